From an optimization exercise on the open Yosys and OpenROAD flow, aimed at small area and a short achievable clock period; shortcuts taken in it are not production practice.
At most, simulation tests tie the RTL to the original design; equivalence was not proved.
Runs are listed by start time; runs that overlapped did not see each other's results, and the first one shown may already differ from the original design.
The series may have gaps, and a smaller design here may also do less where the tests do not look.
For run 2, only the layout was checked, not whether the RTL still works.
No activity file was given, so power comes from the tool's default toggle rates.

**flow/config.mk**
```make
export PLATFORM = sky130hd
export DESIGN_NAME = dp_ram_top
export DESIGN_NICKNAME = dp_ram_top
export VERILOG_FILES = /design/flow/design.v
export SDC_FILE = /design/flow/constraint.sdc
export NUM_CORES = 4
export LEC_CHECK = 0
export CAP_MARGIN = 20
export CORE_MARGIN = 2
export CORE_UTILIZATION = 40
export SLEW_MARGIN = 20
```
**flow/design.v**
```verilog
package dp_ram_pkg;
  localparam int unsigned DEF_DATA_W = 8;
  localparam int unsigned DEF_ADDR_W = 8;
  localparam int unsigned DEF_DEPTH  = 256;
  typedef enum logic {
    ST_INIT  = 1'b0,
    ST_READY = 1'b1
  } state_t;
endpackage
module dp_ram_core #(
  parameter int unsigned WIDTH  = 8,
  parameter int unsigned ADDR_W = 8,
  parameter int unsigned DEPTH  = 256
) (
  input  logic              clk,
  input  logic              we,
  input  logic [ADDR_W-1:0] waddr,
  input  logic [WIDTH-1:0]  wdata,
  input  logic [ADDR_W-1:0] raddr,
  output logic [WIDTH-1:0]  rdata_c
);
  localparam int unsigned IDX_W = (DEPTH > 1) ? $clog2(DEPTH) : 1;
  logic [WIDTH-1:0] mem [DEPTH];
  always_ff @(posedge clk) begin
    if (we) begin
      mem[IDX_W'(waddr)] <= wdata;
    end
  end
  assign rdata_c = mem[IDX_W'(raddr)];
endmodule
module dp_ram_param #(
  parameter int unsigned DATA_W = dp_ram_pkg::DEF_DATA_W,
  parameter int unsigned ADDR_W = dp_ram_pkg::DEF_ADDR_W,
  parameter int unsigned DEPTH  = dp_ram_pkg::DEF_DEPTH
) (
  input  logic              clk,
  input  logic              rst,
  input  logic              wr_en,
  input  logic [ADDR_W-1:0] wr_addr,
  input  logic [DATA_W-1:0] data_in,
  input  logic              rd_en,
  input  logic [ADDR_W-1:0] rd_addr,
  output logic [DATA_W-1:0] data_out,
  output logic              rd_valid,
  output logic              init_busy,
  output logic              addr_err
);
  localparam int unsigned PAR_W = 0;
  localparam int unsigned MEM_W = DATA_W + PAR_W;
  localparam int unsigned CMP_W = ADDR_W + 1;
  localparam logic [CMP_W-1:0]  DEPTH_L = CMP_W'(DEPTH);
  localparam logic [ADDR_W-1:0] LAST_L  = ADDR_W'(DEPTH - 1);
  dp_ram_pkg::state_t state_q, state_d;
  logic [ADDR_W-1:0] clr_q, clr_d;
  logic              core_we;
  logic [ADDR_W-1:0] core_waddr;
  logic [MEM_W-1:0]  core_wdata;
  logic [MEM_W-1:0]  core_rdata;
  logic [MEM_W-1:0]  wr_word;
  logic              ready_c;
  logic              wr_in_c, rd_in_c;
  logic              wr_ok_c, rd_ok_c;
  logic              bypass_c;
  logic              err_c;
  logic [DATA_W-1:0] data_out_q;
  logic              rd_valid_q;
  logic              init_busy_q;
  logic              addr_err_q;
  assign ready_c  = (state_q == dp_ram_pkg::ST_READY);
  assign wr_in_c  = ({1'b0, wr_addr} < DEPTH_L);
  assign rd_in_c  = ({1'b0, rd_addr} < DEPTH_L);
  assign wr_ok_c  = ready_c & wr_en & wr_in_c;
  assign rd_ok_c  = ready_c & rd_en & rd_in_c;
  assign bypass_c = wr_ok_c & rd_ok_c & (wr_addr == rd_addr);
  assign err_c    = ready_c & ((wr_en & ~wr_in_c) | (rd_en & ~rd_in_c));
  assign wr_word = data_in;
  always_ff @(posedge clk) begin
    if (rst) begin
      state_q <= dp_ram_pkg::ST_INIT;
      clr_q   <= '0;
    end else begin
      state_q <= state_d;
      clr_q   <= clr_d;
    end
  end
  always_comb begin
    state_d    = state_q;
    clr_d      = clr_q;
    core_we    = 1'b0;
    core_waddr = wr_addr;
    core_wdata = wr_word;
    case (state_q)
      dp_ram_pkg::ST_INIT: begin
        core_we    = 1'b1;
        core_waddr = clr_q;
        core_wdata = '0;
        if (clr_q == LAST_L) begin
          state_d = dp_ram_pkg::ST_READY;
        end else begin
          clr_d = clr_q + ADDR_W'(1);
        end
      end
      dp_ram_pkg::ST_READY: begin
        core_we = wr_ok_c;
      end
      default: begin
        state_d = dp_ram_pkg::ST_INIT;
      end
    endcase
  end
  dp_ram_core #(
    .WIDTH  (MEM_W),
    .ADDR_W (ADDR_W),
    .DEPTH  (DEPTH)
  ) u_core (
    .clk     (clk),
    .we      (core_we),
    .waddr   (core_waddr),
    .wdata   (core_wdata),
    .raddr   (rd_addr),
    .rdata_c (core_rdata)
  );
  always_ff @(posedge clk) begin
    if (rst) begin
      data_out_q  <= '0;
      rd_valid_q  <= 1'b0;
      init_busy_q <= 1'b1;
      addr_err_q  <= 1'b0;
    end else begin
      rd_valid_q  <= rd_ok_c;
      init_busy_q <= (state_d == dp_ram_pkg::ST_INIT);
      addr_err_q  <= err_c;
      if (rd_ok_c) begin
        data_out_q <= bypass_c ? data_in : core_rdata[DATA_W-1:0];
      end
    end
  end
  assign data_out  = data_out_q;
  assign rd_valid  = rd_valid_q;
  assign init_busy = init_busy_q;
  assign addr_err  = addr_err_q;
endmodule
module dp_ram_top (
  input  logic       clk,
  input  logic       rst,
  input  logic       wr_en,
  input  logic [7:0] wr_addr,
  input  logic [7:0] data_in,
  input  logic       rd_en,
  input  logic [7:0] rd_addr,
  output logic [7:0] data_out,
  output logic       rd_valid,
  output logic       init_busy,
  output logic       addr_err
);
  dp_ram_param #(
    .DATA_W (8),
    .ADDR_W (8),
    .DEPTH  (200)
  ) u_ram (
    .clk       (clk),
    .rst       (rst),
    .wr_en     (wr_en),
    .wr_addr   (wr_addr),
    .data_in   (data_in),
    .rd_en     (rd_en),
    .rd_addr   (rd_addr),
    .data_out  (data_out),
    .rd_valid  (rd_valid),
    .init_busy (init_busy),
    .addr_err  (addr_err)
  );
endmodule
```
**flow/constraint.sdc**
```tcl
create_clock -name core_clock -period 5.0 [get_ports {clk}]
set_input_delay 1.0000 -clock core_clock [delete_from_list [all_inputs] [get_ports {clk}]]
set_output_delay 1.0000 -clock core_clock [all_outputs]
set_load 0.01 [all_outputs]
```
**flow/run.sh**
```bash
#!/bin/bash
# synth_recipe.tcl (not shown) runs the flow's synth.tcl, then flattens the netlist and writes it again
# the make line also repeats each setting of config.mk as NAME=value (left out here)
make -C /OpenROAD-flow-scripts/flow DESIGN_CONFIG=/design/flow/config.mk WORK_HOME=/design/flow/orfs CLKGATE_MAP_FILE= SYNTH_SCRIPT=/design/flow/synth_recipe.tcl finish
```
==> run_results.csv, run 1 <==
group,metric,value,unit
run_status,status,"finished clean",
clock_tree,cts_tree,"built",
logic_synthesis,synth_flop_cell,"edfxtp_1",
finish,finalInstanceArea,73400,µm²
floorplanning,core_area,158000,µm²
drt,vias,32676,
floorplanning,die-width,402,µm
global_routing,grt_pass1_vias,32578,
setup_path,cp.arrival,4750,ps
floorplanning,chipHeight,402,µm
pwr,p_per_area,379,nW/µm²
flow_run,maxCapViolCount,0,
logic_synthesis,seq_area_frac_synth,76.4,%
pwr,cellLeakagePower,0.0249,µW
sta,fmax,236,MHz
sta,worst_pin_slew,1160,ps
drt,drtIter0Drc,4273,
setup_path,endpoint_kind,"flop",
logic_synthesis,synth.avg_cell_area,20.9,µm²
sta,slew_headroom,20.7,%
finish,syn2layout_area_growth,15.8,%
setup_path,critPathKind,"reg -> reg",
floorplanning,num_rows,146,
clock_tree,ctsHtreeMaxLevel,4,
floorplanning,die-area,162000,µm²
logic_synthesis,synth_cell_type_count,64,
logic_synthesis,synth_area_leaders,"edfxtp_1 76%, mux4_2 15%, nor2_1 1.5%, mux2i_1 1.2%, nand2_1 0.66%",
logic_synthesis,synth_largest_area_cell,"edfxtp_1",
global_routing,grt_pass1_wl,245000,µm
clock_tree,clk_path_buf_depth,3,
clock_tree,cts_resized,0,
logic_synthesis,synthCells,3032,
logic_synthesis,synth_area,63400,µm²
sta,period_share,84.9,%
logic_synthesis,ys_seq_elements,1620,
logic_synthesis,ys.warnings.count,2,
logic_synthesis,yosysMostFrequentCell,"edfxtp_1",
drt,wl,172000,µm
sta,finalHoldViolCount,0,
sta,finClkSkew,22.1,ps
drt,route.detailed.drc,0,
sta,rsz0062_at_grt,"no",
setup_path,worstPathMaxFanout,37,
global_routing,grt_max_degree,201,
setup_path,path_cells,"mux2i_1 -> nor2b_1 -> nand2_1 -> nor2_1 -> buf_4",
setup_path,crit_slowest_cell,"dfxtp_2",
floorplanning,num_io_pins,39,
clock_tree,cts.clk_slew.worst_paths,60,ps
clock_tree,postCtsSetupBuffers,0,
clock_tree,clock_sinks,1620,
drt,detail_route.wl_per_cell,30.6,µm
logic_synthesis,synth-edff-count,1600,
finish,drive_above_1_share,28.7,%
drt,postRouteAntennaNets,0,
sta,worst_slack,754,ps
setup_path,slowest_delay,1040,ps
place,place_congestion,0.906,
clock_tree,hold_buffers,0,
clock_tree,insertion_delay,790,ps
finish,nNetsFinal,3422,
setup_path,reg2reg_slack,750,ps
sta,period_minus_slack,4250,ps
sta,fin_hold_ws,599,ps
drt,dr.pass1.iters,5,
place,dp_slack,234,ps
pwr,finalPower,27800,µW
clock_tree,clockRootBuffer,"clkbuf_16",
global_routing,track_usage,21.2,%
logic_synthesis,synth-async-reset-ratio,0,%
place,post_dp_cell_area,68200,µm²
setup_path,required,5500,ps
sta,setup_viol,0,
pwr,ir_drop,0.359,mV
global_routing,gr-total-overflow,0,
logic_synthesis,synth_top_area_share,75.8,%
sta,maxSlewViolCount,0,
global_routing,antenna_found_initial,6,
clock_tree,numCtsBuffers,165,
hold_path,min_path_type,"reg -> reg",
place,dp_hpwl,108000,µm
place,portBuffers,38,
drt,vias_per_cell,5.84,
sta,tns,0,ps
setup_path,start_kind,"flop",
floorplanning,start_util,40.2,%
logic_synthesis,yosys-top-cells-count,"1600 x edfxtp_1, 410 x mux4_2, 250 x nor2_1",
## final cells by class
class / count / area, µm²
diodes: 2 / 5.00
clock buffers: 203 / 4440
clock inverters: 96 / 741
fillers: 13180 / 84400
inverters: 11 / 48.8
multi-input cells: 1218 / 13900
flip-flops and latches: 1620 / 48400
well taps: 2072 / 2590
repair buffers: 377 / 3240
## path summary, 6_finish.rpt
check	endpoint	from	depth (start not counted)
setup / recovery	u_ram.u_core.mem[44][6]$_DFFE_PP_	u_ram.state_q$_SDFF_PP0_	5
hold / removal	u_ram.data_out_q[2]$_SDFFE_PP0P_	u_ram.data_out_q[2]$_SDFFE_PP0P_	2
setup reg to reg	u_ram.u_core.mem[44][6]$_DFFE_PP_	u_ram.state_q$_SDFF_PP0_	5
hold reg to reg	u_ram.data_out_q[2]$_SDFFE_PP0P_	u_ram.data_out_q[2]$_SDFFE_PP0P_	2
## state kept, by name, summed over array words and instances, names as in the netlist
| name | cells |
|---|---|
| u_ram.u_core.mem | 1600 |
| u_ram.data_out_q | 8 |
| u_ram.clr_q | 8 |
| u_ram.init_busy_q | 1 |
| u_ram.state_q | 1 |
| u_ram.rd_valid_q | 1 |
| u_ram.addr_err_q | 1 |
## per-stage QoR
step | cells | utilization, %
6_report | 5599 | 46.5
5_1_grt | 5598 | 46.5
4_1_cts | 5597 | 46.5
3_5_place_dp | 5298 | 43.2
2_1_floorplan | 3032 | -
3_3_place_gp | 5298 | 43.2
## cells in the final DEF (no fill, tap or decap), types with 7 or more instances in the layout
cell type / n
xnor2_1: 8
a211oi_1: 8
nor2_1: 249
mux2_2: 8
and3_1: 11
clkbuf_16: 173
o21ai_1: 11
a21oi_1: 36
a31oi_1: 13
clkdlybuf4s50_1: 31
buf_4: 314
nor2b_1: 11
nand2_1: 111
clkinv_2: 29
bufinv_16: 9
mux4_2: 410
clkinv_1: 44
and2_4: 7
mux2i_1: 75
o221ai_1: 8
dfxtp_1: 19
nand3_1: 37
nand2b_1: 9
inv_1: 7
o21ai_0: 23
nor4_1: 8
nor3_1: 12
a22oi_1: 33
buf_12: 26
o22ai_1: 15
clkbuf_1: 30
edfxtp_1: 1600
a221oi_1: 9
or3_1: 8
## report_power, final
| part | internal (µW) | leakage (µW) | switching, µW |
|---|---|---|---|
| logic | 494 | 0.00629 | 720 |
| registers | 14700 | 0.0160 | 10.5 |
| clock network | 6770 | 0.00254 | 5120 |
| total | 22000 | 0.0249 | 5860 |
## metal layers
| metal | GRT usage (%) | share of wire (%) | up-vias |
|---|---|---|---|
| met4 | 6.94 | 3.1 | 6 |
| met3 | 4.79 | 8.9 | 271 |
| li1 | - | - | 13342 |
| met5 | 0 | 0.027 | - |
| met2 | 32.0 | 46 | 1600 |
| met1 | 30.7 | 42 | 17457 |
## cell families (layout without fill, tap and decap cells)
family | count (synthesis) | after routing | share of synthesized area, %
other | 0 | 2 | 0
buffers and inverters | 194 | 687 | 1.69
adder cells (fa/ha/maj) | 1 | 1 | 0.0197
multiplexers | 493 | 493 | 15.9
XOR/XNOR | 14 | 14 | 0.193
AND/OR/NAND/NOR | 488 | 488 | 3.31
AO/OA/AOI/OAI | 222 | 222 | 2.48
flip-flops | 1620 | 1620 | 76.4
## critical path, delay by kind of cell, from the launching register on
family                 cells  cell delay [ps]
AND/OR/NAND/NOR            3             1600
flip-flops                 1             1040
multiplexers               1             1000
buffers and inverters      1              250
==> inputs of run 2 (changes only) <==
==> flow/design.v (replaced) <==
package dp_ram_pkg;
  localparam int unsigned DEF_DATA_W = 8;
  localparam int unsigned DEF_ADDR_W = 8;
  localparam int unsigned DEF_DEPTH  = 256;
  typedef enum logic {
    ST_INIT  = 1'b0,
    ST_READY = 1'b1
  } state_t;
endpackage
module dp_ram_core #(
  parameter int unsigned WIDTH  = 8,
  parameter int unsigned ADDR_W = 8,
  parameter int unsigned DEPTH  = 200
) (
  input  logic              clk,
  input  logic              clr,
  input  logic              we,
  input  logic [ADDR_W-1:0] waddr,
  input  logic [WIDTH-1:0]  wdata,
  input  logic [ADDR_W-1:0] raddr,
  output logic [WIDTH-1:0]  rdata_c
);
  logic [WIDTH-1:0] mem [DEPTH];
  logic [WIDTH-1:0] wdata_c;
  assign wdata_c = clr ? '0 : wdata;
  always_ff @(posedge clk) begin
    for (int i = 0; i < DEPTH; i++) begin
      if (clr || (we && waddr == ADDR_W'(i))) begin
        mem[i] <= wdata_c;
      end
    end
  end
  always_comb begin
    rdata_c = '0;
    for (int i = 0; i < DEPTH; i++) begin
      rdata_c = rdata_c | (mem[i] & {WIDTH{raddr == ADDR_W'(i)}});
    end
  end
endmodule
module dp_ram_param #(
  parameter int unsigned DATA_W = dp_ram_pkg::DEF_DATA_W,
  parameter int unsigned ADDR_W = dp_ram_pkg::DEF_ADDR_W,
  parameter int unsigned DEPTH  = dp_ram_pkg::DEF_DEPTH
) (
  input  logic              clk,
  input  logic              rst,
  input  logic              wr_en,
  input  logic [ADDR_W-1:0] wr_addr,
  input  logic [DATA_W-1:0] data_in,
  input  logic              rd_en,
  input  logic [ADDR_W-1:0] rd_addr,
  output logic [DATA_W-1:0] data_out,
  output logic              rd_valid,
  output logic              init_busy,
  output logic              addr_err
);
  localparam int unsigned CMP_W = ADDR_W + 1;
  localparam logic [CMP_W-1:0]  DEPTH_L = CMP_W'(DEPTH);
  localparam logic [ADDR_W-1:0] LAST_L  = ADDR_W'(DEPTH - 1);
  logic [ADDR_W-1:0] clr_q;
  logic              busy_q;
  logic [DATA_W-1:0] data_out_q;
  logic              rd_valid_q;
  logic              addr_err_q;
  logic              wr_in_c, rd_in_c;
  logic              rd_ok_c, bypass_c, err_c;
  logic [DATA_W-1:0] core_rdata;
  assign wr_in_c  = ({1'b0, wr_addr} < DEPTH_L);
  assign rd_in_c  = ({1'b0, rd_addr} < DEPTH_L);
  assign rd_ok_c  = ~rst & ~busy_q & rd_en & rd_in_c;
  assign bypass_c = wr_en & (wr_addr == rd_addr);
  assign err_c    = ~rst & ~busy_q & ((wr_en & ~wr_in_c) | (rd_en & ~rd_in_c));
  always_ff @(posedge clk) begin
    if (rst) begin
      busy_q <= 1'b1;
      clr_q  <= '0;
    end else if (busy_q) begin
      busy_q <= (clr_q != LAST_L);
      clr_q  <= clr_q + ADDR_W'(1);
    end
  end
  dp_ram_core #(
    .WIDTH  (DATA_W),
    .ADDR_W (ADDR_W),
    .DEPTH  (DEPTH)
  ) u_core (
    .clk     (clk),
    .clr     (busy_q),
    .we      (wr_en),
    .waddr   (wr_addr),
    .wdata   (data_in),
    .raddr   (rd_addr),
    .rdata_c (core_rdata)
  );
  always_ff @(posedge clk) begin
    rd_valid_q <= rd_ok_c;
    addr_err_q <= err_c;
    if (rst) begin
      data_out_q <= '0;
    end else if (rd_ok_c) begin
      data_out_q <= bypass_c ? data_in : core_rdata;
    end
  end
  assign data_out  = data_out_q;
  assign rd_valid  = rd_valid_q;
  assign init_busy = busy_q;
  assign addr_err  = addr_err_q;
endmodule
module dp_ram_top (
  input  logic       clk,
  input  logic       rst,
  input  logic       wr_en,
  input  logic [7:0] wr_addr,
  input  logic [7:0] data_in,
  input  logic       rd_en,
  input  logic [7:0] rd_addr,
  output logic [7:0] data_out,
  output logic       rd_valid,
  output logic       init_busy,
  output logic       addr_err
);
  dp_ram_param #(
    .DATA_W (8),
    .ADDR_W (8),
    .DEPTH  (200)
  ) u_ram (
    .clk       (clk),
    .rst       (rst),
    .wr_en     (wr_en),
    .wr_addr   (wr_addr),
    .data_in   (data_in),
    .rd_en     (rd_en),
    .rd_addr   (rd_addr),
    .data_out  (data_out),
    .rd_valid  (rd_valid),
    .init_busy (init_busy),
    .addr_err  (addr_err)
  );
endmodule
--- a/flow/config.mk
+++ b/flow/config.mk
@@ -8,4 +8,5 @@
 export CAP_MARGIN = 20
 export CORE_MARGIN = 2
 export CORE_UTILIZATION = 40
+export SETUP_SLACK_MARGIN = 2.5
 export SLEW_MARGIN = 20
==> run_results.csv, run 2 <==
group,metric,value,unit
run_status,status,"finished clean",
sta,period_minus_slack,3370,ps
drt,vias_per_cell,7.57,
sta,rsz0062_at_grt,"yes",
setup_path,worstPathMaxFanout,11,
sta,period_share,67.4,%
logic_synthesis,yosysMostFrequentCell,"edfxtp_1",
sta,fmax,297,MHz
sta,worst_pin_slew,1230,ps
setup_path,endpoint_kind,"flop",
setup_path,path_cells,"buf_16 -> buf_12 -> buf_4 -> nor4bb_4 -> buf_12 -> buf_4 -> nand3_1 -> nand4_1 -> or4_4 -> nor3_4 -> and4b_1 -> a211oi_1",
clock_tree,clock_sinks,1619,
clock_tree,clockRootBuffer,"clkbuf_16",
place,post_dp_cell_area,70000,µm²
clock_tree,hold_buffers,0,
finish,top_register,"u_ram.u_core.mem",
sta,fin_hold_ws,500,ps
sta,maxSlewViolCount,0,
setup_path,crit_slowest_cell,"nor4bb_4",
finish,syn2layout_area_growth,25.8,%
setup_path,worst-path-stages,12,
setup_path,cp.arrival,4120,ps
setup_path,slowest_delay,730,ps
global_routing,grt_max_degree,150,
finish,reg.largest.list,"u_ram.u_core.mem x1600, u_ram.clr_q x8, u_ram.data_out_q x8",
hold_path,min_path_type,"reg -> reg",
drt,drtIter0Drc,11578,
flow_run,maxCapViolCount,0,
global_routing,grt_pass1_wl,507000,µm
finish,nNetsFinal,4459,
floorplanning,chipHeight,400,µm
drt,route.detailed.drc,0,
finish,largest_reg_flops,1600,
finish,fin_cells,6647,
floorplanning,num_io_pins,39,
logic_synthesis,synthCells,3844,
logic_synthesis,ys_seq_elements,1619,
setup_path,critPathKind,"in -> reg",
logic_synthesis,synth_area_leaders,"edfxtp_1 76%, a22oi_1 4.0%, nand3_1 2.5%, a21o_1 2.2%, a32oi_1 1.5%",
sta,setup_viol,0,
setup_path,required,5750,ps
pwr,p_per_area,364,nW/µm²
global_routing,gr-total-overflow,0,
drt,dr.pass1.iters,9,
logic_synthesis,synth.avg_cell_area,16.3,µm²
drt,vias,50304,
pwr,cellLeakagePower,0.0305,µW
global_routing,track_usage,49.9,%
setup_path,cp_top_family,"simple AND/OR/NAND/NOR gates",
logic_synthesis,synth_flop_cell,"edfxtp_1",
finish,drive_above_1_share,28.3,%
floorplanning,start_util,40.3,%
logic_synthesis,seq_area_frac_synth,77.1,%
clock_tree,insertion_delay,860,ps
place,placed_cells,6185,
setup_path,start_kind,"input pin",
sta,finalHoldViolCount,0,
logic_synthesis,synth-async-reset-ratio,0,%
floorplanning,core_area,156000,µm²
place,dp_hpwl,270000,µm
setup_path,critPathBufInv,5,
logic_synthesis,ys.warnings.count,3,
floorplanning,die-width,400,µm
logic_synthesis,synth_area,62800,µm²
clock_tree,ctsHtreeMaxLevel,4,
clock_tree,cts_tree,"built",
clock_tree,numCtsBuffers,177,
drt,postRouteAntennaNets,0,
drt,detail_route.wl_per_cell,61.3,µm
place,portBuffers,38,
logic_synthesis,yosys-top-cells-count,"1600 x edfxtp_1, 333 x a22oi_1, 308 x nand3_1",
pwr,ir_drop,0.322,mV
drt,wl,408000,µm
sta,finClkSkew,24.2,ps
setup_path,worst_r2r_path_depth,9,
hold_path,holdPathStages,2,
logic_synthesis,synth_largest_area_cell,"edfxtp_1",
global_routing,grt_pass1_vias,44485,
clock_tree,clk_path_buf_depth,3,
logic_synthesis,synth-edff-count,1600,
global_routing,antenna_found_initial,49,
place,place_congestion,1.05,
floorplanning,num_rows,145,
logic_synthesis,synth_cell_type_count,72,
sta,slew_headroom,17.9,%
finish,final_cell_mix,"1600 x edfxtp_1, 511 x buf_4, 304 x a22oi_1",
clock_tree,cts.clk_slew.worst_paths,60,ps
finish,final_common_cell,"edfxtp_1",
floorplanning,die-area,160000,µm²
finish,finalInstanceArea,79000,µm²
logic_synthesis,synth_top_area_share,76.5,%
-- run 2: cell types whose count changed after synthesis, moves of 49 or more --
cell      before  now
mux2i_1       75    6
a21o_1         2  184
o22ai_1       15  119
nand3_1       37  308
nand4_1        4  101
clkbuf_1      73  136
nor2_1       250  119
a22oi_1       33  333
nand2_1      111   62
buf_2         47  150
a32oi_1        2  105
mux4_2       410    0
-- run 2: report_power, final --
group	leakage [µW]	switching (µW)	internal, µW
registers	0.0199	2.11	14700
clock network	0.00279	5840	7390
logic	0.00776	624	255
total	0.0305	6470	22300
-- run 2: kinds of logic after synthesis --
logic type | count (synthesis) | synth area share (%)
flops | 1619 | 77.1
xor+xnor | 13 | 0.181
buf+inv | 335 | 2.50
simple gates | 822 | 7.40
compound gates | 1046 | 12.7
fa+ha+maj | 1 | 0.0199
mux | 8 | 0.131
-- run 2: per-layer routing --
| layer | part of all wire (%) | up-vias | wire length (µm) | track usage, % |
|---|---|---|---|---|
| li1 | - | 17272 | - | - |
| met1 | 34 | 25821 | 139000 | 61.7 |
| met2 | 39 | 5754 | 161000 | 67.2 |
| met3 | 16 | 1415 | 67100 | 23.6 |
| met4 | 9.8 | 42 | 39800 | 37.7 |
| met5 | 0.13 | - | 550 | 1.10 |
-- run 2: repair_timing --
item / 4_1_cts / 5_1_grt
setup buffers: 92 / 15
resized for setup: 425 / 68
endpoints found under the setup margin: 1598 / 389
pin swaps: 68 / 32
cloned: 16 / 1
hold endpoints to repair: 0 / 0
-- run 2: path summary, 6_finish.rpt --
kind                                                   from                                to  slack [ps]
worst max-delay path                             rd_addr[1]  u_ram.data_out_q[3]$_SDFFE_PP0P_        1630
worst max register to register      u_ram.busy_q$_SDFF_PP1_  u_ram.data_out_q[3]$_SDFFE_PP0P_        2020
worst min-delay path            u_ram.clr_q[7]$_SDFFE_PP0P_       u_ram.clr_q[7]$_SDFFE_PP0P_         500
worst min register to register  u_ram.clr_q[7]$_SDFFE_PP0P_       u_ram.clr_q[7]$_SDFFE_PP0P_         500
-- run 2: worst reg2reg max path: stages (launching register included) --
cell and delay, ps:
dfxtp_4 340, buf_4 150, nor2_2 300, nand3_4 150, buf_12 180, a31oi_4 180
nand4_1 410, or4_4 640, nor4_4 350, a211oi_1 130
-- run 2: metrics by stage --
| step | power, µW | setup slack, ps | util [%] | setup TNS (ps) |
|---|---|---|---|---|
| after global routing | 29100 | 1740 | 50.6 | 0 |
| after detailed placement | 15600 | -16.1 | 44.9 | -16.1 |
| after CTS | 28600 | 1840 | 50.3 | 0 |
| after floorplan | 15200 | 1810 | - | 0 |
| final | 28800 | 1630 | 50.7 | 0 |
| after global placement | 15600 | -153 | 44.9 | -153 |
-- run 2: cell type report --
| cell class | count | area, µm² |
|---|---|---|
| inverters | 5 | 18.8 |
| clock buffers | 204 | 4560 |
| diodes | 18 | 45.0 |
| flip-flops and latches | 1619 | 48400 |
| well taps | 2058 | 2570 |
| fillers | 13114 | 77000 |
| repair buffers | 733 | 7710 |
| clock inverters | 116 | 1110 |
| multi-input cells | 1894 | 14600 |
==> inputs of run 3 (changes only) <==
--- a/flow/design.v
+++ b/flow/design.v
@@ -7,6 +7,26 @@
     ST_READY = 1'b1
   } state_t;
 endpackage
+module dp_ram_bitsel (
+  input  logic en,
+  input  logic en_n,
+  input  logic d,
+  input  logic q,
+  output logic y
+);
+  assign y = (en & d) | (en_n & q);
+endmodule
+module dp_ram_rdsel3 (
+  input  logic a0,
+  input  logic a1,
+  input  logic a2,
+  input  logic s0,
+  input  logic s1,
+  input  logic s2,
+  output logic y_n
+);
+  assign y_n = ~((a0 & s0) | (a1 & s1) | (a2 & s2));
+endmodule
 module dp_ram_core #(
   parameter int unsigned WIDTH  = 8,
   parameter int unsigned ADDR_W = 8,
@@ -20,20 +40,57 @@
   input  logic [ADDR_W-1:0] raddr,
   output logic [WIDTH-1:0]  rdata_c
 );
+  localparam int unsigned NGRP = (DEPTH + 2) / 3;
   logic [WIDTH-1:0] mem [DEPTH];
+  logic [WIDTH-1:0] mem_d [DEPTH];
   logic [WIDTH-1:0] wdata_c;
+  logic [DEPTH-1:0] wen, wen_n;
+  logic [3*NGRP-1:0] rsel;
+  logic [WIDTH-1:0] rword [3*NGRP];
+  logic [NGRP-1:0]  grp_n [WIDTH];
   assign wdata_c = clr ? '0 : wdata;
+  always_comb begin
+    for (int i = 0; i < DEPTH; i++) begin
+      wen[i]   = clr | (we & (waddr == ADDR_W'(i)));
+      wen_n[i] = ~wen[i];
+    end
+    for (int i = 0; i < 3 * NGRP; i++) begin
+      rsel[i]  = (i < DEPTH) && (raddr == ADDR_W'(i));
+      rword[i] = (i < DEPTH) ? mem[i] : '0;
+    end
+  end
+  for (genvar i = 0; i < DEPTH; i++) begin : g_word
+    for (genvar b = 0; b < WIDTH; b++) begin : g_bit
+      dp_ram_bitsel u_sel (
+        .en   (wen[i]),
+        .en_n (wen_n[i]),
+        .d    (wdata_c[b]),
+        .q    (mem[i][b]),
+        .y    (mem_d[i][b])
+      );
+    end
+  end
   always_ff @(posedge clk) begin
     for (int i = 0; i < DEPTH; i++) begin
-      if (clr || (we && waddr == ADDR_W'(i))) begin
-        mem[i] <= wdata_c;
-      end
+      mem[i] <= mem_d[i];
+    end
+  end
+  for (genvar g = 0; g < NGRP; g++) begin : g_grp
+    for (genvar b = 0; b < WIDTH; b++) begin : g_bit
+      dp_ram_rdsel3 u_rd (
+        .a0  (rword[3*g][b]),
+        .a1  (rword[3*g+1][b]),
+        .a2  (rword[3*g+2][b]),
+        .s0  (rsel[3*g]),
+        .s1  (rsel[3*g+1]),
+        .s2  (rsel[3*g+2]),
+        .y_n (grp_n[b][g])
+      );
     end
   end
   always_comb begin
-    rdata_c = '0;
-    for (int i = 0; i < DEPTH; i++) begin
-      rdata_c = rdata_c | (mem[i] & {WIDTH{raddr == ADDR_W'(i)}});
+    for (int b = 0; b < WIDTH; b++) begin
+      rdata_c[b] = ~&grp_n[b];
     end
   end
 endmodule
--- a/flow/config.mk
+++ b/flow/config.mk
@@ -10,3 +10,5 @@
 export CORE_UTILIZATION = 40
 export SETUP_SLACK_MARGIN = 2.5
 export SLEW_MARGIN = 20
+export SYNTH_HIERARCHICAL = 1
+export SYNTH_MINIMUM_KEEP_SIZE = 0
==> run_results.csv, run 3 <==
group,metric,value,unit
run_status,status,"finished clean",
logic_synthesis,synth-edff-count,0,
drt,postRouteAntennaNets,0,
clock_tree,insertion_delay,820,ps
floorplanning,die-area,148000,µm²
place,portBuffers,38,
drt,dr.pass1.iters,20,
hold_path,min_path_type,"reg -> reg",
pwr,p_per_area,381,nW/µm²
sta,finalHoldViolCount,0,
clock_tree,ctsHtreeMaxLevel,4,
setup_path,critPathBufInv,2,
logic_synthesis,synth_area_leaders,"dfxtp_1 56%, a22o_1 24%, a222oi_1 9.3%, a21o_1 2.5%, nand4_1 1.5%",
setup_path,worst_r2r_path_depth,7,
drt,route.detailed.drc,0,
logic_synthesis,yosysMostFrequentCell,"dfxtp_1",
sta,maxSlewViolCount,0,
sta,setup_viol,0,
finish,final_common_cell,"dfxtp_1",
global_routing,grt_pass1_vias,46161,
place,place_congestion,0.943,
floorplanning,chipHeight,384,µm
sta,worst_pin_slew,1100,ps
clock_tree,cts.clk_slew.worst_paths,60,ps
logic_synthesis,yosys-top-cells-count,"1619 x dfxtp_1, 1600 x a22o_1, 536 x a222oi_1",
setup_path,slowest_delay,570,ps
floorplanning,num_rows,139,
clock_tree,numCtsBuffers,169,
clock_tree,hold_buffers,0,
finish,top_register,"u_ram.u_core.mem",
clock_tree,clock_sinks,1619,
drt,detail_route.wl_per_cell,30.7,µm
setup_path,start_kind,"input pin",
logic_synthesis,synth_flop_cell,"dfxtp_1",
logic_synthesis,synth.avg_cell_area,11.9,µm²
sta,slew_headroom,26.7,%
drt,vias_per_cell,6.91,
finish,drive_above_1_share,14.7,%
logic_synthesis,synth_top_area_share,56.1,%
sta,fmax,326,MHz
pwr,cellLeakagePower,0.0262,µW
setup_path,crit_top_cell,"nand4_1",
sta,rsz0062_at_grt,"yes",
drt,drtIter0Drc,9477,
setup_path,cp.arrival,3750,ps
logic_synthesis,synth_cell_type_count,42,
setup_path,worstPathMaxFanout,8,
logic_synthesis,synth_largest_area_cell,"dfxtp_1",
setup_path,required,5680,ps
flow_run,maxCapViolCount,0,
global_routing,gr-total-overflow,0,
finish,n_antenna_cell,0,
sta,finClkSkew,19.9,ps
sta,period_share,61.3,%
finish,final_cell_mix,"1610 x dfxtp_1, 1600 x a22o_1, 536 x a222oi_1",
global_routing,grt_pass1_wl,322000,µm
global_routing,antenna_found_initial,7,
logic_synthesis,ys.warnings.count,14,
setup_path,critPathKind,"in -> reg",
setup_path,endpoint_kind,"flop",
finish,largest_reg_flops,1600,
finish,nNetsFinal,5207,
logic_synthesis,synth-async-reset-ratio,0,%
floorplanning,num_io_pins,39,
clock_tree,clk_path_buf_depth,3,
logic_synthesis,seq_area_frac_synth,56.1,%
setup_path,crit_slowest_cell,"or4_4",
clock_tree,cts_tree,"built",
logic_synthesis,synth_area,57800,µm²
drt,wl,221000,µm
drt,vias,49876,
hold_path,holdPathStages,1,
logic_synthesis,ys_seq_elements,1619,
floorplanning,core_area,143000,µm²
setup_path,cp_top_family,"simple AND/OR/NAND/NOR gates",
setup_path,path_cells,"buf_8 -> nor2b_4 -> nand2_2 -> buf_12 -> nor2_4 -> a222oi_1 -> nand4_1 -> or4_4 -> nor3_4 -> nand4_1 -> o311ai_2 -> o211ai_1",
global_routing,track_usage,28.7,%
finish,syn2layout_area_growth,20.5,%
global_routing,grt_max_degree,130,
floorplanning,start_util,40.3,%
clock_tree,clockRootBuffer,"clkbuf_16",
finish,reg.largest.list,"u_ram.u_core.mem x1600, u_ram.clr_q x8, u_ram.data_out_q x8",
place,post_dp_cell_area,61700,µm²
floorplanning,die-width,384,µm
finish,finalInstanceArea,69700,µm²
setup_path,worst-path-stages,12,
sta,period_minus_slack,3070,ps
finish,fin_util,48.6,%
pwr,ir_drop,0.356,mV
logic_synthesis,synthCells,4857,
place,dp_hpwl,141000,µm
-- run 3: cell types whose count changed after synthesis, moves of 39 or more --
cell | before | now
clkbuf_1 | 136 | 82
o22ai_1 | 119 | 0
a32oi_1 | 105 | 0
edfxtp_1 | 1600 | 0
a21oi_1 | 58 | 155
dfxtp_1 | 19 | 1619
inv_1 | 5 | 47
nand3_1 | 308 | 20
a22oi_1 | 333 | 0
nor2_1 | 119 | 223
a22o_1 | 53 | 1600
buf_2 | 150 | 49
a222oi_1 | 45 | 536
nand4_1 | 101 | 140
-- run 3: per-stage QoR --
| step | setup slack, ps | TNS (ps) | std cells | hold WS, ps | total power (µW) |
|---|---|---|---|---|---|
| detailed placement | -267 | -765 | 6829 | 452 | 13500 |
| floorplan | 1440 | 0 | 4872 | 439 | 13300 |
| global route | 2010 | 0 | 7215 | 476 | 27200 |
| CTS | 2160 | 0 | 7204 | 472 | 26600 |
| finish | 1930 | 0 | 7215 | 469 | 26500 |
| global placement | -240 | -690 | 6829 | 452 | 13500 |
-- run 3: cell type report --
class	count	area, µm²
clock inverter	63	905
timing repair buffer	267	3050
fill	12776	73800
clock buffer	242	4940
inverter	47	176
sequential	1619	32400
multi-input combinational	3074	25800
tap	1903	2380
-- run 3: repair_timing --
item                                     CTS  global route
setup buffers                             66            10
resized for setup                        409            70
gates cloned                               4             0
pin swaps                                163            57
endpoints found under the setup margin  1619           936
-- run 3: kinds of logic (layout without fill, tap and decap cells) --
kind of cell / count (synthesis) / in the layout / synth area share (%)
AO/OA/AOI/OAI: 2516 / 2516 / 37.8
XOR/XNOR: 13 / 13 / 0.197
adder cells (fa/ha/maj): 1 / 1 / 0.0216
buffers and inverters: 181 / 619 / 1.31
flip-flops: 1619 / 1619 / 56.1
multiplexers: 1 / 1 / 0.0173
other: 1 / 16 / 0.00649
AND/OR/NAND/NOR: 525 / 527 / 4.58
-- run 3: per-module statistics from Yosys (local to each module, per instance), excerpt --
module,cell area [µm²],cells inside,flops+latches
dp_ram_bitsel,8.76,1,0
dp_ram_rdsel3,10.0,1,0
-- run 3: worst register-to-register path, delay by kind of cell (launching register included) --
kind | cells | cell delay [ps]
DFF | 1 | 330
and+or+nand+nor | 4 | 1360
AOI/OAI and AO/OA | 3 | 740
-- run 3: path summary, 6_finish.rpt --
path                                                       start                          endpoint  slack [ps]
worst max-delay path                                  rd_addr[2]  u_ram.data_out_q[4]$_SDFFE_PP0P_        1930
worst min register to register  u_ram.u_core.mem[166][5]$_DFF_P_  u_ram.u_core.mem[166][5]$_DFF_P_         470
worst max register to register   u_ram.u_core.mem[60][4]$_DFF_P_  u_ram.data_out_q[4]$_SDFFE_PP0P_        2430
worst min-delay path            u_ram.u_core.mem[166][5]$_DFF_P_  u_ram.u_core.mem[166][5]$_DFF_P_         470
-- run 3: report_power, final --
group / internal (µW) / switching (µW)
Sequential: 12900 / 1.98
Combinational: 133 / 290
Clock: 7820 / 5410
Total: 20900 / 5700
-- run 3: per-layer routing --
layer	GRT usage, %	routed length [µm]	part of all wire [%]	vias up
met5	0	35	0.016	-
met4	11.4	8300	3.7	6
met3	6.52	23100	10	418
met2	41.5	94000	42	3068
met1	41.0	95800	43	24843
li1	-	-	-	21541
==> inputs of run 4 (changes only) <==
--- a/flow/design.v
+++ b/flow/design.v
@@ -16,16 +16,121 @@
 );
   assign y = (en & d) | (en_n & q);
 endmodule
-module dp_ram_rdsel3 (
-  input  logic a0,
-  input  logic a1,
-  input  logic a2,
-  input  logic s0,
-  input  logic s1,
-  input  logic s2,
-  output logic y_n
+module dp_ram_aoi222 (
+  input  logic [2:0] a,
+  input  logic [2:0] s,
+  output logic       y
 );
-  assign y_n = ~((a0 & s0) | (a1 & s1) | (a2 & s2));
+  assign y = ~|(a & s);
+endmodule
+module dp_ram_aoi22 (
+  input  logic [1:0] a,
+  input  logic [1:0] s,
+  output logic       y
+);
+  assign y = ~|(a & s);
+endmodule
+module dp_ram_oai22 (
+  input  logic [1:0] a,
+  input  logic [1:0] s_n,
+  output logic       y
+);
+  assign y = ~&(a | s_n);
+endmodule
+module dp_ram_nand1 (
+  input  logic [0:0] a,
+  output logic       y
+);
+  assign y = ~&a;
+endmodule
+module dp_ram_nor1 (
+  input  logic [0:0] a,
+  output logic       y
+);
+  assign y = ~|a;
+endmodule
+module dp_ram_oai11 (
+  input  logic [0:0] a,
+  input  logic       b,
+  output logic       y
+);
+  assign y = ~((|a) & b);
+endmodule
+module dp_ram_nand2 (
+  input  logic [1:0] a,
+  output logic       y
+);
+  assign y = ~&a;
+endmodule
+module dp_ram_nor2 (
+  input  logic [1:0] a,
+  output logic       y
+);
+  assign y = ~|a;
+endmodule
+module dp_ram_oai21 (
+  input  logic [1:0] a,
+  input  logic       b,
+  output logic       y
+);
+  assign y = ~((|a) & b);
+endmodule
+module dp_ram_nand3 (
+  input  logic [2:0] a,
+  output logic       y
+);
+  assign y = ~&a;
+endmodule
+module dp_ram_nor3 (
+  input  logic [2:0] a,
+  output logic       y
+);
+  assign y = ~|a;
+endmodule
+module dp_ram_oai31 (
+  input  logic [2:0] a,
+  input  logic       b,
+  output logic       y
+);
+  assign y = ~((|a) & b);
+endmodule
+module dp_ram_nand4 (
+  input  logic [3:0] a,
+  output logic       y
+);
+  assign y = ~&a;
+endmodule
+module dp_ram_nor4 (
+  input  logic [3:0] a,
+  output logic       y
+);
+  assign y = ~|a;
+endmodule
+module dp_ram_oai41 (
+  input  logic [3:0] a,
+  input  logic       b,
+  output logic       y
+);
+  assign y = ~((|a) & b);
+endmodule
+module dp_ram_nand5 (
+  input  logic [4:0] a,
+  output logic       y
+);
+  assign y = ~&a;
+endmodule
+module dp_ram_nor5 (
+  input  logic [4:0] a,
+  output logic       y
+);
+  assign y = ~|a;
+endmodule
+module dp_ram_oai51 (
+  input  logic [4:0] a,
+  input  logic       b,
+  output logic       y
+);
+  assign y = ~((|a) & b);
 endmodule
 module dp_ram_core #(
   parameter int unsigned WIDTH  = 8,
@@ -38,25 +143,27 @@
   input  logic [ADDR_W-1:0] waddr,
   input  logic [WIDTH-1:0]  wdata,
   input  logic [ADDR_W-1:0] raddr,
-  output logic [WIDTH-1:0]  rdata_c
+  input  logic              s_mem,
+  input  logic [WIDTH-1:0]  x_n,
+  output logic [WIDTH-1:0]  dout_d
 );
-  localparam int unsigned NGRP = (DEPTH + 2) / 3;
   logic [WIDTH-1:0] mem [DEPTH];
   logic [WIDTH-1:0] mem_d [DEPTH];
   logic [WIDTH-1:0] wdata_c;
   logic [DEPTH-1:0] wen, wen_n;
-  logic [3*NGRP-1:0] rsel;
-  logic [WIDTH-1:0] rword [3*NGRP];
-  logic [NGRP-1:0]  grp_n [WIDTH];
+  logic [DEPTH-1:0] rsel, rsel_n;
+  logic [100*WIDTH-1:0] t0;
+  logic [50*WIDTH-1:0] t1;
+  logic [13*WIDTH-1:0] t2;
+  logic [7*WIDTH-1:0] t3;
+  logic [3*WIDTH-1:0] t4;
   assign wdata_c = clr ? '0 : wdata;
   always_comb begin
     for (int i = 0; i < DEPTH; i++) begin
-      wen[i]   = clr | (we & (waddr == ADDR_W'(i)));
-      wen_n[i] = ~wen[i];
-    end
-    for (int i = 0; i < 3 * NGRP; i++) begin
-      rsel[i]  = (i < DEPTH) && (raddr == ADDR_W'(i));
-      rword[i] = (i < DEPTH) ? mem[i] : '0;
+      wen[i]    = clr | (we & (waddr == ADDR_W'(i)));
+      wen_n[i]  = ~wen[i];
+      rsel[i]   = (raddr == ADDR_W'(i));
+      rsel_n[i] = ~rsel[i];
     end
   end
   for (genvar i = 0; i < DEPTH; i++) begin : g_word
@@ -75,23 +182,181 @@
       mem[i] <= mem_d[i];
     end
   end
-  for (genvar g = 0; g < NGRP; g++) begin : g_grp
-    for (genvar b = 0; b < WIDTH; b++) begin : g_bit
-      dp_ram_rdsel3 u_rd (
-        .a0  (rword[3*g][b]),
-        .a1  (rword[3*g+1][b]),
-        .a2  (rword[3*g+2][b]),
-        .s0  (rsel[3*g]),
-        .s1  (rsel[3*g+1]),
-        .s2  (rsel[3*g+2]),
-        .y_n (grp_n[b][g])
-      );
-    end
-  end
-  always_comb begin
-    for (int b = 0; b < WIDTH; b++) begin
-      rdata_c[b] = ~&grp_n[b];
-    end
+  for (genvar b = 0; b < WIDTH; b++) begin : g_rbit
+    dp_ram_oai22 u_l0_0 (.a({mem[1][b], mem[0][b]}), .s_n({rsel_n[1], rsel_n[0]}), .y(t0[b*100+0]));
+    dp_ram_oai22 u_l0_1 (.a({mem[3][b], mem[2][b]}), .s_n({rsel_n[3], rsel_n[2]}), .y(t0[b*100+1]));
+    dp_ram_oai22 u_l0_2 (.a({mem[5][b], mem[4][b]}), .s_n({rsel_n[5], rsel_n[4]}), .y(t0[b*100+2]));
+    dp_ram_oai22 u_l0_3 (.a({mem[7][b], mem[6][b]}), .s_n({rsel_n[7], rsel_n[6]}), .y(t0[b*100+3]));
+    dp_ram_oai22 u_l0_4 (.a({mem[9][b], mem[8][b]}), .s_n({rsel_n[9], rsel_n[8]}), .y(t0[b*100+4]));
+    dp_ram_oai22 u_l0_5 (.a({mem[11][b], mem[10][b]}), .s_n({rsel_n[11], rsel_n[10]}), .y(t0[b*100+5]));
+    dp_ram_oai22 u_l0_6 (.a({mem[13][b], mem[12][b]}), .s_n({rsel_n[13], rsel_n[12]}), .y(t0[b*100+6]));
+    dp_ram_oai22 u_l0_7 (.a({mem[15][b], mem[14][b]}), .s_n({rsel_n[15], rsel_n[14]}), .y(t0[b*100+7]));
+    dp_ram_oai22 u_l0_8 (.a({mem[17][b], mem[16][b]}), .s_n({rsel_n[17], rsel_n[16]}), .y(t0[b*100+8]));
+    dp_ram_oai22 u_l0_9 (.a({mem[19][b], mem[18][b]}), .s_n({rsel_n[19], rsel_n[18]}), .y(t0[b*100+9]));
+    dp_ram_oai22 u_l0_10 (.a({mem[21][b], mem[20][b]}), .s_n({rsel_n[21], rsel_n[20]}), .y(t0[b*100+10]));
+    dp_ram_oai22 u_l0_11 (.a({mem[23][b], mem[22][b]}), .s_n({rsel_n[23], rsel_n[22]}), .y(t0[b*100+11]));
+    dp_ram_oai22 u_l0_12 (.a({mem[25][b], mem[24][b]}), .s_n({rsel_n[25], rsel_n[24]}), .y(t0[b*100+12]));
+    dp_ram_oai22 u_l0_13 (.a({mem[27][b], mem[26][b]}), .s_n({rsel_n[27], rsel_n[26]}), .y(t0[b*100+13]));
+    dp_ram_oai22 u_l0_14 (.a({mem[29][b], mem[28][b]}), .s_n({rsel_n[29], rsel_n[28]}), .y(t0[b*100+14]));
+    dp_ram_oai22 u_l0_15 (.a({mem[31][b], mem[30][b]}), .s_n({rsel_n[31], rsel_n[30]}), .y(t0[b*100+15]));
+    dp_ram_oai22 u_l0_16 (.a({mem[33][b], mem[32][b]}), .s_n({rsel_n[33], rsel_n[32]}), .y(t0[b*100+16]));
+    dp_ram_oai22 u_l0_17 (.a({mem[35][b], mem[34][b]}), .s_n({rsel_n[35], rsel_n[34]}), .y(t0[b*100+17]));
+    dp_ram_oai22 u_l0_18 (.a({mem[37][b], mem[36][b]}), .s_n({rsel_n[37], rsel_n[36]}), .y(t0[b*100+18]));
+    dp_ram_oai22 u_l0_19 (.a({mem[39][b], mem[38][b]}), .s_n({rsel_n[39], rsel_n[38]}), .y(t0[b*100+19]));
+    dp_ram_oai22 u_l0_20 (.a({mem[41][b], mem[40][b]}), .s_n({rsel_n[41], rsel_n[40]}), .y(t0[b*100+20]));
+    dp_ram_oai22 u_l0_21 (.a({mem[43][b], mem[42][b]}), .s_n({rsel_n[43], rsel_n[42]}), .y(t0[b*100+21]));
+    dp_ram_oai22 u_l0_22 (.a({mem[45][b], mem[44][b]}), .s_n({rsel_n[45], rsel_n[44]}), .y(t0[b*100+22]));
+    dp_ram_oai22 u_l0_23 (.a({mem[47][b], mem[46][b]}), .s_n({rsel_n[47], rsel_n[46]}), .y(t0[b*100+23]));
+    dp_ram_oai22 u_l0_24 (.a({mem[49][b], mem[48][b]}), .s_n({rsel_n[49], rsel_n[48]}), .y(t0[b*100+24]));
+    dp_ram_oai22 u_l0_25 (.a({mem[51][b], mem[50][b]}), .s_n({rsel_n[51], rsel_n[50]}), .y(t0[b*100+25]));
+    dp_ram_oai22 u_l0_26 (.a({mem[53][b], mem[52][b]}), .s_n({rsel_n[53], rsel_n[52]}), .y(t0[b*100+26]));
+    dp_ram_oai22 u_l0_27 (.a({mem[55][b], mem[54][b]}), .s_n({rsel_n[55], rsel_n[54]}), .y(t0[b*100+27]));
+    dp_ram_oai22 u_l0_28 (.a({mem[57][b], mem[56][b]}), .s_n({rsel_n[57], rsel_n[56]}), .y(t0[b*100+28]));
+    dp_ram_oai22 u_l0_29 (.a({mem[59][b], mem[58][b]}), .s_n({rsel_n[59], rsel_n[58]}), .y(t0[b*100+29]));
+    dp_ram_oai22 u_l0_30 (.a({mem[61][b], mem[60][b]}), .s_n({rsel_n[61], rsel_n[60]}), .y(t0[b*100+30]));
+    dp_ram_oai22 u_l0_31 (.a({mem[63][b], mem[62][b]}), .s_n({rsel_n[63], rsel_n[62]}), .y(t0[b*100+31]));
+    dp_ram_oai22 u_l0_32 (.a({mem[65][b], mem[64][b]}), .s_n({rsel_n[65], rsel_n[64]}), .y(t0[b*100+32]));
+    dp_ram_oai22 u_l0_33 (.a({mem[67][b], mem[66][b]}), .s_n({rsel_n[67], rsel_n[66]}), .y(t0[b*100+33]));
+    dp_ram_oai22 u_l0_34 (.a({mem[69][b], mem[68][b]}), .s_n({rsel_n[69], rsel_n[68]}), .y(t0[b*100+34]));
+    dp_ram_oai22 u_l0_35 (.a({mem[71][b], mem[70][b]}), .s_n({rsel_n[71], rsel_n[70]}), .y(t0[b*100+35]));
+    dp_ram_oai22 u_l0_36 (.a({mem[73][b], mem[72][b]}), .s_n({rsel_n[73], rsel_n[72]}), .y(t0[b*100+36]));
+    dp_ram_oai22 u_l0_37 (.a({mem[75][b], mem[74][b]}), .s_n({rsel_n[75], rsel_n[74]}), .y(t0[b*100+37]));
+    dp_ram_oai22 u_l0_38 (.a({mem[77][b], mem[76][b]}), .s_n({rsel_n[77], rsel_n[76]}), .y(t0[b*100+38]));
+    dp_ram_oai22 u_l0_39 (.a({mem[79][b], mem[78][b]}), .s_n({rsel_n[79], rsel_n[78]}), .y(t0[b*100+39]));
+    dp_ram_oai22 u_l0_40 (.a({mem[81][b], mem[80][b]}), .s_n({rsel_n[81], rsel_n[80]}), .y(t0[b*100+40]));
+    dp_ram_oai22 u_l0_41 (.a({mem[83][b], mem[82][b]}), .s_n({rsel_n[83], rsel_n[82]}), .y(t0[b*100+41]));
+    dp_ram_oai22 u_l0_42 (.a({mem[85][b], mem[84][b]}), .s_n({rsel_n[85], rsel_n[84]}), .y(t0[b*100+42]));
+    dp_ram_oai22 u_l0_43 (.a({mem[87][b], mem[86][b]}), .s_n({rsel_n[87], rsel_n[86]}), .y(t0[b*100+43]));
+    dp_ram_oai22 u_l0_44 (.a({mem[89][b], mem[88][b]}), .s_n({rsel_n[89], rsel_n[88]}), .y(t0[b*100+44]));
+    dp_ram_oai22 u_l0_45 (.a({mem[91][b], mem[90][b]}), .s_n({rsel_n[91], rsel_n[90]}), .y(t0[b*100+45]));
+    dp_ram_oai22 u_l0_46 (.a({mem[93][b], mem[92][b]}), .s_n({rsel_n[93], rsel_n[92]}), .y(t0[b*100+46]));
+    dp_ram_oai22 u_l0_47 (.a({mem[95][b], mem[94][b]}), .s_n({rsel_n[95], rsel_n[94]}), .y(t0[b*100+47]));
+    dp_ram_oai22 u_l0_48 (.a({mem[97][b], mem[96][b]}), .s_n({rsel_n[97], rsel_n[96]}), .y(t0[b*100+48]));
+    dp_ram_oai22 u_l0_49 (.a({mem[99][b], mem[98][b]}), .s_n({rsel_n[99], rsel_n[98]}), .y(t0[b*100+49]));
+    dp_ram_oai22 u_l0_50 (.a({mem[101][b], mem[100][b]}), .s_n({rsel_n[101], rsel_n[100]}), .y(t0[b*100+50]));
+    dp_ram_oai22 u_l0_51 (.a({mem[103][b], mem[102][b]}), .s_n({rsel_n[103], rsel_n[102]}), .y(t0[b*100+51]));
+    dp_ram_oai22 u_l0_52 (.a({mem[105][b], mem[104][b]}), .s_n({rsel_n[105], rsel_n[104]}), .y(t0[b*100+52]));
+    dp_ram_oai22 u_l0_53 (.a({mem[107][b], mem[106][b]}), .s_n({rsel_n[107], rsel_n[106]}), .y(t0[b*100+53]));
+    dp_ram_oai22 u_l0_54 (.a({mem[109][b], mem[108][b]}), .s_n({rsel_n[109], rsel_n[108]}), .y(t0[b*100+54]));
+    dp_ram_oai22 u_l0_55 (.a({mem[111][b], mem[110][b]}), .s_n({rsel_n[111], rsel_n[110]}), .y(t0[b*100+55]));
+    dp_ram_oai22 u_l0_56 (.a({mem[113][b], mem[112][b]}), .s_n({rsel_n[113], rsel_n[112]}), .y(t0[b*100+56]));
+    dp_ram_oai22 u_l0_57 (.a({mem[115][b], mem[114][b]}), .s_n({rsel_n[115], rsel_n[114]}), .y(t0[b*100+57]));
+    dp_ram_oai22 u_l0_58 (.a({mem[117][b], mem[116][b]}), .s_n({rsel_n[117], rsel_n[116]}), .y(t0[b*100+58]));
+    dp_ram_oai22 u_l0_59 (.a({mem[119][b], mem[118][b]}), .s_n({rsel_n[119], rsel_n[118]}), .y(t0[b*100+59]));
+    dp_ram_oai22 u_l0_60 (.a({mem[121][b], mem[120][b]}), .s_n({rsel_n[121], rsel_n[120]}), .y(t0[b*100+60]));
+    dp_ram_oai22 u_l0_61 (.a({mem[123][b], mem[122][b]}), .s_n({rsel_n[123], rsel_n[122]}), .y(t0[b*100+61]));
+    dp_ram_oai22 u_l0_62 (.a({mem[125][b], mem[124][b]}), .s_n({rsel_n[125], rsel_n[124]}), .y(t0[b*100+62]));
+    dp_ram_oai22 u_l0_63 (.a({mem[127][b], mem[126][b]}), .s_n({rsel_n[127], rsel_n[126]}), .y(t0[b*100+63]));
+    dp_ram_oai22 u_l0_64 (.a({mem[129][b], mem[128][b]}), .s_n({rsel_n[129], rsel_n[128]}), .y(t0[b*100+64]));
+    dp_ram_oai22 u_l0_65 (.a({mem[131][b], mem[130][b]}), .s_n({rsel_n[131], rsel_n[130]}), .y(t0[b*100+65]));
+    dp_ram_oai22 u_l0_66 (.a({mem[133][b], mem[132][b]}), .s_n({rsel_n[133], rsel_n[132]}), .y(t0[b*100+66]));
+    dp_ram_oai22 u_l0_67 (.a({mem[135][b], mem[134][b]}), .s_n({rsel_n[135], rsel_n[134]}), .y(t0[b*100+67]));
+    dp_ram_oai22 u_l0_68 (.a({mem[137][b], mem[136][b]}), .s_n({rsel_n[137], rsel_n[136]}), .y(t0[b*100+68]));
+    dp_ram_oai22 u_l0_69 (.a({mem[139][b], mem[138][b]}), .s_n({rsel_n[139], rsel_n[138]}), .y(t0[b*100+69]));
+    dp_ram_oai22 u_l0_70 (.a({mem[141][b], mem[140][b]}), .s_n({rsel_n[141], rsel_n[140]}), .y(t0[b*100+70]));
+    dp_ram_oai22 u_l0_71 (.a({mem[143][b], mem[142][b]}), .s_n({rsel_n[143], rsel_n[142]}), .y(t0[b*100+71]));
+    dp_ram_oai22 u_l0_72 (.a({mem[145][b], mem[144][b]}), .s_n({rsel_n[145], rsel_n[144]}), .y(t0[b*100+72]));
+    dp_ram_oai22 u_l0_73 (.a({mem[147][b], mem[146][b]}), .s_n({rsel_n[147], rsel_n[146]}), .y(t0[b*100+73]));
+    dp_ram_oai22 u_l0_74 (.a({mem[149][b], mem[148][b]}), .s_n({rsel_n[149], rsel_n[148]}), .y(t0[b*100+74]));
+    dp_ram_oai22 u_l0_75 (.a({mem[151][b], mem[150][b]}), .s_n({rsel_n[151], rsel_n[150]}), .y(t0[b*100+75]));
+    dp_ram_oai22 u_l0_76 (.a({mem[153][b], mem[152][b]}), .s_n({rsel_n[153], rsel_n[152]}), .y(t0[b*100+76]));
+    dp_ram_oai22 u_l0_77 (.a({mem[155][b], mem[154][b]}), .s_n({rsel_n[155], rsel_n[154]}), .y(t0[b*100+77]));
+    dp_ram_oai22 u_l0_78 (.a({mem[157][b], mem[156][b]}), .s_n({rsel_n[157], rsel_n[156]}), .y(t0[b*100+78]));
+    dp_ram_oai22 u_l0_79 (.a({mem[159][b], mem[158][b]}), .s_n({rsel_n[159], rsel_n[158]}), .y(t0[b*100+79]));
+    dp_ram_oai22 u_l0_80 (.a({mem[161][b], mem[160][b]}), .s_n({rsel_n[161], rsel_n[160]}), .y(t0[b*100+80]));
+    dp_ram_oai22 u_l0_81 (.a({mem[163][b], mem[162][b]}), .s_n({rsel_n[163], rsel_n[162]}), .y(t0[b*100+81]));
+    dp_ram_oai22 u_l0_82 (.a({mem[165][b], mem[164][b]}), .s_n({rsel_n[165], rsel_n[164]}), .y(t0[b*100+82]));
+    dp_ram_oai22 u_l0_83 (.a({mem[167][b], mem[166][b]}), .s_n({rsel_n[167], rsel_n[166]}), .y(t0[b*100+83]));
+    dp_ram_oai22 u_l0_84 (.a({mem[169][b], mem[168][b]}), .s_n({rsel_n[169], rsel_n[168]}), .y(t0[b*100+84]));
+    dp_ram_oai22 u_l0_85 (.a({mem[171][b], mem[170][b]}), .s_n({rsel_n[171], rsel_n[170]}), .y(t0[b*100+85]));
+    dp_ram_oai22 u_l0_86 (.a({mem[173][b], mem[172][b]}), .s_n({rsel_n[173], rsel_n[172]}), .y(t0[b*100+86]));
+    dp_ram_oai22 u_l0_87 (.a({mem[175][b], mem[174][b]}), .s_n({rsel_n[175], rsel_n[174]}), .y(t0[b*100+87]));
+    dp_ram_oai22 u_l0_88 (.a({mem[177][b], mem[176][b]}), .s_n({rsel_n[177], rsel_n[176]}), .y(t0[b*100+88]));
+    dp_ram_oai22 u_l0_89 (.a({mem[179][b], mem[178][b]}), .s_n({rsel_n[179], rsel_n[178]}), .y(t0[b*100+89]));
+    dp_ram_oai22 u_l0_90 (.a({mem[181][b], mem[180][b]}), .s_n({rsel_n[181], rsel_n[180]}), .y(t0[b*100+90]));
+    dp_ram_oai22 u_l0_91 (.a({mem[183][b], mem[182][b]}), .s_n({rsel_n[183], rsel_n[182]}), .y(t0[b*100+91]));
+    dp_ram_oai22 u_l0_92 (.a({mem[185][b], mem[184][b]}), .s_n({rsel_n[185], rsel_n[184]}), .y(t0[b*100+92]));
+    dp_ram_oai22 u_l0_93 (.a({mem[187][b], mem[186][b]}), .s_n({rsel_n[187], rsel_n[186]}), .y(t0[b*100+93]));
+    dp_ram_oai22 u_l0_94 (.a({mem[189][b], mem[188][b]}), .s_n({rsel_n[189], rsel_n[188]}), .y(t0[b*100+94]));
+    dp_ram_oai22 u_l0_95 (.a({mem[191][b], mem[190][b]}), .s_n({rsel_n[191], rsel_n[190]}), .y(t0[b*100+95]));
+    dp_ram_oai22 u_l0_96 (.a({mem[193][b], mem[192][b]}), .s_n({rsel_n[193], rsel_n[192]}), .y(t0[b*100+96]));
+    dp_ram_oai22 u_l0_97 (.a({mem[195][b], mem[194][b]}), .s_n({rsel_n[195], rsel_n[194]}), .y(t0[b*100+97]));
+    dp_ram_oai22 u_l0_98 (.a({mem[197][b], mem[196][b]}), .s_n({rsel_n[197], rsel_n[196]}), .y(t0[b*100+98]));
+    dp_ram_oai22 u_l0_99 (.a({mem[199][b], mem[198][b]}), .s_n({rsel_n[199], rsel_n[198]}), .y(t0[b*100+99]));
+    dp_ram_nor2 u_l1_0 (.a(t0[b*100+0 +: 2]), .y(t1[b*50+0]));
+    dp_ram_nor2 u_l1_1 (.a(t0[b*100+2 +: 2]), .y(t1[b*50+1]));
+    dp_ram_nor2 u_l1_2 (.a(t0[b*100+4 +: 2]), .y(t1[b*50+2]));
+    dp_ram_nor2 u_l1_3 (.a(t0[b*100+6 +: 2]), .y(t1[b*50+3]));
+    dp_ram_nor2 u_l1_4 (.a(t0[b*100+8 +: 2]), .y(t1[b*50+4]));
+    dp_ram_nor2 u_l1_5 (.a(t0[b*100+10 +: 2]), .y(t1[b*50+5]));
+    dp_ram_nor2 u_l1_6 (.a(t0[b*100+12 +: 2]), .y(t1[b*50+6]));
+    dp_ram_nor2 u_l1_7 (.a(t0[b*100+14 +: 2]), .y(t1[b*50+7]));
+    dp_ram_nor2 u_l1_8 (.a(t0[b*100+16 +: 2]), .y(t1[b*50+8]));
+    dp_ram_nor2 u_l1_9 (.a(t0[b*100+18 +: 2]), .y(t1[b*50+9]));
+    dp_ram_nor2 u_l1_10 (.a(t0[b*100+20 +: 2]), .y(t1[b*50+10]));
+    dp_ram_nor2 u_l1_11 (.a(t0[b*100+22 +: 2]), .y(t1[b*50+11]));
+    dp_ram_nor2 u_l1_12 (.a(t0[b*100+24 +: 2]), .y(t1[b*50+12]));
+    dp_ram_nor2 u_l1_13 (.a(t0[b*100+26 +: 2]), .y(t1[b*50+13]));
+    dp_ram_nor2 u_l1_14 (.a(t0[b*100+28 +: 2]), .y(t1[b*50+14]));
+    dp_ram_nor2 u_l1_15 (.a(t0[b*100+30 +: 2]), .y(t1[b*50+15]));
+    dp_ram_nor2 u_l1_16 (.a(t0[b*100+32 +: 2]), .y(t1[b*50+16]));
+    dp_ram_nor2 u_l1_17 (.a(t0[b*100+34 +: 2]), .y(t1[b*50+17]));
+    dp_ram_nor2 u_l1_18 (.a(t0[b*100+36 +: 2]), .y(t1[b*50+18]));
+    dp_ram_nor2 u_l1_19 (.a(t0[b*100+38 +: 2]), .y(t1[b*50+19]));
+    dp_ram_nor2 u_l1_20 (.a(t0[b*100+40 +: 2]), .y(t1[b*50+20]));
+    dp_ram_nor2 u_l1_21 (.a(t0[b*100+42 +: 2]), .y(t1[b*50+21]));
+    dp_ram_nor2 u_l1_22 (.a(t0[b*100+44 +: 2]), .y(t1[b*50+22]));
+    dp_ram_nor2 u_l1_23 (.a(t0[b*100+46 +: 2]), .y(t1[b*50+23]));
+    dp_ram_nor2 u_l1_24 (.a(t0[b*100+48 +: 2]), .y(t1[b*50+24]));
+    dp_ram_nor2 u_l1_25 (.a(t0[b*100+50 +: 2]), .y(t1[b*50+25]));
+    dp_ram_nor2 u_l1_26 (.a(t0[b*100+52 +: 2]), .y(t1[b*50+26]));
+    dp_ram_nor2 u_l1_27 (.a(t0[b*100+54 +: 2]), .y(t1[b*50+27]));
+    dp_ram_nor2 u_l1_28 (.a(t0[b*100+56 +: 2]), .y(t1[b*50+28]));
+    dp_ram_nor2 u_l1_29 (.a(t0[b*100+58 +: 2]), .y(t1[b*50+29]));
+    dp_ram_nor2 u_l1_30 (.a(t0[b*100+60 +: 2]), .y(t1[b*50+30]));
+    dp_ram_nor2 u_l1_31 (.a(t0[b*100+62 +: 2]), .y(t1[b*50+31]));
+    dp_ram_nor2 u_l1_32 (.a(t0[b*100+64 +: 2]), .y(t1[b*50+32]));
+    dp_ram_nor2 u_l1_33 (.a(t0[b*100+66 +: 2]), .y(t1[b*50+33]));
+    dp_ram_nor2 u_l1_34 (.a(t0[b*100+68 +: 2]), .y(t1[b*50+34]));
+    dp_ram_nor2 u_l1_35 (.a(t0[b*100+70 +: 2]), .y(t1[b*50+35]));
+    dp_ram_nor2 u_l1_36 (.a(t0[b*100+72 +: 2]), .y(t1[b*50+36]));
+    dp_ram_nor2 u_l1_37 (.a(t0[b*100+74 +: 2]), .y(t1[b*50+37]));
+    dp_ram_nor2 u_l1_38 (.a(t0[b*100+76 +: 2]), .y(t1[b*50+38]));
+    dp_ram_nor2 u_l1_39 (.a(t0[b*100+78 +: 2]), .y(t1[b*50+39]));
+    dp_ram_nor2 u_l1_40 (.a(t0[b*100+80 +: 2]), .y(t1[b*50+40]));
+    dp_ram_nor2 u_l1_41 (.a(t0[b*100+82 +: 2]), .y(t1[b*50+41]));
+    dp_ram_nor2 u_l1_42 (.a(t0[b*100+84 +: 2]), .y(t1[b*50+42]));
+    dp_ram_nor2 u_l1_43 (.a(t0[b*100+86 +: 2]), .y(t1[b*50+43]));
+    dp_ram_nor2 u_l1_44 (.a(t0[b*100+88 +: 2]), .y(t1[b*50+44]));
+    dp_ram_nor2 u_l1_45 (.a(t0[b*100+90 +: 2]), .y(t1[b*50+45]));
+    dp_ram_nor2 u_l1_46 (.a(t0[b*100+92 +: 2]), .y(t1[b*50+46]));
+    dp_ram_nor2 u_l1_47 (.a(t0[b*100+94 +: 2]), .y(t1[b*50+47]));
+    dp_ram_nor2 u_l1_48 (.a(t0[b*100+96 +: 2]), .y(t1[b*50+48]));
+    dp_ram_nor2 u_l1_49 (.a(t0[b*100+98 +: 2]), .y(t1[b*50+49]));
+    dp_ram_nand4 u_l2_0 (.a(t1[b*50+0 +: 4]), .y(t2[b*13+0]));
+    dp_ram_nand4 u_l2_1 (.a(t1[b*50+4 +: 4]), .y(t2[b*13+1]));
+    dp_ram_nand4 u_l2_2 (.a(t1[b*50+8 +: 4]), .y(t2[b*13+2]));
+    dp_ram_nand4 u_l2_3 (.a(t1[b*50+12 +: 4]), .y(t2[b*13+3]));
+    dp_ram_nand4 u_l2_4 (.a(t1[b*50+16 +: 4]), .y(t2[b*13+4]));
+    dp_ram_nand4 u_l2_5 (.a(t1[b*50+20 +: 4]), .y(t2[b*13+5]));
+    dp_ram_nand4 u_l2_6 (.a(t1[b*50+24 +: 4]), .y(t2[b*13+6]));
+    dp_ram_nand4 u_l2_7 (.a(t1[b*50+28 +: 4]), .y(t2[b*13+7]));
+    dp_ram_nand4 u_l2_8 (.a(t1[b*50+32 +: 4]), .y(t2[b*13+8]));
+    dp_ram_nand4 u_l2_9 (.a(t1[b*50+36 +: 4]), .y(t2[b*13+9]));
+    dp_ram_nand4 u_l2_10 (.a(t1[b*50+40 +: 4]), .y(t2[b*13+10]));
+    dp_ram_nand3 u_l2_11 (.a(t1[b*50+44 +: 3]), .y(t2[b*13+11]));
+    dp_ram_nand3 u_l2_12 (.a(t1[b*50+47 +: 3]), .y(t2[b*13+12]));
+    dp_ram_nor2 u_l3_0 (.a(t2[b*13+0 +: 2]), .y(t3[b*7+0]));
+    dp_ram_nor2 u_l3_1 (.a(t2[b*13+2 +: 2]), .y(t3[b*7+1]));
+    dp_ram_nor2 u_l3_2 (.a(t2[b*13+4 +: 2]), .y(t3[b*7+2]));
+    dp_ram_nor2 u_l3_3 (.a(t2[b*13+6 +: 2]), .y(t3[b*7+3]));
+    dp_ram_nor2 u_l3_4 (.a(t2[b*13+8 +: 2]), .y(t3[b*7+4]));
+    dp_ram_nor2 u_l3_5 (.a(t2[b*13+10 +: 2]), .y(t3[b*7+5]));
+    dp_ram_nor1 u_l3_6 (.a(t2[b*13+12 +: 1]), .y(t3[b*7+6]));
+    dp_ram_nand4 u_l4_0 (.a({s_mem, t3[b*7+0 +: 3]}), .y(t4[b*3+0]));
+    dp_ram_nand3 u_l4_1 (.a({s_mem, t3[b*7+3 +: 2]}), .y(t4[b*3+1]));
+    dp_ram_nand3 u_l4_2 (.a({s_mem, t3[b*7+5 +: 2]}), .y(t4[b*3+2]));
+    dp_ram_oai31 u_out (.a(t4[b*3 +: 3]), .b(x_n[b]), .y(dout_d[b]));
   end
 endmodule
 module dp_ram_param #(
@@ -121,7 +386,8 @@
   logic              addr_err_q;
   logic              wr_in_c, rd_in_c;
   logic              rd_ok_c, bypass_c, err_c;
-  logic [DATA_W-1:0] core_rdata;
+  logic              s_mem, s_din, s_hold;
+  logic [DATA_W-1:0] hold_n, data_out_d;
   assign wr_in_c  = ({1'b0, wr_addr} < DEPTH_L);
   assign rd_in_c  = ({1'b0, rd_addr} < DEPTH_L);
   assign rd_ok_c  = ~rst & ~busy_q & rd_en & rd_in_c;
@@ -147,16 +413,20 @@
     .waddr   (wr_addr),
     .wdata   (data_in),
     .raddr   (rd_addr),
-    .rdata_c (core_rdata)
+    .s_mem   (s_mem),
+    .x_n     (hold_n),
+    .dout_d  (data_out_d)
   );
+  assign s_mem  = rd_ok_c & ~bypass_c;
+  assign s_din  = rd_ok_c & bypass_c;
+  assign s_hold = ~rst & ~rd_ok_c;
+  for (genvar b = 0; b < DATA_W; b++) begin : g_dout
+    dp_ram_aoi22 u_hold (.a({data_in[b], data_out_q[b]}), .s({s_din, s_hold}), .y(hold_n[b]));
+  end
   always_ff @(posedge clk) begin
     rd_valid_q <= rd_ok_c;
     addr_err_q <= err_c;
-    if (rst) begin
-      data_out_q <= '0;
-    end else if (rd_ok_c) begin
-      data_out_q <= bypass_c ? data_in : core_rdata;
-    end
+    data_out_q <= data_out_d;
   end
   assign data_out  = data_out_q;
   assign rd_valid  = rd_valid_q;
==> flow/flow/run.sh (new file) <==
#!/bin/bash
# Standard layout, with a clock tree of larger sink clusters and no dummy loads.
set -euo pipefail
export CTS_ARGS="-sink_clustering_enable -repair_clock_nets -dont_use_dummy_load -sink_clustering_size 24 -sink_clustering_max_diameter 100 -buf_list sky130_fd_sc_hd__clkbuf_16"
bash standard.sh > standard.log 2>&1
==> flow/standard.sh (new file) <==
#!/bin/bash
# synth_recipe.tcl (not shown) runs the flow's synth.tcl, then flattens the netlist and writes it again
# the make line also repeats each setting of config.mk as NAME=value (left out here)
make -C /OpenROAD-flow-scripts/flow DESIGN_CONFIG=/design/flow/config.mk WORK_HOME=/design/flow/orfs CLKGATE_MAP_FILE= SYNTH_SCRIPT=/design/flow/synth_recipe.tcl "${@:-finish}"
removed: flow/run.sh
==> run_results.csv, run 4 <==
group,metric,value,unit
run_status,status,"finished clean",
place,dp_hpwl,130000,µm
finish,final_cell_mix,"1614 x dfxtp_1, 1600 x a22o_1, 748 x o22ai_1",
floorplanning,die-area,153000,µm²
setup_path,worstPathMaxFanout,8,
logic_synthesis,yosysMostFrequentCell,"dfxtp_1",
pwr,p_per_area,294,nW/µm²
logic_synthesis,synth_largest_area_cell,"dfxtp_1",
global_routing,grt_pass1_wl,329000,µm
drt,dr.pass1.iters,7,
hold_path,worstHoldStart,"u_ram.u_core.mem[101][3]$_DFF_P_",
logic_synthesis,synth_flop_cell,"dfxtp_1",
sta,tns,0,ps
logic_synthesis,ys.warnings.count,11,
floorplanning,num_io_pins,39,
logic_synthesis,synth-edff-count,0,
setup_path,critPathKind,"in -> reg",
clock_tree,clock_sinks,1619,
place,dp_slack,-38.1,ps
floorplanning,core_area,149000,µm²
hold_path,min_path_type,"reg -> reg",
drt,vias_per_cell,6.90,
clock_tree,clockRootBuffer,"clkbuf_16",
logic_synthesis,ys_seq_elements,1619,
floorplanning,chipHeight,391,µm
setup_path,required,5640,ps
drt,detail_route.wl_per_cell,29.6,µm
finish,nNetsFinal,5751,
setup_path,endpoint_kind,"flop",
sta,fmax,350,MHz
flow_run,maxCapViolCount,0,
logic_synthesis,synth.avg_cell_area,10.8,µm²
clock_tree,ctsHtreeMaxLevel,3,
finish,largest_reg_flops,1600,
logic_synthesis,synth_area_leaders,"dfxtp_1 54%, a22o_1 23%, o22ai_1 8.4%, nor2_1 2.9%, a31o_2 2.8%",
drt,vias,53341,
pwr,intPower,16000,µW
drt,route.detailed.drc,0,
logic_synthesis,synth_cell_type_count,45,
logic_synthesis,seq_area_frac_synth,54.0,%
sta,worst_pin_slew,1120,ps
logic_synthesis,synth_area,60000,µm²
sta,maxSlewViolCount,0,
logic_synthesis,synth_top_area_share,54.0,%
sta,slew_headroom,25.2,%
logic_synthesis,synthCells,5559,
clock_tree,numCtsBuffers,78,
clock_tree,clk_path_buf_depth,3,
finish,fillCellCount,13500,
floorplanning,die-width,391,µm
global_routing,track_usage,28.0,%
pwr,p_comb_share,4.3,%
pwr,ir_drop,0.205,mV
sta,worst_slack,2140,ps
finish,syn2layout_area_growth,17.6,%
sta,finalHoldViolCount,0,
finish,drive_above_1_share,18.8,%
sta,period_minus_slack,2860,ps
place,portBuffers,38,
finish,n_antenna_cell,0,
drt,drtIter0Drc,7689,
logic_synthesis,synth-async-reset-ratio,0,%
setup_path,rr_startpoint,"u_ram.busy_q$_SDFF_PP1_",
global_routing,grt_max_degree,151,
sta,setup_viol,0,
setup_path,start_kind,"input pin",
floorplanning,num_rows,142,
floorplanning,start_util,40.1,%
pwr,clockPowerShare,33.6,%
pwr,finalPower,20800,µW
clock_tree,hold_buffers,0,
sta,period_share,57.2,%
logic_synthesis,yosys-top-cells-count,"1619 x dfxtp_1, 1600 x a22o_1, 801 x o22ai_1",
place,place_congestion,0.942,
sta,rsz0062_at_grt,"yes",
finish,final_common_cell,"dfxtp_1",
drt,postRouteAntennaNets,0,
setup_path,cp.arrival,3500,ps
global_routing,gr-total-overflow,0,
sta,finClkSkew,85.1,ps
drt,wl,229000,µm
clock_tree,cts_tree,"built",
setup_path,cp-startpoint,"rd_addr[6]",
pwr,switching_share,23.1,%
finish,reg.largest.list,"u_ram.u_core.mem x1600, u_ram.clr_q x8, u_ram.data_out_q x8",
finish,top_register,"u_ram.u_core.mem",
global_routing,grt_pass1_vias,49161,
clock_tree,insertion_delay,730,ps
pwr,switchingPower,4790,µW
clock_tree,cts.clk_slew.worst_paths,90,ps
global_routing,antenna_found_initial,8,
pwr,p_seq_share,62.1,%
pwr,cellLeakagePower,0.0273,µW
==> run 4: changes by cell type in the layout (fill, tap and decap cells not counted), moves of 149 or more <==
cell / change
o22ai_1: +748
nor2_1: +253
a21o_1: -178
a31o_2: +190
a21oi_1: -149
a222oi_1: -536
==> run 4: final cells by class <==
| class | count | area, µm² | share of cell area (%) |
|---|---|---|---|
| flip-flops and latches | 1619 | 32400 | 46.0 |
| inverters | 10 | 37.5 | 0.0532 |
| multi-input cells | 3713 | 29800 | 42.3 |
| repair buffers | 300 | 3730 | 5.29 |
| clock buffers | 78 | 1950 | 2.77 |
| well taps | 2016 | 2520 | 3.58 |
==> run 4: per-stage QoR <==
step	utilization [%]	cells	cell area [µm²]	hold WS (ps)
6_report	47.2	7736	70500	475
5_1_grt	47.2	7736	70500	485
4_1_cts	46.1	7692	68900	475
2_1_floorplan	-	5559	60000	440
3_5_place_dp	42.3	7494	63300	454
3_3_place_gp	42.3	7494	63300	452
==> run 4: cells by family (layout without fill, tap and decap cells) <==
kind of cell,after synthesis,in the layout,synth area share [%]
AO/OA/AOI/OAI,2826,2826,37.2
buffers and inverters,238,388,1.80
multiplexers,1,1,0.0167
AND/OR/NAND/NOR,862,873,6.79
flip-flops,1619,1619,54.0
XOR/XNOR,12,12,0.175
adder cells (fa/ha/maj),1,1,0.0209
==> run 4: final timing paths <==
path,depth (start not counted),slack [ps],endpoint
worst max-delay path,13,2140,u_ram.data_out_q[1]$_DFF_P_
worst min-delay path,1,470,u_ram.u_core.mem[101][3]$_DFF_P_
worst max register to register,4,2540,u_ram.u_core.mem[15][6]$_DFF_P_
worst min register to register,1,470,u_ram.u_core.mem[101][3]$_DFF_P_
==> run 4: power by group through the flow <==
stage	logic, µW	registers, µW	clock network (µW)
2_1_floorplan	265	13200	0
3_3_place_gp	568	13200	0
3_5_place_dp	568	13200	0
4_1_cts	801	12900	7050
5_1_grt	887	12900	7510
6_report	888	12900	6980
==> run 4: Yosys stat by module (local to each module, per instance), a selection <==
module	flops+latches	cells inside
dp_ram_nand3	0	1
dp_ram_nor2	0	1
dp_ram_nand4	0	1
dp_ram_oai22	0	1
dp_ram_bitsel	0	1
dp_ram_oai31	0	1
dp_ram_aoi22	0	1
dp_ram_nor1	0	1
==> run 4: layer usage <==
metal / GRT usage [%] / routed length (µm) / vias to the layer above
met1: 40.3 / 99400 / 26633
met3: 5.52 / 23300 / 491
met2: 40.9 / 96700 / 3139
met4: 11.5 / 9450 / 14
li1: - / - / 23064
met5: 0 / 93 / -
==> run 4: repair_timing <==
| action | in CTS | in global routing |
|---|---|---|
| gates cloned | 20 | 5 |
| setup buffers | 100 | 39 |
| resized for setup | 650 | 219 |
| pin swaps | 153 | 58 |
| setup endpoints to repair | 1607 | 1337 |
==> run 4: critical path, cell delays in order <==
cell,delay (ps)
buf_12,100
buf_12,130
nor4b_4,130
buf_6,120
buf_4,130
buf_12,170
nand2_8,140
o22ai_2,100
nor2_2,160
nand4_1,300
nor2_4,310
nand4_1,320
o31ai_2,330
==> inputs of run 5 (changes only) <==
--- a/flow/config.mk
+++ b/flow/config.mk
@@ -8,7 +8,7 @@
 export CAP_MARGIN = 20
 export CORE_MARGIN = 2
 export CORE_UTILIZATION = 40
-export SETUP_SLACK_MARGIN = 2.5
+export SETUP_SLACK_MARGIN = 3.0
 export SLEW_MARGIN = 20
 export SYNTH_HIERARCHICAL = 1
 export SYNTH_MINIMUM_KEEP_SIZE = 0
==> run_results.csv, run 5 <==
group,metric,value,unit
place,dp_hpwl,130000,µm
setup_path,critPathKind,"in -> reg",
clock_tree,numCtsBuffers,78,
drt,vias,54733,
floorplanning,core_area,149000,µm²
logic_synthesis,synth_top_area_share,54.0,%
clock_tree,cts.clk_slew.worst_paths,100,ps
setup_path,cp_top_family,"simple AND/OR/NAND/NOR gates",
floorplanning,start_util,40.1,%
global_routing,grt_pass1_vias,50142,
global_routing,grt_pass1_wl,344000,µm
hold_path,min_path_type,"reg -> reg",
setup_path,endpoint_kind,"flop",
place,dp_slack,-38.1,ps
sta,setup_viol,0,
sta,worst_slack,2230,ps
clock_tree,cts_tree,"built",
setup_path,start_kind,"input pin",
sta,fmax,360,MHz
logic_synthesis,ys.warnings.count,11,
clock_tree,insertion_delay,730,ps
sta,period_minus_slack,2770,ps
sta,slew_headroom,48.3,%
logic_synthesis,synth_largest_area_cell,"dfxtp_1",
global_routing,grt_max_degree,108,
drt,route.detailed.drc,0,
pwr,cellLeakagePower,0.0282,µW
clock_tree,clk_path_buf_depth,3,
floorplanning,die-area,153000,µm²
sta,maxSlewViolCount,0,
pwr,switching_share,23.5,%
place,place_congestion,0.942,
drt,drtIter0Drc,8503,
logic_synthesis,yosys-top-cells-count,"1619 x dfxtp_1, 1600 x a22o_1, 801 x o22ai_1",
global_routing,antenna_found_initial,4,
run_status,status,"finished clean",
finish,top_register,"u_ram.u_core.mem",
setup_path,critPathBufInv,4,
pwr,p_seq_share,61.6,%
pwr,switchingPower,4920,µW
pwr,intPower,16000,µW
floorplanning,num_rows,142,
global_routing,track_usage,29.6,%
global_routing,gr-total-overflow,0,
pwr,ir_drop,0.211,mV
sta,period_share,55.5,%
floorplanning,num_io_pins,39,
sta,finClkSkew,87.2,ps
sta,rsz0062_at_grt,"yes",
setup_path,required,5640,ps
clock_tree,ctsHtreeMaxLevel,3,
logic_synthesis,synthCells,5559,
finish,reg.largest.list,"u_ram.u_core.mem x1600, u_ram.clr_q x8, u_ram.data_out_q x8",
setup_path,cp.arrival,3420,ps
drt,dr.pass1.iters,10,
finish,final_cell_mix,"1612 x dfxtp_1, 1600 x a22o_1, 783 x o22ai_1",
logic_synthesis,synth.avg_cell_area,10.8,µm²
flow_run,maxCapViolCount,0,
drt,detail_route.wl_per_cell,31.6,µm
finish,fillCellCount,13287,
place,portBuffers,38,
drt,postRouteAntennaNets,0,
finish,final_common_cell,"dfxtp_1",
logic_synthesis,synth_flop_cell,"dfxtp_1",
setup_path,crit_slowest_cell,"bufbuf_16",
sta,worst_pin_slew,776,ps
logic_synthesis,synth_area_leaders,"dfxtp_1 54%, a22o_1 23%, o22ai_1 8.4%, nor2_1 2.9%, a31o_2 2.8%",
sta,finalHoldViolCount,0,
clock_tree,clockRootBuffer,"clkbuf_16",
logic_synthesis,synth-async-reset-ratio,0,%
floorplanning,chipHeight,391,µm
logic_synthesis,synth-edff-count,0,
finish,nNetsFinal,5800,
finish,largest_reg_flops,1600,
pwr,p_comb_share,4.8,%
clock_tree,clock_sinks,1619,
drt,wl,246000,µm
logic_synthesis,yosysMostFrequentCell,"dfxtp_1",
finish,drive_above_1_share,19.7,%
drt,vias_per_cell,7.03,
setup_path,path_cells,"buf_4 -> bufbuf_16 -> buf_4 -> and4bb_4 -> buf_12 -> nand2_4 -> o22ai_1 -> nor2_1 -> nand4_1 -> nor2_1 -> nand3_2 -> o31ai_2",
logic_synthesis,ys_seq_elements,1619,
logic_synthesis,synth_area,60000,µm²
setup_path,worstPathMaxFanout,8,
finish,syn2layout_area_growth,21.4,%
setup_path,slowest_delay,300,ps
pwr,p_per_area,288,nW/µm²
pwr,clockPowerShare,33.6,%
floorplanning,die-width,391,µm
logic_synthesis,seq_area_frac_synth,54.0,%
logic_synthesis,synth_cell_type_count,45,
sta,tns,0,ps
## run 5: cell types whose count changed in the layout (fill, tap and decap cells not counted), sizes merged
cell	before	now
clkdlybuf4s15	4	2
clkdlybuf4s50	11	10
dlygate4sd2	12	0
diode	0	1
and4b	9	10
bufbuf	1	16
clkdlybuf4s18	1	0
buf	265	301
clkbuf	83	97
dlymetal6s2s	1	0
## run 5: power by group through the flow
stage / Combinational, µW / Clock, µW / Sequential [µW]
floorplan: 265 / 0 / 13200
global placement: 568 / 0 / 13200
detailed placement: 568 / 0 / 13200
CTS: 855 / 7050 / 12900
global route: 1000 / 7500 / 12900
finish: 1010 / 7040 / 12900
## run 5: worst paths after layout
kind | slack, ps | cells after the start | start | endpoint
worst min register to register | 470 | 1 | u_ram.u_core.mem[101][4]$_DFF_P_ | u_ram.u_core.mem[101][4]$_DFF_P_
worst max register to register | 2860 | 7 | u_ram.busy_q$_SDFF_PP1_ | u_ram.data_out_q[5]$_DFF_P_
worst max-delay path | 2230 | 12 | rd_addr[7] | u_ram.data_out_q[5]$_DFF_P_
worst min-delay path | 470 | 1 | u_ram.u_core.mem[101][4]$_DFF_P_ | u_ram.u_core.mem[101][4]$_DFF_P_
## run 5: cell type report
| class | count | area [µm²] | share of cell area (%) |
|---|---|---|---|
| Sequential cell | 1619 | 32400 | 44.6 |
| Timing Repair Buffer | 348 | 5110 | 7.03 |
| Inverter | 10 | 37.5 | 0.0516 |
| Antenna cell | 1 | 2.50 | 0.00344 |
| Clock buffer | 78 | 1950 | 2.68 |
| Tap cell | 2016 | 2520 | 3.47 |
| Multi-Input combinational cell | 3714 | 30700 | 42.2 |
## run 5: kinds of logic after synthesis
kind of cell               after synthesis  share of synthesized area (%)
buffers and inverters                  238                           1.80
adders and majority gates                1                         0.0209
and+or+nand+nor                        862                           6.79
muxes                                    1                         0.0167
xor gates and xnor gates                12                          0.175
AOI/OAI and AO/OA                     2826                           37.2
DFF                                   1619                           54.0
## run 5: timing repair
action                                  4_1_cts  5_1_grt
endpoints found under the hold margin         0        0
setup buffers                               126       30
hold buffers                                  0        0
cloned                                       38       19
endpoints found under the setup margin     1619     1540
pin swaps                                   104       72
gates resized for setup                     849      233
## run 5: stage by stage
step | hold slack, ps | area, µm² | utilization, % | power, µW | instances
finish | 473 | 72800 | 48.7 | 20900 | 7786
global route | 485 | 72800 | 48.7 | 21400 | 7785
CTS | 475 | 70900 | 47.4 | 20800 | 7736
detailed placement | 454 | 63300 | 42.3 | 13800 | 7494
global placement | 452 | 63300 | 42.3 | 13800 | 7494
floorplan | 440 | 60000 | - | 13500 | 5559
## run 5: worst register-to-register path, cell delays in order, from the launching register on
cell and delay, ps:
dfxtp_4 370, buf_12 200, nor2_1 170, nand3_1 120, a31oi_2 220, buf_8 280, nand4_1 380, o31ai_2 320
## run 5: modules after synthesis (local to each module, per instance), excerpt
module         area, µm²  cells
dp_ram_oai22        6.26      1
dp_ram_bitsel       8.76      1
dp_ram_aoi22        12.5      1
dp_ram_nand3        5.00      1
dp_ram_nand4        6.26      1
dp_ram_oai31        12.5      1
dp_ram_nor2         3.75      1
dp_ram_nor1         3.75      1
## run 5: layer usage
layer / wire, µm / up-vias / GRT usage, % / part of all wire [%]
met5: 39 / - / 0 / 0.016
li1: - / 23256 / - / -
met3: 29300 / 585 / 6.44 / 12
met4: 10900 / 6 / 12.7 / 4.4
met2: 103000 / 3750 / 43.2 / 42
met1: 103000 / 27136 / 41.8 / 42
==> inputs of run 6 (changes only) <==
--- a/flow/design.v
+++ b/flow/design.v
@@ -151,20 +151,33 @@
   logic [WIDTH-1:0] mem_d [DEPTH];
   logic [WIDTH-1:0] wdata_c;
   logic [DEPTH-1:0] wen, wen_n;
-  logic [DEPTH-1:0] rsel, rsel_n;
+  logic [DEPTH-1:0] rsel_n;
   logic [100*WIDTH-1:0] t0;
   logic [50*WIDTH-1:0] t1;
   logic [13*WIDTH-1:0] t2;
   logic [7*WIDTH-1:0] t3;
   logic [3*WIDTH-1:0] t4;
   assign wdata_c = clr ? '0 : wdata;
+  localparam int unsigned NLO = 16;
+  localparam int unsigned NHI = (DEPTH + NLO - 1) / NLO;
+  logic [NLO-1:0] wlo, wlo_n, rlo;
+  logic [NHI-1:0] whi, whi_n, rhi;
   always_comb begin
-    for (int i = 0; i < DEPTH; i++) begin
-      wen[i]    = clr | (we & (waddr == ADDR_W'(i)));
-      wen_n[i]  = ~wen[i];
-      rsel[i]   = (raddr == ADDR_W'(i));
-      rsel_n[i] = ~rsel[i];
+    for (int j = 0; j < NLO; j++) begin
+      wlo[j]   = clr | (we & (waddr[3:0] == 4'(j)));
+      wlo_n[j] = ~wlo[j];
+      rlo[j]   = (raddr[3:0] == 4'(j));
     end
+    for (int k = 0; k < NHI; k++) begin
+      whi[k]   = clr | (waddr[ADDR_W-1:4] == (ADDR_W-4)'(k));
+      whi_n[k] = ~whi[k];
+      rhi[k]   = (raddr[ADDR_W-1:4] == (ADDR_W-4)'(k));
+    end
+  end
+  for (genvar i = 0; i < DEPTH; i++) begin : g_dec
+    dp_ram_nor2  u_wen   (.a({wlo_n[i % NLO], whi_n[i / NLO]}), .y(wen[i]));
+    dp_ram_nand2 u_wen_n (.a({wlo[i % NLO], whi[i / NLO]}), .y(wen_n[i]));
+    dp_ram_nand2 u_rsel  (.a({rlo[i % NLO], rhi[i / NLO]}), .y(rsel_n[i]));
   end
   for (genvar i = 0; i < DEPTH; i++) begin : g_word
     for (genvar b = 0; b < WIDTH; b++) begin : g_bit
--- a/flow/config.mk
+++ b/flow/config.mk
@@ -8,7 +8,7 @@
 export CAP_MARGIN = 20
 export CORE_MARGIN = 2
 export CORE_UTILIZATION = 40
-export SETUP_SLACK_MARGIN = 3.0
+export SETUP_SLACK_MARGIN = 2.5
 export SLEW_MARGIN = 20
 export SYNTH_HIERARCHICAL = 1
 export SYNTH_MINIMUM_KEEP_SIZE = 0
==> run_results.csv, run 6 <==
group,metric,value,unit
clock_tree,cts.clk_slew.worst_paths,100,ps
place,dp_hpwl,144000,µm
logic_synthesis,synth_flop_cell,"dfxtp_1",
pwr,ir_drop,0.310,mV
clock_tree,cts_tree,"built",
global_routing,track_usage,29.7,%
floorplanning,chipHeight,383,µm
setup_path,endpoint_kind,"flop",
place,place_congestion,1.02,
drt,postRouteAntennaNets,0,
floorplanning,die-area,147000,µm²
floorplanning,num_rows,139,
logic_synthesis,synth_area_leaders,"dfxtp_1 56%, a22o_1 24%, o22ai_1 8.7%, nor2_1 4.4%, nand2_1 2.6%",
drt,dr.pass1.iters,6,
setup_path,worstPathMaxFanout,8,
finish,top_register,"u_ram.u_core.mem",
floorplanning,die-width,383,µm
logic_synthesis,synthCells,5414,
global_routing,grt_pass1_wl,330000,µm
pwr,p_per_area,302,nW/µm²
sta,period_share,54.4,%
sta,setup_viol,0,
flow_run,maxCapViolCount,0,
hold_path,min_path_type,"reg -> reg",
sta,tns,0,ps
sta,finalHoldViolCount,0,
setup_path,critPathBufInv,4,
logic_synthesis,synth_area,57600,µm²
pwr,clockPowerShare,34.0,%
logic_synthesis,ys_seq_elements,1619,
pwr,p_seq_share,63.5,%
clock_tree,clockRootBuffer,"clkbuf_16",
logic_synthesis,synth_cell_type_count,39,
setup_path,required,5610,ps
floorplanning,core_area,143000,µm²
global_routing,antenna_found_initial,6,
setup_path,reg2reg_slack,2520,ps
setup_path,crit_slowest_cell,"bufbuf_16",
finish,finalInstanceArea,67200,µm²
pwr,p_comb_share,2.5,%
pwr,switchingPower,4500,µW
pwr,cellLeakagePower,0.0276,µW
setup_path,critPathKind,"in -> reg",
finish,final_cell_mix,"1615 x dfxtp_1, 1600 x a22o_1, 781 x o22ai_1",
global_routing,gr-total-overflow,0,
run_status,status,"finished clean",
logic_synthesis,yosys-top-cells-count,"1619 x dfxtp_1, 1600 x a22o_1, 801 x o22ai_1",
finish,largest_reg_flops,1600,
setup_path,start_kind,"input pin",
sta,rsz0062_at_grt,"yes",
logic_synthesis,synth-edff-count,0,
logic_synthesis,synth_top_area_share,56.3,%
sta,period_minus_slack,2720,ps
logic_synthesis,synth-async-reset-ratio,0,%
clock_tree,insertion_delay,700,ps
pwr,intPower,15800,µW
clock_tree,clock_sinks,1619,
setup_path,cp_top_family,"simple AND/OR/NAND/NOR gates",
sta,fmax,367,MHz
drt,wl,230000,µm
finish,nNetsFinal,5753,
drt,vias_per_cell,6.74,
place,portBuffers,38,
finish,final_common_cell,"dfxtp_1",
pwr,finalPower,20300,µW
logic_synthesis,synth.avg_cell_area,10.6,µm²
place,post_dp_cell_area,62200,µm²
setup_path,path_cells,"buf_8 -> buf_4 -> nor4_2 -> bufbuf_16 -> buf_4 -> nand2_4 -> o22ai_1 -> nor2_1 -> nand4_1 -> nor2_1 -> nand4_1 -> o31ai_2",
logic_synthesis,synth_largest_area_cell,"dfxtp_1",
finish,syn2layout_area_growth,16.8,%
drt,vias,51402,
sta,worst_pin_slew,974,ps
sta,finClkSkew,39.7,ps
sta,maxSlewViolCount,0,
finish,fin_util,46.9,%
setup_path,slowest_delay,310,ps
floorplanning,num_io_pins,39,
global_routing,grt_max_degree,120,
setup_path,cp.arrival,3330,ps
sta,slew_headroom,34.8,%
clock_tree,numCtsBuffers,77,
logic_synthesis,seq_area_frac_synth,56.3,%
pwr,switching_share,22.1,%
clock_tree,clk_path_buf_depth,3,
logic_synthesis,ys.warnings.count,11,
drt,drtIter0Drc,7256,
finish,drive_above_1_share,13.0,%
floorplanning,start_util,40.2,%
finish,reg.largest.list,"u_ram.u_core.mem x1600, u_ram.clr_q x8, u_ram.data_out_q x8",
finish,fillCellCount,13151,
global_routing,grt_pass1_vias,47952,
drt,detail_route.wl_per_cell,30.1,µm
clock_tree,ctsHtreeMaxLevel,3,
drt,route.detailed.drc,0,
logic_synthesis,yosysMostFrequentCell,"dfxtp_1",
[run 6: cell count changes in the layout (fill, tap and decap cells not counted), moves of 30 or more]
cell / change
a31o_4: -84
nand2_1: +189
a31oi_4: -30
a31o_2: -109
nor2_2: +84
a31oi_2: -145
nor2_1: +132
[run 6: kinds of logic (layout without fill, tap and decap cells)]
family	count (synthesis)	after routing	share of synthesized area (%)
simple gates	1268	1269	9.06
xor+xnor	12	12	0.183
mux	1	1	0.0174
fa+ha+maj	1	1	0.0217
other cells	0	3	0
flops	1619	1619	56.3
compound gates	2484	2484	34.2
buf+inv	29	336	0.230
[run 6: layout make-up]
cell class / count / area, µm² / share of cell area (%)
diodes: 3 / 7.51 / 0.0112
inverters: 10 / 37.5 / 0.0558
flip-flops and latches: 1619 / 32400 / 48.2
repair buffers: 249 / 3000 / 4.46
clock buffers: 77 / 1930 / 2.87
well taps: 1903 / 2380 / 3.54
multi-input cells: 3767 / 27500 / 40.9
[run 6: power by group through the flow]
stage	Clock [µW]	Combinational [µW]	Sequential [µW]
finish	6910	510	12900
global route	7400	515	12900
CTS	6990	464	12900
detailed placement	0	368	13200
global placement	0	369	13200
floorplan	0	144	13200
[run 6: worst paths after layout]
path | start | end | cells past startpoint
setup reg to reg | u_ram.busy_q$_SDFF_PP1_ | u_ram.u_core.mem[164][5]$_DFF_P_ | 6
hold reg to reg | u_ram.u_core.mem[82][4]$_DFF_P_ | u_ram.u_core.mem[82][4]$_DFF_P_ | 1
setup / recovery | rd_addr[3] | u_ram.data_out_q[3]$_DFF_P_ | 12
hold / removal | u_ram.u_core.mem[82][4]$_DFF_P_ | u_ram.u_core.mem[82][4]$_DFF_P_ | 1
[run 6: per-layer routing]
layer  track usage [%]  up-vias  routed length, µm
met4              13.3        4              11300
met1              41.5    25410              97300
met2              43.6     3140              96500
li1                  -    22344                  -
met3              6.77      504              24600
met5                 0        -                 27
[run 6: per-stage QoR]
stage	worst slack, ps	cells	hold WS [ps]
floorplan	1440	5414	440
global placement	78.6	7480	452
detailed placement	141	7480	454
CTS	2430	7604	477
global route	2340	7625	487
finish	2280	7628	476
[run 6: per-module statistics from Yosys (local to each module, per instance), a selection]
| module | flip-flops and latches | cells inside |
|---|---|---|
| dp_ram_aoi22 | 0 | 1 |
| dp_ram_oai31 | 0 | 1 |
| dp_ram_bitsel | 0 | 1 |
| dp_ram_nand4 | 0 | 1 |
| dp_ram_oai22 | 0 | 1 |
| dp_ram_nand3 | 0 | 1 |
| dp_ram_nand2 | 0 | 1 |
| dp_ram_nor1 | 0 | 1 |
| dp_ram_nor2 | 0 | 1 |
[run 6: what timing repair did]
| item | 4_1_cts | 5_1_grt |
|---|---|---|
| hold buffers | 0 | 0 |
| endpoints found under the setup margin | 1619 | 1047 |
| setup buffers | 45 | 21 |
| cloned | 2 | 0 |
| pin swaps | 99 | 56 |
| gates resized for setup | 507 | 195 |
==> inputs of run 7 (changes only) <==
==> flow/flow/run.sh (replaced) <==
#!/bin/bash
# Standard layout with two changes: port buffers are buf_4 (instead of the
# delay-cell buffers buffer_ports picks by default), and the clock tree uses
# larger sink clusters of clkbuf_16 with no dummy loads.
set -euo pipefail
export BUFFER_PORTS_ARGS="-buffer_cell sky130_fd_sc_hd__buf_4"
export CTS_ARGS="-sink_clustering_enable -repair_clock_nets -dont_use_dummy_load -sink_clustering_size 24 -sink_clustering_max_diameter 100 -buf_list sky130_fd_sc_hd__clkbuf_16"
bash standard.sh > standard.log 2>&1
==> run_results.csv, run 7 <==
group,metric,value,unit
run_status,status,"finished clean",
sta,period_minus_slack,2680,ps
setup_path,required,5630,ps
logic_synthesis,synth_cell_type_count,39,
setup_path,critPathKind,"in -> reg",
clock_tree,numCtsBuffers,77,
logic_synthesis,yosys-top-cells-count,"1619 x dfxtp_1, 1600 x a22o_1, 801 x o22ai_1",
logic_synthesis,synth_top_area_share,56.3,%
setup_path,cp_top_family,"simple AND/OR/NAND/NOR gates",
floorplanning,die-area,147000,µm²
hold_path,holdPathStages,1,
logic_synthesis,ys_seq_elements,1619,
clock_tree,clk_path_buf_depth,3,
drt,vias_per_cell,6.80,
sta,period_share,53.6,%
logic_synthesis,synth_mux_area_share,0.0174,%
floorplanning,start_util,40.2,%
logic_synthesis,synth_compound_area_share,34.2,%
drt,route.detailed.drc,0,
finish,fillCellCount,13292,
place,portBuffers,38,
sta,worst_pin_slew,1130,ps
floorplanning,num_io_pins,39,
floorplanning,core_area,143000,µm²
logic_synthesis,synth_flop_cell,"dfxtp_1",
sta,fin_hold_ws,478,ps
drt,postRouteAntennaNets,0,
floorplanning,num_rows,139,
clock_tree,clockRootBuffer,"clkbuf_16",
sta,tns,0,ps
pwr,p_per_area,307,nW/µm²
logic_synthesis,synth_largest_area_cell,"dfxtp_1",
flow_run,maxCapViolCount,0,
setup_path,start_kind,"input pin",
setup_path,crit_top_cell,"nand4_1",
setup_path,worst_r2r_path_depth,4,
logic_synthesis,ys.warnings.count,11,
clock_tree,ctsHtreeMaxLevel,3,
finish,syn2layout_area_growth,14.9,%
clock_tree,hold_buffers,0,
drt,detail_route.wl_per_cell,30.4,µm
clock_tree,insertion_delay,710,ps
sta,finalHoldViolCount,0,
hold_path,hold_end,"u_ram.u_core.mem[135][0]$_DFF_P_",
setup_path,worstReg2RegEnd,"u_ram.u_core.mem[10][0]$_DFF_P_",
global_routing,antenna_found_initial,6,
drt,wl,231000,µm
place,dp_hpwl,143000,µm
setup_path,endpoint_kind,"flop",
sta,slew_headroom,24.8,%
global_routing,grt_pass1_wl,329000,µm
drt,dr.pass1.iters,6,
logic_synthesis,synth_area,57600,µm²
sta,fmax,373,MHz
logic_synthesis,synthAdderAreaFrac,0.0217,%
logic_synthesis,yosys.area_share.xor_xnor,0.183,%
logic_synthesis,synth.avg_cell_area,10.6,µm²
finish,final_common_cell,"dfxtp_1",
finish,reg.largest.list,"u_ram.u_core.mem x1600, u_ram.clr_q x8, u_ram.data_out_q x8",
drt,vias,51662,
setup_path,worstPathMaxFanout,8,
setup_path,crit_slowest_cell,"nand4_1",
pwr,cellLeakagePower,0.0272,µW
logic_synthesis,synth_area_leaders,"dfxtp_1 56%, a22o_1 24%, o22ai_1 8.7%, nor2_1 4.4%, nand2_1 2.6%",
global_routing,gr-total-overflow,0,
setup_path,reg2reg_slack,2490,ps
logic_synthesis,synth_comb_area_leader,"compound AO/OA/AOI/OAI gates",
clock_tree,cts_tree,"built",
pwr,ir_drop,0.337,mV
drt,drtIter0Drc,6833,
logic_synthesis,seq_area_frac_synth,56.3,%
setup_path,rr_startpoint,"u_ram.busy_q$_SDFF_PP1_",
setup_path,path_cells,"buf_12 -> nand2b_4 -> nor3_2 -> buf_6 -> buf_16 -> nand2_8 -> buf_4 -> o22ai_1 -> nor2_1 -> nand4_1 -> nor2_2 -> nand4_1 -> o31ai_2",
global_routing,track_usage,29.8,%
hold_path,min_path_type,"reg -> reg",
logic_synthesis,synth-edff-count,0,
sta,setup_viol,0,
setup_path,cp.arrival,3310,ps
logic_synthesis,yosysMostFrequentCell,"dfxtp_1",
clock_tree,clock_sinks,1619,
floorplanning,chipHeight,383,µm
finish,nNetsFinal,5719,
place,place_congestion,0.975,
finish,largest_reg_flops,1600,
hold_path,worstHoldStart,"u_ram.u_core.mem[135][0]$_DFF_P_",
clock_tree,cts.clk_slew.worst_paths,100,ps
sta,rsz0062_at_grt,"yes",
finish,final_cell_mix,"1618 x dfxtp_1, 1600 x a22o_1, 787 x o22ai_1",
sta,finClkSkew,38.2,ps
finish,top_register,"u_ram.u_core.mem",
logic_synthesis,yosys.area_share.simple,9.06,%
logic_synthesis,synth-async-reset-ratio,0,%
global_routing,grt_pass1_vias,47316,
sta,maxSlewViolCount,0,
floorplanning,die-width,383,µm
logic_synthesis,synthCells,5414,
setup_path,critPathBufInv,4,
setup_path,slowest_delay,280,ps
global_routing,grt_max_degree,126,
finish,drive_above_1_share,11.1,%
## run 7: power breakdown
part	switching (µW)	leakage [µW]	internal (µW)
Sequential	3.43	0.0130	12900
Combinational	343	0.0132	146
Clock	4150	0.000949	2770
## run 7: per-module statistics from Yosys, one instance, submodules excluded, excerpt
module	cells inside	times used	cell area [µm²]	flip-flops and latches
dp_ram_aoi22	1	8	12.5	0
dp_ram_nor1	1	8	3.75	0
dp_ram_nand3	1	32	5.00	0
dp_ram_nand2	1	400	3.75	0
dp_ram_oai31	1	8	12.5	0
dp_ram_nand4	1	96	6.26	0
dp_ram_bitsel	1	1600	8.76	0
## run 7: cell families (layout without fill, tap and decap cells)
group	Yosys count	after routing
AOI/OAI and AO/OA	2484	2484
DFF	1619	1619
and+or+nand+nor	1268	1269
buffers and inverters	29	302
xor gates and xnor gates	12	12
adders and majority gates	1	1
muxes	1	1
other	0	7
## run 7: cell type report
type / instances / area, µm² / share of cell area, %
sequential: 1619 / 32400 / 49.0
inverter: 10 / 37.5 / 0.0567
antenna: 7 / 17.5 / 0.0265
tap: 1903 / 2380 / 3.60
multi-input combinational: 3767 / 27100 / 41.0
timing repair buffer: 215 / 2250 / 3.40
clock buffer: 77 / 1930 / 2.91
## run 7: metal layers
layer  vias to the layer above  global-route usage (%)  wire length, µm
met1                     25745                    42.4            99700
met2                      3144                    42.4            95600
met4                         7                    14.0            10700
met5                         -                       0              181
met3                       499                    6.92            25100
li1                      22267                       -                -
## run 7: through the flow
| stage | cell area, µm² | util (%) | std cells | power (µW) | setup slack (ps) |
|---|---|---|---|---|---|
| after floorplan | 57600 | - | 5414 | 13300 | 1440 |
| after global placement | 61500 | 42.9 | 7453 | 13500 | 879 |
| after detailed placement | 61500 | 42.9 | 7454 | 13500 | 929 |
| after CTS | 65100 | 45.4 | 7558 | 20300 | 2350 |
| after global routing | 66100 | 46.1 | 7591 | 20800 | 2400 |
| final | 66100 | 46.2 | 7598 | 20300 | 2320 |
## run 7: what timing repair did
item | CTS | global route
cloned | 2 | 1
setup buffers | 25 | 32
pin swaps | 52 | 75
endpoints found under the setup margin | 1595 | 992
resized for setup | 335 | 169
## run 7: how the worst max path moves through the flow
stage | start | endpoint | slack [ps] | cells after the start
floorplan | data_in[0] | u_ram.u_core.mem[0][0]$_DFF_P_ | 1440 | 2
global placement | rd_addr[1] | u_ram.data_out_q[2]$_DFF_P_ | 880 | 11
detailed placement | rd_addr[0] | u_ram.data_out_q[2]$_DFF_P_ | 930 | 11
CTS | wr_addr[1] | u_ram.u_core.mem[90][5]$_DFF_P_ | 2350 | 7
global route | rd_addr[5] | u_ram.data_out_q[6]$_DFF_P_ | 2400 | 11
finish | rd_addr[2] | u_ram.data_out_q[7]$_DFF_P_ | 2320 | 13
==> inputs of run 8 (changes only) <==
--- a/flow/design.v
+++ b/flow/design.v
@@ -152,12 +152,14 @@
   logic [WIDTH-1:0] wdata_c;
   logic [DEPTH-1:0] wen, wen_n;
   logic [DEPTH-1:0] rsel_n;
+  logic             s_mem_n;
   logic [100*WIDTH-1:0] t0;
   logic [50*WIDTH-1:0] t1;
   logic [13*WIDTH-1:0] t2;
   logic [7*WIDTH-1:0] t3;
-  logic [3*WIDTH-1:0] t4;
+  logic [2*WIDTH-1:0] t4;
   assign wdata_c = clr ? '0 : wdata;
+  assign s_mem_n = ~s_mem;
   localparam int unsigned NLO = 16;
   localparam int unsigned NHI = (DEPTH + NLO - 1) / NLO;
   logic [NLO-1:0] wlo, wlo_n, rlo;
@@ -366,10 +368,9 @@
     dp_ram_nor2 u_l3_4 (.a(t2[b*13+8 +: 2]), .y(t3[b*7+4]));
     dp_ram_nor2 u_l3_5 (.a(t2[b*13+10 +: 2]), .y(t3[b*7+5]));
     dp_ram_nor1 u_l3_6 (.a(t2[b*13+12 +: 1]), .y(t3[b*7+6]));
-    dp_ram_nand4 u_l4_0 (.a({s_mem, t3[b*7+0 +: 3]}), .y(t4[b*3+0]));
-    dp_ram_nand3 u_l4_1 (.a({s_mem, t3[b*7+3 +: 2]}), .y(t4[b*3+1]));
-    dp_ram_nand3 u_l4_2 (.a({s_mem, t3[b*7+5 +: 2]}), .y(t4[b*3+2]));
-    dp_ram_oai31 u_out (.a(t4[b*3 +: 3]), .b(x_n[b]), .y(dout_d[b]));
+    dp_ram_nand4 u_l4_0 (.a(t3[b*7+0 +: 4]), .y(t4[b*2+0]));
+    dp_ram_nand3 u_l4_1 (.a(t3[b*7+4 +: 3]), .y(t4[b*2+1]));
+    dp_ram_oai31 u_out (.a({s_mem_n, t4[b*2 +: 2]}), .b(x_n[b]), .y(dout_d[b]));
   end
 endmodule
 module dp_ram_param #(
==> run_results.csv, run 8 <==
group,metric,value,unit
global_routing,grt_pass1_vias,47044,
drt,route.detailed.drc,0,
floorplanning,die-width,383,µm
sta,slew_headroom,23.7,%
pwr,ir_drop,0.314,mV
clock_tree,numCtsBuffers,77,
pwr,clockPowerShare,33.9,%
drt,detail_route.wl_per_cell,29.9,µm
sta,rsz0062_at_grt,"yes",
global_routing,grt_pass1_wl,323000,µm
finish,top_register,"u_ram.u_core.mem",
global_routing,track_usage,29.2,%
setup_path,worst_r2r_path_depth,4,
floorplanning,core_area,143000,µm²
setup_path,cp.arrival,3350,ps
logic_synthesis,synth-async-reset-ratio,0,%
drt,vias_per_cell,6.74,
finish,fillCellCount,13142,
sta,worst_slack,2270,ps
logic_synthesis,synth_area,57500,µm²
pwr,switchingPower,4510,µW
drt,dr.pass1.iters,8,
finish,reg.largest.list,"u_ram.u_core.mem x1600, u_ram.clr_q x8, u_ram.data_out_q x8",
place,portBuffers,38,
logic_synthesis,synth_area_leaders,"dfxtp_1 56%, a22o_1 24%, o22ai_1 8.7%, nor2_1 4.4%, nand2_1 2.6%",
drt,postRouteAntennaNets,0,
hold_path,min_path_type,"reg -> reg",
clock_tree,clockRootBuffer,"clkbuf_16",
clock_tree,clock_sinks,1619,
clock_tree,ctsHtreeMaxLevel,3,
clock_tree,insertion_delay,710,ps
finish,nNetsFinal,5700,
floorplanning,start_util,40.2,%
place,dp_slack,1020,ps
logic_synthesis,ys_seq_elements,1619,
logic_synthesis,synth_top_area_share,56.3,%
pwr,cellLeakagePower,0.0272,µW
floorplanning,num_rows,139,
flow_run,maxCapViolCount,0,
global_routing,gr-total-overflow,0,
drt,drtIter0Drc,7032,
floorplanning,chipHeight,383,µm
sta,fmax,367,MHz
logic_synthesis,synth_flop_cell,"dfxtp_1",
logic_synthesis,synth-edff-count,0,
setup_path,worstReg2RegEnd,"u_ram.u_core.mem[97][4]$_DFF_P_",
finish,multi_input_comb_area,27100,µm²
setup_path,worstPathMaxFanout,13,
finish,syn2layout_area_growth,15.0,%
sta,maxSlewViolCount,0,
clock_tree,cts.clk_slew.worst_paths,90,ps
clock_tree,hold_buffers,0,
finish,drive_above_1_share,11.2,%
hold_path,hold_end,"u_ram.u_core.mem[131][7]$_DFF_P_",
place,place_congestion,0.954,
pwr,intPower,15800,µW
sta,period_share,54.5,%
setup_path,slowest_delay,350,ps
finish,largest_reg_flops,1600,
sta,setup_viol,0,
setup_path,rr_startpoint,"u_ram.busy_q$_SDFF_PP1_",
setup_path,crit_top_cell,"nand4_1",
logic_synthesis,ys.warnings.count,11,
logic_synthesis,seq_area_frac_synth,56.3,%
setup_path,critPathKind,"in -> reg",
pwr,switching_share,22.2,%
setup_path,critPathBufInv,2,
sta,period_minus_slack,2730,ps
logic_synthesis,synthCells,5407,
logic_synthesis,synth.avg_cell_area,10.6,µm²
logic_synthesis,synth_largest_area_cell,"dfxtp_1",
pwr,p_per_area,307,nW/µm²
setup_path,start_kind,"input pin",
place,dp_hpwl,140000,µm
global_routing,antenna_found_initial,6,
finish,final_common_cell,"dfxtp_1",
setup_path,cp_top_family,"simple AND/OR/NAND/NOR gates",
clock_tree,cts_tree,"built",
floorplanning,die-area,147000,µm²
setup_path,endpoint_kind,"flop",
floorplanning,num_io_pins,39,
sta,finalHoldViolCount,0,
setup_path,required,5630,ps
drt,wl,226000,µm
logic_synthesis,yosys-top-cells-count,"1619 x dfxtp_1, 1600 x a22o_1, 801 x o22ai_1",
finish,final_cell_mix,"1618 x dfxtp_1, 1600 x a22o_1, 800 x o22ai_1",
setup_path,crit_slowest_cell,"o31ai_2",
drt,vias,51068,
hold_path,holdPathStages,1,
logic_synthesis,yosysMostFrequentCell,"dfxtp_1",
run_status,status,"finished clean",
setup_path,reg2reg_slack,2530,ps
pwr,p_seq_share,63.4,%
sta,worst_pin_slew,1140,ps
logic_synthesis,synth_cell_type_count,39,
sta,tns,0,ps
pwr,p_comb_share,2.7,%
clock_tree,clk_path_buf_depth,3,
setup_path,path_cells,"buf_6 -> nand2b_4 -> nor3_2 -> buf_12 -> nand2_8 -> o22ai_1 -> nor2_2 -> nand4_1 -> nor2_4 -> nand4_1 -> o31ai_2",
finish,finalInstanceArea,66200,µm²
hold_path,worstHoldStart,"u_ram.u_core.mem[131][7]$_DFF_P_",
sta,finClkSkew,39.1,ps
place,post_dp_cell_area,61500,µm²
finish,regArea,32400,µm²
global_routing,grt_max_degree,126,
[run 8: cell count changes after synthesis]
cell and change:
inv_1 +1, nand3_1 -8
[run 8: how the worst max path moves through the flow]
stage / to / cells after the start / startpoint
floorplan: u_ram.u_core.mem[0][0]$_DFF_P_ / 2 / data_in[0]
global placement: u_ram.data_out_q[5]$_DFF_P_ / 11 / rd_addr[1]
detailed placement: u_ram.data_out_q[5]$_DFF_P_ / 11 / rd_addr[1]
CTS: u_ram.data_out_q[1]$_DFF_P_ / 11 / rd_addr[4]
global route: u_ram.data_out_q[1]$_DFF_P_ / 12 / rd_addr[2]
finish: u_ram.data_out_q[1]$_DFF_P_ / 11 / rd_addr[0]
[run 8: power groups by stage]
stage / sequential [µW] / combinational [µW] / clock [µW]
finish: 12900 / 547 / 6880
global route: 12900 / 547 / 7440
CTS: 12900 / 471 / 6980
detailed placement: 13200 / 400 / 0
global placement: 13200 / 400 / 0
floorplan: 13200 / 162 / 0
[run 8: cells by family after synthesis]
| family | Yosys count | synth area share (%) |
|---|---|---|
| AOI/OAI and AO/OA | 2484 | 34.2 |
| DFF | 1619 | 56.3 |
| and+or+nand+nor | 1260 | 9.00 |
| buffers and inverters | 30 | 0.237 |
| xor gates and xnor gates | 12 | 0.183 |
| muxes | 1 | 0.0174 |
| adders and majority gates | 1 | 0.0217 |
[run 8: through the flow]
stage / hold slack, ps / total power, µW / cells / utilization, %
after floorplan: 440 / 13400 / 5407 / -
after global placement: 452 / 13600 / 7427 / 42.9
after detailed placement: 454 / 13600 / 7427 / 42.9
after CTS: 475 / 20300 / 7536 / 45.4
after global routing: 488 / 20900 / 7573 / 46.2
final: 471 / 20300 / 7577 / 46.2
[run 8: cell type report]
type	count	share of cell area (%)
multi-input cells	3759	40.9
diodes	5	0.0189
flip-flops and latches	1619	49.0
clock buffers	77	2.91
repair buffers	203	3.48
well taps	1903	3.60
inverters	11	0.0624
[run 8: routing by layer]
metal,GRT usage (%),up-vias,share of wire [%]
li1,-,22216,-
met4,14.2,8,5.0
met3,7.43,525,11
met2,42.0,3023,42
met5,0.628,-,0.13
met1,40.5,25296,42
[run 8: modules after synthesis (local to each module, per instance), a selection]
module	cell area [µm²]	times used
dp_ram_nand3	5.00	24
dp_ram_oai22	6.26	800
dp_ram_nand4	6.26	96
dp_ram_nor2	3.75	648
dp_ram_bitsel	8.76	1600
dp_ram_oai31	12.5	8
dp_ram_nor1	3.75	8
dp_ram_aoi22	12.5	8
dp_ram_nand2	3.75	400
[run 8: what timing repair did]
action	CTS	global route
pin swaps	48	46
gates resized for setup	317	187
endpoints found under the hold margin	0	0
setup buffers	31	35
endpoints found under the setup margin	1609	782
gates cloned	1	1

==> afterwards: timing with drivers on the ports <==
No port has a modelled driver above. Below, the same layouts with a new extraction and two added sets of constraints. Step 1, drivers: a clkbuf_16 drives clk and a buf_2 each remaining input, both assumed. Step 2 moves the port delays by t, midway between the first and last clock arrival at a register: inputs arrive t later, outputs are due t later. That takes back most of the time a late clock gives input paths. Three values: ideal, step 1, step 2; two values: the first two.
| run | t (ns) | slack for setup (ns) | slew at the worst register clock pin (ns) | worst data-port slew with drivers (ns) | cell pins on the clock port's net |
|---|---|---|---|---|---|
| run 1 | 0.860 | 0.754 / 0.754 / 0.054 | 0.07 / 0.07 | 0.07 | 1 |
| run 2 | 0.927 | 1.629 / 1.639 / 0.712 | 0.07 / 0.07 | 0.10 | 1 |
| run 3 | 0.889 | 1.935 / 1.852 / 0.963 | 0.07 / 0.07 | 0.24 | 1 |
| run 4 | 0.779 | 2.140 / 2.169 / 1.389 | 0.10 / 0.10 | 0.19 | 1 |
| run 5 | 0.779 | 2.225 / 2.172 / 1.393 | 0.11 / 0.11 | 0.19 | 1 |
| run 6 | 0.777 | 2.279 / 2.308 / 1.531 | 0.11 / 0.11 | 0.07 | 1 |
| run 7 | 0.783 | 2.320 / 2.335 / 1.552 | 0.10 / 0.10 | 0.08 | 1 |
| run 8 | 0.778 | 2.274 / 2.283 / 1.504 | 0.10 / 0.10 | 0.07 | 1 |
After both steps setup and hold are still met in every run listed. For run 3, which loses most, drivers alone change the setup slack by -0.083 ns; drivers and shift together by -0.972 ns.
